Background: an optimization exercise with open tools, aiming at small area and a short achievable clock period. Do not read the settings as production practice. At most, simulation tests tie the RTL to the original design; equivalence was not proved. The runs stand in the order in which they began. Some may have run side by side, so a run need not build on the results above it, and the first need not be the original design. Some runs may be left out. An edit can pass the tests and still lose a function that they never use. No functional check of the RTL was part of runs 3, 4, 8 and 10 to 13. Power figures rest on the tool's default switching activity, not on a simulated workload.

===== flow/config.mk =====
export PLATFORM = sky130hd
export DESIGN_NAME = rx_iq_fifo
export DESIGN_NICKNAME = rx_iq_fifo
export VERILOG_FILES = /design/flow/design.v
export SDC_FILE = /design/flow/constraint.sdc
export NUM_CORES = 4
export LEC_CHECK = 0
export CAP_MARGIN = 20
export CORE_MARGIN = 2
export CORE_UTILIZATION = 40
export SETUP_SLACK_MARGIN = 1.0
export SLEW_MARGIN = 20

===== flow/constraint.sdc =====
create_clock -name core_clock -period 3.5 [get_ports {clk_in}]
set_input_delay 0.7000 -clock core_clock [delete_from_list [all_inputs] [get_ports {clk_in}]]
set_output_delay 0.7000 -clock core_clock [all_outputs]
set_load 0.01 [all_outputs]

===== flow/design.v =====
package iq_pkg;
  localparam int IQ_W              = 16;
  localparam int RX_FIFO_ADDR_W    = 6;
  localparam int RX_FIFO_AFULL_LVL = 48;
  localparam int STAT_RX_OVF_BIT   = 6;
  localparam int STAT_RX_UDF_BIT   = 7;
  function automatic logic [7:0] rx_fifo_status(input logic ovf, input logic udf);
    logic [7:0] s;
    s                  = '0;
    s[STAT_RX_OVF_BIT] = ovf;
    s[STAT_RX_UDF_BIT] = udf;
    rx_fifo_status = s;
  endfunction
endpackage
module iq_dpram #(
  parameter int ADDR_W = 6,
  parameter int WIDTH  = 32
) (
  input  logic              clk_in,
  input  logic              rst,
  input  logic              wr_en,
  input  logic [ADDR_W-1:0] wr_addr,
  input  logic [WIDTH-1:0]  wr_dat,
  input  logic              rd_en,
  input  logic [ADDR_W-1:0] rd_addr,
  output logic [WIDTH-1:0]  rd_dat
);
  logic [WIDTH-1:0] mem_q [2**ADDR_W];
  logic [WIDTH-1:0] rd_dat_q;
  always_ff @(posedge clk_in) begin
    if (wr_en) mem_q[wr_addr] <= wr_dat;
  end
  always_ff @(posedge clk_in) begin
    if (rst)        rd_dat_q <= '0;
    else if (rd_en) rd_dat_q <= mem_q[rd_addr];
  end
  assign rd_dat = rd_dat_q;
endmodule
import iq_pkg::*;
module rx_iq_fifo #(
  parameter int DATA_W    = IQ_W,
  parameter int ADDR_W    = RX_FIFO_ADDR_W,
  parameter int AFULL_LVL = RX_FIFO_AFULL_LVL
) (
  input  logic                     clk_in,
  input  logic                     rst,
  input  logic signed [DATA_W-1:0] in_I,
  input  logic signed [DATA_W-1:0] in_Q,
  input  logic                     in_valid,
  input  logic                     rd_req,
  output logic signed [DATA_W-1:0] out_I,
  output logic signed [DATA_W-1:0] out_Q,
  output logic                     out_valid,
  output logic [ADDR_W:0]          level,
  output logic                     empty,
  output logic                     almost_full,
  output logic                     overflow,
  output logic                     underflow,
  input  logic                     clr_flags
);
  localparam logic [ADDR_W:0] ONE      = {{ADDR_W{1'b0}}, 1'b1};
  localparam logic [ADDR_W:0] AFULL_TH = AFULL_LVL[ADDR_W:0];
  logic [ADDR_W:0]     wr_ptr_q, wr_ptr_d;
  logic [ADDR_W:0]     rd_ptr_q, rd_ptr_d;
  logic [ADDR_W:0]     level_q, level_d;
  logic                ovf_q, ovf_d;
  logic                udf_q, udf_d;
  logic                out_vld_q;
  logic                ptr_full, ptr_empty;
  logic                wr_fire, rd_fire;
  logic [2*DATA_W-1:0] rd_dat;
  assign ptr_full  = (wr_ptr_q[ADDR_W] != rd_ptr_q[ADDR_W]) &&
                     (wr_ptr_q[ADDR_W-1:0] == rd_ptr_q[ADDR_W-1:0]);
  assign ptr_empty = (wr_ptr_q == rd_ptr_q);
  assign rd_fire = rd_req && !ptr_empty;
  assign wr_fire = in_valid && (!ptr_full || rd_fire);
  always_comb begin
    wr_ptr_d = wr_ptr_q;
    rd_ptr_d = rd_ptr_q;
    level_d  = level_q;
    ovf_d    = ovf_q;
    udf_d    = udf_q;
    if (wr_fire) wr_ptr_d = wr_ptr_q + ONE;
    if (rd_fire) rd_ptr_d = rd_ptr_q + ONE;
    case ({wr_fire, rd_fire})
      2'b10:   level_d = level_q + ONE;
      2'b01:   level_d = level_q - ONE;
      default: level_d = level_q;
    endcase
    if (clr_flags) begin
      ovf_d = 1'b0;
      udf_d = 1'b0;
    end
    if (in_valid && !wr_fire) ovf_d = 1'b1;
    if (rd_req && !rd_fire)   udf_d = 1'b1;
  end
  always_ff @(posedge clk_in) begin
    if (rst) begin
      wr_ptr_q  <= '0;
      rd_ptr_q  <= '0;
      level_q   <= '0;
      ovf_q     <= 1'b0;
      udf_q     <= 1'b0;
      out_vld_q <= 1'b0;
    end else begin
      wr_ptr_q  <= wr_ptr_d;
      rd_ptr_q  <= rd_ptr_d;
      level_q   <= level_d;
      ovf_q     <= ovf_d;
      udf_q     <= udf_d;
      out_vld_q <= rd_fire;
    end
  end
  iq_dpram #(
    .ADDR_W (ADDR_W),
    .WIDTH  (2*DATA_W)
  ) u_ram (
    .clk_in  (clk_in),
    .rst     (rst),
    .wr_en   (wr_fire && !rst),
    .wr_addr (wr_ptr_q[ADDR_W-1:0]),
    .wr_dat  ({in_Q, in_I}),
    .rd_en   (rd_fire && !rst),
    .rd_addr (rd_ptr_q[ADDR_W-1:0]),
    .rd_dat  (rd_dat)
  );
  assign out_I       = rd_dat[DATA_W-1:0];
  assign out_Q       = rd_dat[2*DATA_W-1:DATA_W];
  assign out_valid   = out_vld_q;
  assign level       = level_q;
  assign empty       = (level_q == '0);
  assign almost_full = (level_q >= AFULL_TH);
  assign overflow    = ovf_q;
  assign underflow   = udf_q;
endmodule

===== flow/run.sh =====
#!/bin/bash
# synth_recipe.tcl (not shown) runs the flow's synth.tcl, then flattens the netlist and writes it again
# the make line also repeats each setting of config.mk as NAME=value (left out here)
make -C /OpenROAD-flow-scripts/flow DESIGN_CONFIG=/design/flow/config.mk WORK_HOME=/design/flow/orfs CLKGATE_MAP_FILE= SYNTH_SCRIPT=/design/flow/synth_recipe.tcl finish

==> reports/metrics.csv, run 1 <==
stage;metric;value;unit
power_and_ir_drop;design_power_total;0.0595;W
synth;syn_area;0.0810;mm2
timing;tightest_slew;1190;ps
clock_network;cts_sinks;2104;
synth;synth.ff_latch_count;2104;
global_route;grt_use_total;23.4;%
timing;finalMaxSlewViolations;0;
power_and_ir_drop;intPower;0.0450;W
detailed_routing;route.detailed.drc;0;
worst_setup_path;crit_required;4230;ps
cells_and_area;fin_nets;4817;
synth;synth-seq-area-share;77.3;%
die;rows;165;
global_route;grtUsageMet1;32.3;%
global_route;antenna_found_initial;11;
timing;hold_viol_final;0;
synth;synthTopCellsByArea;edfxtp_1 (76%), mux4_2 (9.0%), mux2i_1 (3.3%);
place;dp_hpwl;138000;um
power_and_ir_drop;pwr-share-clk;36.6;%
worst_setup_path;worstSetupEndpointType;flop;
power_and_ir_drop;switchingPower;0.0145;W
run_status;outcome;complete, no violations;
global_route;grt_max_degree;65;
worst_setup_path;setup.worst_path.class;reg -> reg;
die;core;0.202;mm2
power_and_ir_drop;p_seq_share;47.2;%
detailed_routing;dr.pass1.iters;5;
global_route;grt_pass1_vias;42200;
cells_and_area;stdcell_count;7635;
die;die_x;454;um
power_and_ir_drop;peakVddDrop;562;uV
clock_network;cts_tree;built;
timing;holdWs;154;ps
synth;synth_edf_count;2048;
worst_hold_path;hp-class;in -> reg;
timing;slew_headroom;20.9;%
synth;async_flop_share;0;%
place;place_congestion;0.878;
die;ios;81;
clock_network;cts_inserted_buffers;212;
synth;synth_top_area_share;75.9;%
clock_network;clock_latency;860;ps
synth;synth_cells;3905;
place;port_buffers;80;
job;drv_cap;0;
timing;fmax;341;MHz
timing;tns;0;ps
die;die_area;0.206;mm2
cells_and_area;syn_to_final_growth;28.2;%
worst_setup_path;arrival;3660;ps
detailed_routing;drt-total-wl;254000;um
cells_and_area;drive_above_1_share;39.0;%
detailed_routing;viasPerCell;5.89;
global_route;top_usage_layer;met2;
timing;setup_viol;0;
clock_network;htreeDepth;4;
power_and_ir_drop;power_frac_comb;16.3;%
timing;clock_skew;40.9;ps
timing;fin_crit;2940;ps
synth;synth.largest_area_cell;edfxtp_1;
timing;rsz0062_at_grt;yes;
power_and_ir_drop;power.density;573;mW/mm2
power_and_ir_drop;p_leak;33.3;nW
synth;syn_nets;3950;
synth;yosysWarnings;2;
synth;synth_cell_types;62;
place;dp_cells;6719;
worst_setup_path;worstPathMaxFanout;5;
die;start_util;40.2;%
power_and_ir_drop;sw_frac_of_total;24.3;%
clock_network;clk_path_buf_depth;3;
worst_setup_path;critPathLaunchType;flop;
global_route;use_met3;3.40;%
clock_network;ctsHoldBuffers;0;
global_route;grt_pass1_wl;337000;um
clock_network;cts_root_buf;clkbuf_16;
synth;syn_area_per_cell;20.7;um2
timing;finalCritPeriodShare;83.9;%
global_route;grtUsageMet2;37.1;%
clock_network;clk_pin_slew_worst_paths;60;ps
detailed_routing;wire_per_inst;33.2;um
detailed_routing;vias;44900;
die;die_h;454;um
detailed_routing;postRouteAntennaNets;0;
global_route;grt_overflow;0;
synth;ys.flop_type;edfxtp_1;
detailed_routing;drt_iter0_markers;5833;
through the flow:
stage                     setup slack, ps  util [%]  instance area, um2
after floorplan                       595         -               81300
after global placement               -295      43.1               86900
after detailed placement             -211      43.3               87300
after CTS                             602      48.9               98600
after global routing                  505      51.5              104000
final                                 565      51.5              104000
synthesized netlist by cell type, types with 35 or more instances:
cell type,number
a21oi_1,121
a22oi_1,157
a311oi_1,35
buf_2,74
buf_4,43
clkbuf_1,64
dfxtp_1,56
edfxtp_1,2048
mux2_2,47
mux2i_1,269
mux4_1,40
mux4_2,322
nand2_1,97
nand3_1,57
nor2_1,144
o22ai_1,48
kinds of logic after synthesis:
| logic type | after synthesis | synth area share (%) |
|---|---|---|
| DFF | 2104 | 77.3 |
| muxes | 678 | 14.2 |
| AOI/OAI and AO/OA | 490 | 4.21 |
| and+or+nand+nor | 371 | 2.07 |
| buffers and inverters | 233 | 1.84 |
| xor gates and xnor gates | 21 | 0.227 |
| adders and majority gates | 8 | 0.133 |
state kept, by name, indices dropped and copies added, names as in the netlist:
register        cells
level_q             7
wr_ptr_q            7
rd_ptr_q            7
ovf_q               1
out_vld_q           1
udf_q               1
u_ram.mem_q      2048
u_ram.rd_dat_q     32
worst paths after layout:
path,start,end,slack (ps),cells after the start
worst max-delay path,rd_ptr_q[0],u_ram.rd_dat_q[31],560,15
worst min-delay path,rst,rd_ptr_q[4],150,2
worst max register to register,rd_ptr_q[0],u_ram.rd_dat_q[31],560,15
worst min register to register,ovf_q,ovf_q,480,2
routing by layer:
metal	wire [um]	share of wire (%)
met5	33	0.013
met1	98800	39
met4	12800	5.0
met2	122000	48
met3	20400	8.0
worst max-delay path, stage by stage (launching register included):
cell and delay, ps:
dfxtp_4 360, buf_12 120, buf_12 130, buf_4 130, buf_6 110, buf_12 130, buf_8 130, buf_16 140
buf_12 120, buf_4 120, mux4_2 350, o22ai_2 80, nor2_2 240, a22oi_2 130, buf_6 180, a311oi_1 310
final cells by class:
| type | count | area [um2] |
|---|---|---|
| repair buffers | 858 | 11400 |
| fillers | 15500 | 97800 |
| inverters | 8 | 38.8 |
| clock buffers | 261 | 5600 |
| clock inverters | 137 | 1030 |
| multi-input cells | 1588 | 19700 |
| well taps | 2672 | 3340 |
| diodes | 7 | 17.5 |
| flip-flops and latches | 2104 | 62700 |
cells in the final DEF, fill, tap and decap left out, types with 56 or more instances in the layout:
cell type and count:
buf_6 90, nand2_1 82, mux2i_1 264, nor2_4 90, nor2_1 64, buf_12 179, a21oi_1 87, buf_16 56
a22oi_1 84, edfxtp_1 2048, a22oi_2 73, mux4_2 335, buf_4 393, clkbuf_16 244
power by group through the flow:
stage                     Combinational (W)  Sequential (W)  Clock, W
after floorplan                     0.00421          0.0284         0
after global placement              0.00642          0.0286         0
after detailed placement            0.00645          0.0286         0
after CTS                           0.00861          0.0280    0.0220
after global routing                 0.0100          0.0280    0.0229
final                               0.00967          0.0280    0.0218
timing repair:
item	CTS	global route
pin swaps	118	171
endpoints found under the setup margin	1908	1939
cloned	60	41
gates resized for setup	391	429
setup buffers	169	241
==> run 2, diff against run 1 <==
==> flow/design.v (replaced) <==
package iq_pkg;
  localparam int IQ_W              = 16;
  localparam int RX_FIFO_ADDR_W    = 6;
  localparam int RX_FIFO_AFULL_LVL = 48;
  localparam int STAT_RX_OVF_BIT   = 6;
  localparam int STAT_RX_UDF_BIT   = 7;
  function automatic logic [7:0] rx_fifo_status(input logic ovf, input logic udf);
    logic [7:0] s;
    s                  = '0;
    s[STAT_RX_OVF_BIT] = ovf;
    s[STAT_RX_UDF_BIT] = udf;
    rx_fifo_status = s;
  endfunction
endpackage
module iq_dpram #(
  parameter int DEPTH = 64,
  parameter int WIDTH = 32
) (
  input  logic                         clk_in,
  input  logic [DEPTH-1:0]             wr_sel,
  input  logic [WIDTH-1:0]             wr_dat,
  input  logic [DEPTH-1:0]             rd_sel,
  output logic [WIDTH-1:0]             rd_dat
);
  logic [DEPTH-1:0][WIDTH-1:0] mem_q;
  always_ff @(posedge clk_in) begin
    for (int i = 0; i < DEPTH; i++)
      if (wr_sel[i]) mem_q[i] <= wr_dat;
  end
  always_comb begin
    rd_dat = '0;
    for (int i = 0; i < DEPTH; i++)
      rd_dat = rd_dat | (mem_q[i] & {WIDTH{rd_sel[i]}});
  end
endmodule
import iq_pkg::*;
module rx_iq_fifo #(
  parameter int DATA_W    = IQ_W,
  parameter int ADDR_W    = RX_FIFO_ADDR_W,
  parameter int AFULL_LVL = RX_FIFO_AFULL_LVL
) (
  input  logic                     clk_in,
  input  logic                     rst,
  input  logic signed [DATA_W-1:0] in_I,
  input  logic signed [DATA_W-1:0] in_Q,
  input  logic                     in_valid,
  input  logic                     rd_req,
  output logic signed [DATA_W-1:0] out_I,
  output logic signed [DATA_W-1:0] out_Q,
  output logic                     out_valid,
  output logic [ADDR_W:0]          level,
  output logic                     empty,
  output logic                     almost_full,
  output logic                     overflow,
  output logic                     underflow,
  input  logic                     clr_flags
);
  localparam int DEPTH = 2**ADDR_W;
  logic [ADDR_W-1:0]   wr_ptr_q, rd_ptr_q;
  logic [ADDR_W:0]     level_q, level_d;
  logic                empty_q, afull_q;
  logic                ovf_q, udf_q, out_vld_q;
  logic [2*DATA_W-1:0] out_q, rd_dat;
  logic                full, wr_fire, rd_fire, slot_free;
  logic [DEPTH-1:0]    wr_sel, rd_sel;
  assign full    = level_q[ADDR_W];
  assign rd_fire = rd_req && !empty_q;
  assign wr_fire = in_valid && (!full || rd_fire);
  assign slot_free = !full || rd_req;
  always_comb begin
    for (int i = 0; i < DEPTH; i++) begin
      wr_sel[i] = slot_free && (wr_ptr_q == ADDR_W'(i));
      rd_sel[i] = !rst && (rd_ptr_q == ADDR_W'(i));
    end
  end
  always_comb begin
    case ({wr_fire, rd_fire})
      2'b10:   level_d = level_q + 1'b1;
      2'b01:   level_d = level_q - 1'b1;
      default: level_d = level_q;
    endcase
  end
  always_ff @(posedge clk_in) begin
    if (rst) begin
      wr_ptr_q  <= '0;
      rd_ptr_q  <= '0;
      level_q   <= '0;
      empty_q   <= 1'b1;
      afull_q   <= 1'b0;
      ovf_q     <= 1'b0;
      udf_q     <= 1'b0;
      out_vld_q <= 1'b0;
    end else begin
      wr_ptr_q  <= wr_ptr_q + ADDR_W'(wr_fire);
      rd_ptr_q  <= rd_ptr_q + ADDR_W'(rd_fire);
      level_q   <= level_d;
      empty_q   <= (level_d == '0);
      afull_q   <= (level_d >= (ADDR_W+1)'(AFULL_LVL));
      ovf_q     <= (ovf_q && !clr_flags) || (in_valid && !wr_fire);
      udf_q     <= (udf_q && !clr_flags) || (rd_req && !rd_fire);
      out_vld_q <= rd_fire;
    end
  end
  always_ff @(posedge clk_in) begin
    if (rst || rd_fire) out_q <= rd_dat;
  end
  iq_dpram #(
    .DEPTH (DEPTH),
    .WIDTH (2*DATA_W)
  ) u_ram (
    .clk_in (clk_in),
    .wr_sel (wr_sel),
    .wr_dat ({in_Q, in_I}),
    .rd_sel (rd_sel),
    .rd_dat (rd_dat)
  );
  assign out_I       = out_q[DATA_W-1:0];
  assign out_Q       = out_q[2*DATA_W-1:DATA_W];
  assign out_valid   = out_vld_q;
  assign level       = level_q;
  assign empty       = empty_q;
  assign almost_full = afull_q;
  assign overflow    = ovf_q;
  assign underflow   = udf_q;
endmodule
==> run 2 against run 1 <==
Final cell count grew 2.3%; critical path depth shrank 7; synthesized area shrank 5.0%; register-to-register slack gained 60 ps; wire length grew 44%; power shrank 8.5%.
==> reports/metrics.csv, run 2 <==
stage;metric;value;unit
clock_network;ctsHoldBuffers;0;
power_and_ir_drop;peakVddDrop;550;uV
synth;syn_area_per_cell;18.0;um2
synth;synth_edf_count;2080;
timing;finalMaxSlewViolations;0;
worst_setup_path;worstPathMaxFanout;10;
global_route;grt_pass1_wl;470000;um
clock_network;htreeDepth;4;
cells_and_area;fillers;15000;
detailed_routing;wire_per_inst;46.9;um
die;die_x;443;um
cells_and_area;final_cell_mix;edfxtp_1 (2,080), a22oi_1 (671), buf_4 (510);
clock_network;clk_path_buf_depth;3;
synth;yosysWarnings;2;
detailed_routing;vias;55800;
place;dp_hpwl;211000;um
cells_and_area;multi_input_area;0.0162;mm2
synth;synth.most_common_cell;edfxtp_1;
clock_network;clk_pin_slew_worst_paths;60;ps
worst_setup_path;worstSetupEndpointType;flop;
cells_and_area;largest_register;u_ram.mem_q;
worst_hold_path;hp-class;in -> reg;
cells_and_area;syn_to_final_growth;28.3;%
cells_and_area;seqCellArea;0.0630;mm2
place;port_buffers;80;
cells_and_area;drive_above_1_share;29.3;%
global_route;grt_pass1_vias;49800;
global_route;grt_max_degree;65;
synth;synthTopCellsByArea;edfxtp_1 (81%), a22oi_1 (7.0%), and3_1 (1.1%);
die;core;0.191;mm2
timing;clock_skew;88.7;ps
synth;ys.flop_type;edfxtp_1;
worst_setup_path;slowest_delay;780;ps
timing;rsz0062_at_grt;yes;
timing;finalCritPeriodShare;82.2;%
power_and_ir_drop;switchingPower;0.0129;W
timing;tightest_slew;1270;ps
synth;syn_nets;4327;
synth;synth.ff_latch_count;2104;
clock_network;clock_latency;900;ps
synth;syn_area;0.0769;mm2
power_and_ir_drop;p_seq_share;52.4;%
die;die_h;443;um
power_and_ir_drop;power.density;551;mW/mm2
detailed_routing;viasPerCell;7.14;
clock_network;cts_inserted_buffers;203;
worst_setup_path;setup.worst_path.class;reg -> reg;
worst_setup_path;crit_required;4130;ps
detailed_routing;postRouteAntennaNets;0;
place;dp_cells;7111;
die;start_util;40.4;%
cells_and_area;top_regs;u_ram.mem_q x2048, out_q x32, level_q x7;
job;drv_cap;0;
global_route;grt_use_total;36.1;%
synth;async_flop_share;0;%
global_route;antenna_found_initial;38;
worst_setup_path;path_cells;buf_6 > nand4bb_4 > nor2_4 > buf_12 > a222oi_1 > o21ai_2 > nor4_2 > nand3_1;
die;rows;160;
detailed_routing;drt_iter0_markers;14100;
run_status;outcome;complete, no violations;
power_and_ir_drop;sw_frac_of_total;23.7;%
timing;setup_viol;0;
power_and_ir_drop;intPower;0.0415;W
timing;holdWs;122;ps
cells_and_area;fin_nets;5143;
synth;synth_top_area_share;81.2;%
timing;fin_crit;2880;ps
worst_setup_path;critPathSlowestCell;a222oi_1;
synth;synth.largest_area_cell;edfxtp_1;
die;ios;81;
clock_network;cts_tree;built;
cells_and_area;layout_commonest_cell;edfxtp_1;
power_and_ir_drop;design_power_total;0.0544;W
cells_and_area;stdcell_count;7808;
detailed_routing;dr.pass1.iters;12;
global_route;grt_overflow;0;
place;place_congestion;0.973;
timing;hold_viol_final;0;
synth;synth_cells;4279;
worst_setup_path;arrival;3500;ps
detailed_routing;route.detailed.drc;0;
cells_and_area;largest_register_ffs;2048;
power_and_ir_drop;p_leak;32.5;nW
clock_network;cts_sinks;2104;
detailed_routing;drt-total-wl;366000;um
timing;slew_headroom;15.4;%
synth;synth-seq-area-share;81.8;%
power_and_ir_drop;pwr-share-clk;40.4;%
clock_network;cts_root_buf;clkbuf_16;
worst_setup_path;critPathLaunchType;flop;
timing;fmax;348;MHz
synth;synth_common_cells;edfxtp_1 (2,080), a22oi_1 (715), clkbuf_1 (189);
power_and_ir_drop;power_frac_comb;7.2;%
synth;synth_cell_types;74;
die;die_area;0.196;mm2
==> run 2: cell count changes after synthesis, sizes merged, moves of 61 or more <==
cell    delta
a222oi    +61
a22oi    +558
a21oi     -68
and3     +125
mux4     -362
mux2i    -265
buf       -95
nand4     +74
clkbuf   +124
==> run 2: cell families (layout without fill, tap and decap cells) <==
logic type      count (synthesis)  in the layout  share of synthesized area, %
fa+ha+maj                      11             11                         0.189
flops                        2104           2104                          81.8
xor+xnor                       14             14                         0.159
simple gates                  793            794                          5.46
mux                             7              7                        0.0959
buf+inv                       260           1246                          1.43
other cells                     0             31                             0
compound gates               1090           1090                          10.9
==> run 2: through the flow <==
step	setup slack (ps)	area, um2	TNS, ps	utilization, %
6_report	624	98700	0	51.8
5_1_grt	643	98700	0	51.8
4_1_cts	697	97200	0	51.0
3_5_place_dp	-591	86300	-2440	45.3
3_3_place_gp	-791	86200	-2810	45.2
2_1_floorplan	496	77300	0	-
==> run 2: area by class of cell <==
type / instances / share of cell area, %
Multi-Input combinational cell: 1916 / 16.4
Clock inverter: 132 / 1.36
Antenna cell: 31 / 0.0786
Timing Repair Buffer: 864 / 9.87
Sequential cell: 2104 / 63.8
Clock buffer: 244 / 5.31
Inverter: 6 / 0.0228
Tap cell: 2511 / 3.18
==> run 2: metal layers <==
| metal | up-vias | global-route usage, % | part of all wire (%) |
|---|---|---|---|
| met5 | - | 0.464 | 0.10 |
| met4 | 39 | 22.8 | 8.2 |
| met3 | 1549 | 15.2 | 19 |
| met2 | 6608 | 50.7 | 41 |
| met1 | 27900 | 45.9 | 32 |
| li1 | 19600 | - | - |
==> run 2: repair_timing <==
action                     in CTS  in global routing
setup buffers                 215                 62
pin swaps                     156                128
gates resized for setup       474                154
gates cloned                   10                  3
setup endpoints to repair      94                 41
==> run 2: worst max-delay path, delay by kind of cell, from the launching register on <==
kind | cells | cell delay [ps]
AOI/OAI and AO/OA | 2 | 1080
buffers and inverters | 2 | 380
DFF | 1 | 410
and+or+nand+nor | 4 | 770
==> run 2: power groups by stage <==
| stage | Clock [W] | Combinational (W) | Sequential (W) |
|---|---|---|---|
| floorplan | 0 | 0.00110 | 0.0289 |
| global placement | 0 | 0.00323 | 0.0290 |
| detailed placement | 0 | 0.00326 | 0.0290 |
| CTS | 0.0219 | 0.00364 | 0.0285 |
| global route | 0.0228 | 0.00393 | 0.0285 |
| finish | 0.0220 | 0.00392 | 0.0285 |
==> run 2: final timing paths <==
check | slack (ps) | start | cells past startpoint | end
worst max-delay path | 620 | rd_ptr_q[3] | 8 | out_q[12]
worst min-delay path | 120 | in_Q[2] | 1 | u_ram.mem_q[1938]
worst max register to register | 620 | rd_ptr_q[3] | 8 | out_q[12]
worst min register to register | 520 | ovf_q | 2 | ovf_q
==> run 3, diff against run 2 <==
--- a/flow/design.v
+++ b/flow/design.v
@@ -58,3 +58,8 @@
   localparam int DEPTH = 2**ADDR_W;
-  logic [ADDR_W-1:0]   wr_ptr_q, rd_ptr_q;
+  localparam int LO_W  = ADDR_W / 2;
+  localparam int HI_W  = ADDR_W - LO_W;
+  localparam int NLO   = 2**LO_W;
+  localparam int NHI   = 2**HI_W;
+  logic [NLO-1:0]      wr_lo_q, rd_lo_q;
+  logic [NHI-1:0]      wr_hi_q, rd_hi_q;
   logic [ADDR_W:0]     level_q, level_d;
@@ -71,4 +76,4 @@
     for (int i = 0; i < DEPTH; i++) begin
-      wr_sel[i] = slot_free && (wr_ptr_q == ADDR_W'(i));
-      rd_sel[i] = !rst && (rd_ptr_q == ADDR_W'(i));
+      wr_sel[i] = slot_free && wr_hi_q[i / NLO] && wr_lo_q[i % NLO];
+      rd_sel[i] = rd_hi_q[i / NLO] && rd_lo_q[i % NLO];
     end
@@ -84,4 +89,6 @@
     if (rst) begin
-      wr_ptr_q  <= '0;
-      rd_ptr_q  <= '0;
+      wr_lo_q   <= NLO'(1);
+      wr_hi_q   <= NHI'(1);
+      rd_lo_q   <= NLO'(1);
+      rd_hi_q   <= NHI'(1);
       level_q   <= '0;
@@ -93,4 +100,10 @@
     end else begin
-      wr_ptr_q  <= wr_ptr_q + ADDR_W'(wr_fire);
-      rd_ptr_q  <= rd_ptr_q + ADDR_W'(rd_fire);
+      if (wr_fire) begin
+        wr_lo_q <= {wr_lo_q[NLO-2:0], wr_lo_q[NLO-1]};
+        if (wr_lo_q[NLO-1]) wr_hi_q <= {wr_hi_q[NHI-2:0], wr_hi_q[NHI-1]};
+      end
+      if (rd_fire) begin
+        rd_lo_q <= {rd_lo_q[NLO-2:0], rd_lo_q[NLO-1]};
+        if (rd_lo_q[NLO-1]) rd_hi_q <= {rd_hi_q[NHI-2:0], rd_hi_q[NHI-1]};
+      end
       level_q   <= level_d;
@@ -104,3 +117,4 @@
   always_ff @(posedge clk_in) begin
-    if (rst || rd_fire) out_q <= rd_dat;
+    if (rst)          out_q <= '0;
+    else if (rd_fire) out_q <= rd_dat;
   end
==> run 3 against run 2 <==
Via count is 6.3% lower; final cell count decreased by 4.4%; maximum frequency increased by 11%; worst setup slack gained 280 ps; synthesized area up 1.6%; critical endpoint is now out_q[9]; combinational power down 5%; first-iteration DRC count shrank 23%; power rose by 0.36%; still clean; utilization fell by 4.6 points; synthesized cell count is 4.4% higher.
==> reports/metrics.csv, run 3 <==
stage;metric;value;unit
timing;finalCritPeriodShare;74.2;%
cells_and_area;largest_register_ffs;2048;
job;drv_cap;0;
timing;fin_crit;2600;ps
detailed_routing;wire_per_inst;42.0;um
cells_and_area;layout_commonest_cell;edfxtp_1;
synth;synth.most_common_cell;edfxtp_1;
synth;synth_cells;4467;
clock_network;cts_sinks;2124;
global_route;grt_use_total;30.7;%
timing;rsz0062_at_grt;yes;
power_and_ir_drop;pwr-share-clk;40.8;%
clock_network;clk_pin_slew_worst_paths;60;ps
worst_setup_path;critPathLaunchType;flop;
power_and_ir_drop;design_power_total;0.0546;W
worst_setup_path;setup.worst_path.class;reg -> reg;
global_route;grt_pass1_vias;47900;
place;dp_hpwl;170000;um
die;die_x;446;um
power_and_ir_drop;power_frac_comb;6.8;%
cells_and_area;syn_to_final_growth;17.5;%
clock_network;clk_path_buf_depth;3;
power_and_ir_drop;intPower;0.0419;W
place;port_buffers;80;
run_status;outcome;complete, no violations;
global_route;grt_pass1_wl;417000;um
place;placed_cell_area;0.0845;mm2
die;start_util;40.2;%
synth;ys.flop_type;edfxtp_1;
synth;synth_edf_count;2048;
clock_network;cts_root_buf;clkbuf_16;
detailed_routing;viasPerCell;7.00;
worst_setup_path;worstPathMaxFanout;31;
synth;synth_cell_types;68;
detailed_routing;postRouteAntennaNets;0;
clock_network;clock_latency;890;ps
place;dp_cells;7040;
timing;clock_skew;48.4;ps
detailed_routing;route.detailed.drc;0;
timing;setup_viol;0;
clock_network;htreeDepth;4;
synth;synthTopCellsByArea;edfxtp_1 (79%), a22oi_1 (5.9%), dfxtp_1 (1.9%);
timing;finalMaxSlewViolations;0;
die;core;0.195;mm2
timing;fmax;385;MHz
die;rows;162;
die;die_h;446;um
clock_network;cts_tree;built;
synth;synth.ff_latch_count;2124;
cells_and_area;final_util;47.2;%
power_and_ir_drop;power.density;595;mW/mm2
synth;synth.largest_area_cell;edfxtp_1;
detailed_routing;dr.pass1.iters;8;
power_and_ir_drop;peakVddDrop;588;uV
synth;yosysWarnings;2;
synth;syn_area_per_cell;17.5;um2
global_route;grt_overflow;0;
timing;tightest_slew;1120;ps
power_and_ir_drop;p_leak;28.0;nW
power_and_ir_drop;sw_frac_of_total;23.4;%
synth;synth-seq-area-share;80.7;%
worst_hold_path;hp-class;in -> reg;
cells_and_area;stdcell_count;7466;
global_route;grt_max_degree;74;
synth;synth_common_cells;edfxtp_1 (2,048), a22oi_1 (610), a21oi_1 (188);
synth;async_flop_share;0;%
worst_setup_path;arrival;3330;ps
cells_and_area;finalInstanceArea;0.0918;mm2
cells_and_area;fin_nets;4774;
synth;syn_nets;4511;
power_and_ir_drop;p_seq_share;52.4;%
cells_and_area;fillers;16300;
die;ios;81;
worst_setup_path;crit_required;4230;ps
die;die_area;0.199;mm2
power_and_ir_drop;switchingPower;0.0128;W
timing;slew_headroom;25.2;%
synth;syn_area;0.0781;mm2
place;place_congestion;0.856;
timing;tns;0;ps
cells_and_area;drive_above_1_share;16.8;%
cells_and_area;largest_register;u_ram.mem_q;
worst_setup_path;worstSetupEndpointType;flop;
worst_setup_path;r2r_slack;900;ps
detailed_routing;drt_iter0_markers;10800;
timing;hold_viol_final;0;
cells_and_area;top_regs;u_ram.mem_q x2048, out_q x32;
detailed_routing;drt-total-wl;314000;um
global_route;antenna_found_initial;21;
synth;synth_top_area_share;78.7;%
cells_and_area;final_cell_mix;edfxtp_1 (2,048), a22oi_1 (610), clkbuf_16 (214);
detailed_routing;vias;52200;
clock_network;cts_inserted_buffers;212;
## run 3: cell count changes in the layout (fill, tap and decap cells not counted), sizes merged, moves of 41 or more
cell	previous run	this run
a2111oi	48	5
nand2	156	54
o22ai	22	142
dfxtp	24	76
nor2	183	101
a21oi	53	188
a22oi	715	610
nand3	91	132
a32oi	2	61
buf	810	346
a222oi	61	112
## run 3: final cells by class
cell class | instances | area, um2 | area share (%)
inverter | 20 | 87.6 | 0.0954
multi-input combinational | 1978 | 13900 | 15.2
tap | 2542 | 3180 | 3.46
antenna | 11 | 27.5 | 0.0300
sequential | 2124 | 63100 | 68.8
timing repair buffer | 394 | 4700 | 5.12
clock inverter | 111 | 966 | 1.05
clock buffer | 286 | 5760 | 6.27
## run 3: through the flow
step	setup WS, ps	hold WS, ps
2_1_floorplan	663	503
3_3_place_gp	110	476
3_5_place_dp	115	479
4_1_cts	813	215
5_1_grt	900	237
6_report	904	252
## run 3: power by group through the flow
stage	combinational [W]	sequential, W	clock (W)
global placement	0.00346	0.0291	0
finish	0.00373	0.0286	0.0223
global route	0.00384	0.0286	0.0233
CTS	0.00357	0.0286	0.0223
detailed placement	0.00349	0.0291	0
floorplan	0.00165	0.0289	0
## run 3: final timing paths
path,start,to,cells after the start
min,in_I[6],u_ram.mem_q[774],1
min reg2reg,ovf_q,ovf_q,2
max,rd_hi_q[3],out_q[9],5
max reg2reg,rd_hi_q[3],out_q[9],5
## run 3: layer usage
metal / global-route usage [%] / vias to the layer above / wire (um)
li1: - / 19400 / -
met3: 7.49 / 959 / 45200
met4: 16.6 / 18 / 20200
met5: 0 / - / 158
met1: 41.5 / 26700 / 110000
met2: 45.8 / 5118 / 138000
## run 3: critical path: stages, from the launching register on
cell	delay (ps)
dfxtp_4	590
and2_2	420
a2111oi_0	800
nand4_1	210
and4bb_2	350
a41oi_1	100
## run 3: cells by family after synthesis
group	count (synthesis)	synth area share, %
fa+ha+maj	7	0.122
mux	10	0.130
simple gates	575	3.99
flops	2124	80.7
xor+xnor	2	0.0224
buf+inv	365	2.03
compound gates	1384	13.1
## run 3: what timing repair did
| action | CTS | global route |
|---|---|---|
| pin swaps | 13 | 12 |
| hold buffers | 0 | 0 |
| endpoints found under the hold margin | 0 | 0 |
| setup buffers | 10 | 7 |
| gates resized for setup | 104 | 20 |
| setup endpoints to repair | 60 | 17 |
==> run 4, diff against run 3 <==
--- a/flow/config.mk
+++ b/flow/config.mk
@@ -7,6 +7,9 @@
 export LEC_CHECK = 0
-export CAP_MARGIN = 20
+export CAP_MARGIN = 10
 export CORE_MARGIN = 2
-export CORE_UTILIZATION = 40
-export SETUP_SLACK_MARGIN = 1.0
-export SLEW_MARGIN = 20
+export CORE_UTILIZATION = 60
+export CTS_CLUSTER_DIAMETER = 100
+export CTS_CLUSTER_SIZE = 30
+export PLACE_DENSITY = 0.7
+export SETUP_SLACK_MARGIN = 0.3
+export SLEW_MARGIN = 10
==> run 4 against run 3 <==
Still clean; power decreased by 19%; synthesized area unchanged; non-clock buffer count decreased by 2; worst hold slack improved by 200 ps; global-route usage increased by 12 points; synthesized cell count unchanged; via count decreased by 1.4%; wire length decreased by 8.0%; sequential power about the same; worst setup slack got worse by 310 ps; sequential cell count unchanged; clock-buffer cell count decreased by 149; largest cell class unchanged.
==> reports/metrics.csv, run 4 <==
stage;metric;value;unit
cells_and_area;fin_nets;4641;
synth;syn_area;0.0781;mm2
die;start_util;60.4;%
die;die_h;365;um
clock_network;ctsHoldBuffers;0;
power_and_ir_drop;power.density;518;mW/mm2
power_and_ir_drop;power_frac_comb;8.0;%
place;post-place-ws;22.2;ps
power_and_ir_drop;pwr-share-clk;27.8;%
cells_and_area;top_regs;u_ram.mem_q x2048, out_q x32;
clock_network;cts_sinks;2124;
synth;synth_top_area_share;78.7;%
synth;synthTopCellsByArea;edfxtp_1 (79%), a22oi_1 (5.9%), dfxtp_1 (1.9%);
die;rows;132;
timing;tightest_slew;1330;ps
global_route;grt_use_total;43.1;%
worst_setup_path;crit_required;4140;ps
power_and_ir_drop;switchingPower;0.0104;W
clock_network;cts_tree;built;
global_route;grtUsageMet1;57.1;%
cells_and_area;final_util;66.4;%
place;placed_cell_area;0.0834;mm2
job;drv_cap;0;
synth;synth_cells;4467;
power_and_ir_drop;p_leak;25.6;nW
cells_and_area;final_cell_mix;edfxtp_1 (2,048), a22oi_1 (610), buf_4 (199);
clock_network;htreeDepth;3;
die;die_area;0.133;mm2
timing;finalCritPeriodShare;83.0;%
synth;syn_nets;4511;
place;place_congestion;0.896;
timing;hold_viol_final;0;
worst_setup_path;critPathLaunchType;flop;
worst_setup_path;worstSetupEndpointType;flop;
global_route;use_met3;14.3;%
worst_setup_path;reg2regPathDepth;6;
cells_and_area;drive_above_1_share;11.8;%
timing;rsz0062_at_grt;no;
power_and_ir_drop;sw_frac_of_total;23.4;%
global_route;antenna_found_initial;19;
worst_setup_path;r2r_slack;600;ps
detailed_routing;wire_per_inst;45.0;um
synth;synth.ff_latch_count;2124;
timing;clock_skew;37.1;ps
global_route;grt_pass1_wl;388000;um
synth;ys.flop_type;edfxtp_1;
global_route;grtUsageMet2;61.4;%
die;ios;81;
worst_setup_path;worstPathMaxFanout;23;
detailed_routing;drt-total-wl;289000;um
timing;fmax;344;MHz
detailed_routing;viasPerCell;8.03;
run_status;outcome;complete, no violations;
power_and_ir_drop;p_seq_share;64.2;%
place;dp_hpwl;159000;um
synth;async_flop_share;0;%
die;die_x;365;um
clock_network;clk_pin_slew_worst_paths;120;ps
cells_and_area;syn_to_final_growth;9.89;%
worst_setup_path;arrival;3540;ps
worst_hold_path;min_path_cells;3;
place;port_buffers;80;
cells_and_area;largest_register_ffs;2048;
detailed_routing;postRouteAntennaNets;0;
synth;synth_cell_types;68;
synth;synth-seq-area-share;80.7;%
global_route;grt_max_degree;65;
clock_network;cts_inserted_buffers;81;
synth;synth_common_cells;edfxtp_1 (2,048), a22oi_1 (610), a21oi_1 (188);
cells_and_area;largest_register;u_ram.mem_q;
global_route;grt_pass1_vias;47300;
synth;synth_edf_count;2048;
synth;syn_area_per_cell;17.5;um2
synth;synth.largest_area_cell;edfxtp_1;
synth;synth.most_common_cell;edfxtp_1;
power_and_ir_drop;intPower;0.0341;W
detailed_routing;route.detailed.drc;0;
global_route;grt_overflow;0;
clock_network;cts_root_buf;clkbuf_16;
synth;yosysWarnings;2;
global_route;top_usage_layer;met2;
cells_and_area;layout_commonest_cell;edfxtp_1;
timing;fin_ws;596;ps
worst_setup_path;setup.worst_path.class;reg -> reg;
detailed_routing;vias;51500;
detailed_routing;drt_iter0_markers;11900;
detailed_routing;dr.pass1.iters;9;
clock_network;cts_resized;0;
worst_hold_path;hp-class;in -> reg;
power_and_ir_drop;peakVddDrop;477;uV
clock_network;clk_path_buf_depth;3;
cells_and_area;finalInstanceArea;0.0859;mm2
timing;finalMaxSlewViolations;0;
clock_network;post-cts-setup-buffers;0;
clock_network;clock_latency;760;ps
cells_and_area;fillers;8551;
die;core;0.129;mm2
timing;setup_viol;0;
timing;slew_headroom;11.2;%
timing;fin_crit;2900;ps
run 4: cell counts after synthesis:
Identical to the previous run, type by type.
run 4: stage by stage:
stage	hold slack, ps	TNS [ps]	power, W	std cells
2_1_floorplan	503	0	0.0305	4467
3_3_place_gp	479	-31.8	0.0325	6256
3_5_place_dp	477	0	0.0325	6256
4_1_cts	429	0	0.0441	6401
5_1_grt	434	0	0.0452	6404
6_report	449	0	0.0444	6411
run 4: logic make-up after synthesis:
kind of cell / Yosys count / synth area share (%)
simple gates: 575 / 3.99
buf+inv: 365 / 2.03
flops: 2124 / 80.7
mux: 10 / 0.130
compound gates: 1384 / 13.1
xor+xnor: 2 / 0.0224
fa+ha+maj: 7 / 0.122
run 4: metal layers:
| layer | vias to the layer above | wire, um |
|---|---|---|
| li1 | 19000 | - |
| met1 | 25400 | 92000 |
| met2 | 5864 | 123000 |
| met3 | 1207 | 50600 |
| met4 | 16 | 23400 |
| met5 | - | 117 |
run 4: cell type report:
| class | count | area (um2) | area share [%] |
|---|---|---|---|
| Antenna cell | 10 | 25.0 | 0.0291 |
| Inverter | 20 | 76.3 | 0.0889 |
| Tap cell | 1742 | 2180 | 2.54 |
| Clock inverter | 8 | 175 | 0.204 |
| Clock buffer | 137 | 2290 | 2.67 |
| Timing Repair Buffer | 392 | 4390 | 5.11 |
| Sequential cell | 2124 | 63100 | 73.5 |
| Multi-Input combinational cell | 1978 | 13600 | 15.9 |
run 4: worst paths after layout:
| path | startpoint | endpoint |
|---|---|---|
| max | rd_lo_q[5] | out_q[29] |
| min | rst | wr_hi_q[0] |
| max reg2reg | rd_lo_q[5] | out_q[29] |
| min reg2reg | ovf_q | ovf_q |
run 4: power groups by stage:
stage | Sequential (W) | Combinational, W | Clock (W)
floorplan | 0.0289 | 0.00156 | 0
global placement | 0.0291 | 0.00337 | 0
detailed placement | 0.0291 | 0.00342 | 0
CTS | 0.0285 | 0.00342 | 0.0122
global route | 0.0285 | 0.00365 | 0.0130
finish | 0.0286 | 0.00355 | 0.0123
run 4: worst max-delay path, stage by stage, from the launching register on:
cell and delay (ps):
dfxtp_4 520, inv_1 850, buf_4 320, o22ai_1 100
nor4_1 460, nand2_1 210, o221a_2 280
==> run 5, diff against run 4 <==
--- a/flow/design.v
+++ b/flow/design.v
@@ -16,3 +16,5 @@
   parameter int DEPTH = 64,
-  parameter int WIDTH = 32
+  parameter int WIDTH = 32,
+  parameter int NLO   = 8,
+  parameter int NHI   = 8
 ) (
@@ -21,3 +23,4 @@
   input  logic [WIDTH-1:0]             wr_dat,
-  input  logic [DEPTH-1:0]             rd_sel,
+  input  logic [NLO-1:0]               rd_lo,
+  input  logic [NHI-1:0]               rd_hi,
   output logic [WIDTH-1:0]             rd_dat
@@ -25,2 +28,3 @@
   logic [DEPTH-1:0][WIDTH-1:0] mem_q;
+  logic [NHI-1:0][WIDTH-1:0]   grp;
   always_ff @(posedge clk_in) begin
@@ -31,4 +35,8 @@
     rd_dat = '0;
-    for (int i = 0; i < DEPTH; i++)
-      rd_dat = rd_dat | (mem_q[i] & {WIDTH{rd_sel[i]}});
+    for (int j = 0; j < NHI; j++) begin
+      grp[j] = '0;
+      for (int k = 0; k < NLO; k++)
+        grp[j] = grp[j] | (mem_q[j*NLO+k] & {WIDTH{rd_lo[k]}});
+      rd_dat = rd_dat | (grp[j] & {WIDTH{rd_hi[j]}});
+    end
   end
@@ -69,3 +77,3 @@
   logic                full, wr_fire, rd_fire, slot_free;
-  logic [DEPTH-1:0]    wr_sel, rd_sel;
+  logic [DEPTH-1:0]    wr_sel;
   assign full    = level_q[ADDR_W];
@@ -77,11 +85,18 @@
       wr_sel[i] = slot_free && wr_hi_q[i / NLO] && wr_lo_q[i % NLO];
-      rd_sel[i] = rd_hi_q[i / NLO] && rd_lo_q[i % NLO];
     end
   end
+  logic            wr_only, rd_only;
+  logic [ADDR_W:0] level_inc, level_dec;
+  logic            lvl_is1, lvl_is47, lvl_is48;
+  assign wr_only   = wr_fire && !rd_fire;
+  assign rd_only   = rd_fire && !wr_fire;
+  assign level_inc = level_q + 1'b1;
+  assign level_dec = level_q - 1'b1;
+  assign lvl_is1   = (level_q == (ADDR_W+1)'(1));
+  assign lvl_is47  = (level_q == (ADDR_W+1)'(AFULL_LVL-1));
+  assign lvl_is48  = (level_q == (ADDR_W+1)'(AFULL_LVL));
   always_comb begin
-    case ({wr_fire, rd_fire})
-      2'b10:   level_d = level_q + 1'b1;
-      2'b01:   level_d = level_q - 1'b1;
-      default: level_d = level_q;
-    endcase
+    level_d = level_q;
+    if (wr_only) level_d = level_inc;
+    if (rd_only) level_d = level_dec;
   end
@@ -109,4 +124,4 @@
       level_q   <= level_d;
-      empty_q   <= (level_d == '0);
-      afull_q   <= (level_d >= (ADDR_W+1)'(AFULL_LVL));
+      empty_q   <= (empty_q && !in_valid) || (lvl_is1 && rd_only);
+      afull_q   <= (afull_q && !(lvl_is48 && rd_only)) || (lvl_is47 && wr_only);
       ovf_q     <= (ovf_q && !clr_flags) || (in_valid && !wr_fire);
@@ -122,3 +137,5 @@
     .DEPTH (DEPTH),
-    .WIDTH (2*DATA_W)
+    .WIDTH (2*DATA_W),
+    .NLO   (NLO),
+    .NHI   (NHI)
   ) u_ram (
@@ -127,3 +144,4 @@
     .wr_dat ({in_Q, in_I}),
-    .rd_sel (rd_sel),
+    .rd_lo  (rd_lo_q),
+    .rd_hi  (rd_hi_q),
     .rd_dat (rd_dat)
--- a/flow/config.mk
+++ b/flow/config.mk
@@ -10,6 +10,6 @@
 export CORE_UTILIZATION = 60
-export CTS_CLUSTER_DIAMETER = 100
-export CTS_CLUSTER_SIZE = 30
+export CTS_CLUSTER_DIAMETER = 80
+export CTS_CLUSTER_SIZE = 20
 export PLACE_DENSITY = 0.7
-export SETUP_SLACK_MARGIN = 0.3
+export SETUP_SLACK_MARGIN = 1.5
 export SLEW_MARGIN = 10
==> run 5 against run 4 <==
Worst setup slack improved by 270 ps; die area decreased by 2.1%; final area increased by 1.6%; global-route usage decreased by 6.8 points; combinational power decreased by 48%; sequential power decreased by 2%; clock power increased by 15%; utilization increased by 2.3 points.
==> reports/metrics.csv, run 5 <==
stage;metric;value;unit
clock_network;ctsHoldBuffers;0;
synth;synth-seq-area-share;82.4;%
die;rows;131;
timing;fin_ws;871;ps
worst_hold_path;hp-class;in -> reg;
detailed_routing;wire_per_inst;38.4;um
synth;synth_cells;4145;
cells_and_area;fillers;7859;
synth;yosysWarnings;2;
clock_network;clock_latency;800;ps
clock_network;cts_inserted_buffers;117;
synth;synth_edf_count;2048;
die;die_area;0.130;mm2
detailed_routing;vias;45700;
clock_network;clk_pin_slew_worst_paths;90;ps
timing;tightest_slew;1280;ps
cells_and_area;top_regs;u_ram.mem_q x2048, out_q x32;
synth;synth.ff_latch_count;2124;
clock_network;htreeDepth;3;
synth;async_flop_share;0;%
cells_and_area;multi_input_area;0.0129;mm2
timing;fmax;380;MHz
place;place_congestion;0.901;
timing;finalCritPeriodShare;75.1;%
worst_setup_path;path_cells;buf_16 > buf_16 > a22oi_2 > nand4_1 > a222oi_1 > buf_4 > nand4_1 > nor3b_2;
cells_and_area;stdcell_count;6194;
worst_setup_path;setup.worst_path.class;reg -> reg;
detailed_routing;drt_iter0_markers;8924;
global_route;antenna_found_initial;18;
global_route;grt_overflow;0;
worst_setup_path;worstPathMaxFanout;7;
timing;clock_skew;46.9;ps
cells_and_area;final_cell_mix;edfxtp_1 (2,048), a22oi_1 (982), nand4_1 (283);
die;core;0.127;mm2
global_route;grt_pass1_vias;42800;
run_status;outcome;complete, no violations;
timing;rsz0062_at_grt;yes;
timing;hold_viol_final;0;
timing;slew_headroom;14.4;%
cells_and_area;seqCellArea;0.0632;mm2
clock_network;cts_tree;built;
clock_network;cts_root_buf;clkbuf_16;
synth;syn_nets;4188;
clock_network;cts_sinks;2124;
worst_setup_path;crit_required;4130;ps
detailed_routing;postRouteAntennaNets;0;
place;dp_hpwl;134000;um
worst_setup_path;slowest_delay;470;ps
worst_setup_path;r2r_slack;870;ps
cells_and_area;largest_register_ffs;2048;
die;start_util;60.2;%
worst_setup_path;critPathSlowestCell;nand4_1;
power_and_ir_drop;p_leak;26.4;nW
cells_and_area;syn_to_final_growth;14.0;%
detailed_routing;drt-total-wl;238000;um
detailed_routing;dr.pass1.iters;8;
detailed_routing;viasPerCell;7.38;
timing;setup_viol;0;
timing;fin_crit;2630;ps
cells_and_area;layout_commonest_cell;edfxtp_1;
die;die_x;361;um
job;drv_cap;0;
synth;synth.largest_area_cell;edfxtp_1;
cells_and_area;largest_register;u_ram.mem_q;
worst_setup_path;arrival;3260;ps
power_and_ir_drop;power.density;504;mW/mm2
synth;syn_area;0.0765;mm2
die;ios;81;
global_route;grt_use_total;36.3;%
synth;synth.most_common_cell;edfxtp_1;
synth;syn_area_per_cell;18.5;um2
die;die_h;361;um
timing;holdWs;231;ps
synth;synth_cell_types;42;
worst_setup_path;critPathLaunchType;flop;
synth;synth_top_area_share;80.4;%
worst_setup_path;worstSetupEndpointType;flop;
cells_and_area;drive_above_1_share;18.7;%
place;dp_cells;5866;
synth;synthTopCellsByArea;edfxtp_1 (80%), a22oi_1 (11%), nand4_1 (2.3%);
timing;finalMaxSlewViolations;0;
synth;ys.flop_type;edfxtp_1;
place;post-place-ws;447;ps
global_route;grt_pass1_wl;329000;um
cells_and_area;fin_nets;4488;
global_route;grt_max_degree;77;
clock_network;clk_path_buf_depth;3;
place;port_buffers;80;
timing;tns;0;ps
detailed_routing;route.detailed.drc;0;
synth;synth_common_cells;edfxtp_1 (2,048), a22oi_1 (1,089), nand4_1 (283);
power_and_ir_drop;peakVddDrop;433;uV
[run 5: changes by cell type after synthesis, moves of 34 or more]
cell      change
a22oi_1     +479
nand4_1     +237
o22ai_1     -141
nand3_1     -124
a21oi_1     -122
a222oi_1     -80
a32oi_1      -60
nor2_1       -59
a31oi_1      -56
a22o_1       -54
buf_1        -52
nor4_1       -51
a221oi_1     -34
[run 5: worst max-delay path, delay by kind of cell (launching register included)]
kind	cells	cell delay (ps)
flip-flops	1	390
buffers and inverters	3	600
AND/OR/NAND/NOR	3	810
AO/OA/AOI/OAI	2	630
[run 5: kinds of logic after synthesis]
| logic type | synth area share (%) |
|---|---|
| flip-flops | 82.4 |
| AO/OA/AOI/OAI | 11.6 |
| AND/OR/NAND/NOR | 3.90 |
| buffers and inverters | 1.94 |
| XOR/XNOR | 0.0687 |
| adder cells (fa/ha/maj) | 0.0981 |
| multiplexers | 0.0131 |
[run 5: stage by stage]
step                utilization (%)  power [W]  instance area (um2)
floorplan                         -     0.0291                76900
global placement               64.0     0.0302                81300
detailed placement             64.0     0.0302                81300
CTS                            68.3     0.0439                86800
global route                   68.7     0.0449                87200
finish                         68.7     0.0440                87200
[run 5: routing by layer]
| metal | global-route usage, % | wire length (um) | vias to the layer above | part of all wire (%) |
|---|---|---|---|---|
| met1 | 50.0 | 82400 | 23200 | 35 |
| met4 | 19.0 | 13900 | 18 | 5.8 |
| met2 | 54.3 | 108000 | 3793 | 45 |
| met5 | 0 | 129 | - | 0.054 |
| met3 | 8.84 | 33300 | 614 | 14 |
| li1 | - | - | 18100 | - |
[run 5: final cells by class]
cell class	count	area share, %
Antenna cell	6	0.0172
Clock buffer	192	3.68
Clock inverter	8	0.122
Inverter	6	0.0287
Multi-Input combinational cell	1719	14.8
Sequential cell	2124	72.4
Tap cell	1662	2.38
Timing Repair Buffer	477	6.54
[run 5: power by group]
group | internal (W) | switching [W]
sequential | 0.0279 | 0.0000947
clock | 0.00629 | 0.00783
combinational | 0.000531 | 0.00133
[run 5: worst paths after layout]
| path | start | endpoint | depth (start not counted) |
|---|---|---|---|
| hold reg to reg | ovf_q | ovf_q | 2 |
| setup / recovery | rd_lo_q[3] | out_q[18] | 8 |
| setup reg to reg | rd_lo_q[3] | out_q[18] | 8 |
| hold / removal | in_I[15] | u_ram.mem_q[1679] | 1 |
[run 5: timing repair]
| action | in CTS | in global routing |
|---|---|---|
| pin swaps | 92 | 74 |
| cloned | 13 | 1 |
| setup buffers | 98 | 10 |
| hold endpoints to repair | 0 | 0 |
| resized for setup | 398 | 73 |
| endpoints found under the setup margin | 114 | 74 |
==> run 6, diff against run 5 <==
--- a/flow/config.mk
+++ b/flow/config.mk
@@ -13,3 +13,3 @@
 export PLACE_DENSITY = 0.7
-export SETUP_SLACK_MARGIN = 1.5
+export SETUP_SLACK_MARGIN = 1.2
 export SLEW_MARGIN = 10
==> run 6 against run 5 <==
Sequential power hardly changed; power is 1.4% lower; clock-buffer cell count is 25 lower; via count is 3.7% lower; non-clock buffer count is 106 lower; critical path depth stayed put; register-to-register slack better by 270 ps; first-iteration DRC count is 20% lower; worst hold slack better by 210 ps; critical endpoint is now out_q[30]; worst setup slack better by 270 ps; maximum frequency is 11% higher; highest routed layer unchanged.
==> reports/metrics.csv, run 6 <==
stage;metric;value;unit
synth;synthMuxAreaShare;0.0131;%
detailed_routing;route.detailed.drc;0;
timing;tightest_slew;1260;ps
cells_and_area;largest_register_ffs;2048;
detailed_routing;viasPerCell;7.26;
synth;synth_cells;4145;
timing;finalCritPeriodShare;67.5;%
global_route;grt_max_degree;77;
synth;yosysWarnings;2;
place;port_buffers;80;
timing;clock_skew;31.0;ps
die;rows;131;
timing;fmax;423;MHz
synth;synth_top_area_share;80.4;%
synth;synth.ff_latch_count;2124;
die;ios;81;
worst_setup_path;setup.worst_path.class;reg -> reg;
cells_and_area;layout_commonest_cell;edfxtp_1;
clock_network;cts_inserted_buffers;116;
synth;synth_common_cells;edfxtp_1 (2,048), a22oi_1 (1,089), nand4_1 (283);
cells_and_area;fin_nets;4381;
worst_setup_path;critPathBufInv;3;
worst_setup_path;critPathSlowestCell;a22oi_1;
cells_and_area;largest_register;u_ram.mem_q;
power_and_ir_drop;p_leak;25.7;nW
run_status;outcome;complete, no violations;
timing;hold_viol_final;0;
synth;synth-seq-area-share;82.4;%
global_route;grt_use_total;32.6;%
global_route;grt_pass1_wl;305000;um
worst_setup_path;path_cells;buf_12 > buf_4 > clkbuf_16 > a22oi_1 > nand4_1 > a22oi_1 > nand4_1 > nor3b_1;
worst_setup_path;worstPathMaxFanout;11;
job;drv_cap;0;
clock_network;ctsHoldBuffers;0;
power_and_ir_drop;peakVddDrop;467;uV
synth;syn_nets;4188;
die;die_area;0.130;mm2
detailed_routing;wire_per_inst;35.5;um
worst_setup_path;worstSetupEndpointType;flop;
synth;synth_edf_count;2048;
synth;synth_comb_area_leader;compound AO/OA/AOI/OAI gates;
timing;tns;0;ps
place;place_congestion;0.838;
synth;synth_xor_area_share;0.0687;%
clock_network;cts_sinks;2124;
cells_and_area;final_cell_mix;edfxtp_1 (2,048), a22oi_1 (1,057), nand4_1 (283);
die;start_util;60.2;%
cells_and_area;syn_to_final_growth;11.0;%
global_route;grt_pass1_vias;41800;
synth;synth.most_common_cell;edfxtp_1;
power_and_ir_drop;power.density;511;mW/mm2
synth;async_flop_share;0;%
timing;finalMaxSlewViolations;0;
cells_and_area;drive_above_1_share;13.4;%
synth;synthAdderAreaFrac;0.0981;%
timing;setup_viol;0;
die;die_h;361;um
synth;synthTopCellsByArea;edfxtp_1 (80%), a22oi_1 (11%), nand4_1 (2.3%);
timing;rsz0062_at_grt;yes;
worst_setup_path;critPathLaunchType;flop;
timing;fin_crit;2360;ps
worst_hold_path;hp-class;in -> reg;
global_route;grt_overflow;0;
clock_network;clock_latency;750;ps
clock_network;cts_root_buf;clkbuf_16;
synth;synth.largest_area_cell;edfxtp_1;
detailed_routing;drt-total-wl;215000;um
synth;synth_compound_area_share;11.6;%
timing;slew_headroom;15.7;%
worst_setup_path;arrival;2960;ps
clock_network;htreeDepth;3;
clock_network;clk_path_buf_depth;3;
global_route;antenna_found_initial;10;
detailed_routing;dr.pass1.iters;7;
synth;syn_area_per_cell;18.5;um2
clock_network;cts_tree;built;
die;die_x;361;um
place;placed_cell_area;0.0806;mm2
worst_setup_path;crit_required;4100;ps
die;core;0.127;mm2
synth;ys.flop_type;edfxtp_1;
cells_and_area;top_regs;u_ram.mem_q x2048, out_q x32;
worst_setup_path;cp_top_family;compound AO/OA/AOI/OAI gates;
synth;syn_area;0.0765;mm2
detailed_routing;drt_iter0_markers;7102;
cells_and_area;finalInstanceArea;0.0849;mm2
synth;yosys.area_share.simple;3.90;%
detailed_routing;vias;44000;
place;dp_hpwl;120000;um
synth;synth_cell_types;42;
cells_and_area;final_util;66.8;%
clock_network;clk_pin_slew_worst_paths;90;ps
worst_setup_path;slowest_delay;590;ps
detailed_routing;postRouteAntennaNets;0;
## run 6: logic make-up after synthesis
logic type | after synthesis
AOI/OAI and AO/OA | 1195
xor gates and xnor gates | 6
adders and majority gates | 6
buffers and inverters | 302
DFF | 2124
muxes | 1
and+or+nand+nor | 511
## run 6: layout make-up
class | count | area, um2
Sequential cell | 2124 | 63100
Fill cell | 8151 | 42100
Multi-Input combinational cell | 1719 | 12300
Timing Repair Buffer | 371 | 4200
Clock buffer | 167 | 3140
Tap cell | 1662 | 2080
Clock inverter | 6 | 67.6
Inverter | 6 | 25.0
Antenna cell | 3 | 7.51
## run 6: repair_timing
item                                    CTS  global route
setup buffers                            39             8
endpoints found under the setup margin   76            24
pin swaps                                 5            35
resized for setup                        72            44
gates cloned                              2             2
## run 6: worst paths after layout
kind                                     endpoint  cells after the start       start  slack, ps
worst max-delay path                    out_q[30]                      8  rd_lo_q[6]       1140
worst min register to register              ovf_q                      2       ovf_q        500
worst max register to register          out_q[30]                      8  rd_lo_q[6]       1140
worst min-delay path            u_ram.mem_q[1954]                      1     in_I[2]        440
## run 6: stage by stage
step	power, W	worst slack [ps]	std cells	hold WS, ps
4_1_cts	0.0434	1190	6043	506
2_1_floorplan	0.0291	1130	4145	495
3_3_place_gp	0.0300	575	5829	481
5_1_grt	0.0444	1130	6055	435
6_report	0.0434	1140	6058	445
3_5_place_dp	0.0300	604	5829	491
## run 6: metal layers
metal  GRT usage [%]  part of all wire [%]  vias up
met5               0                 0.017        -
met2            50.1                    47     3156
met3            4.86                    11      422
met4            14.7                   5.0        6
met1            47.1                    37    22600
li1                -                     -    17800
## run 6: power breakdown
part	total (W)	leakage (nW)	switching [W]	internal, W
Combinational	0.00152	5.11	0.00109	0.000429
Clock	0.0138	1.54	0.00762	0.00620
Sequential	0.0280	19.1	0.0000954	0.0279
==> run 7, diff against run 6 <==
==> flow/flow/run.sh (new file) <==
#!/bin/bash
# The standard layout, with plain buffers (not delay cells) on the ports and a clock
# tree without dummy balancing loads. Make's full output goes to standard.log here.
set -euo pipefail
export BUFFER_PORTS_ARGS="-buffer_cell sky130_fd_sc_hd__buf_2"
export CTS_ARGS="-sink_clustering_enable -repair_clock_nets -sink_clustering_size 20 -sink_clustering_max_diameter 80 -dont_use_dummy_load"
bash standard.sh > standard.log 2>&1
==> flow/standard.sh (new file) <==
#!/bin/bash
# synth_recipe.tcl (not shown) runs the flow's synth.tcl, then flattens the netlist and writes it again
# the make line also repeats each setting of config.mk as NAME=value (left out here)
make -C /OpenROAD-flow-scripts/flow DESIGN_CONFIG=/design/flow/config.mk WORK_HOME=/design/flow/orfs CLKGATE_MAP_FILE= SYNTH_SCRIPT=/design/flow/synth_recipe.tcl "${@:-finish}"
removed: flow/run.sh
==> run 7 against run 6 <==
Largest power group unchanged; global-route usage rose by 0.87 points; combinational power is essentially flat; worst setup slack worse by 35 ps; die area stayed put; clock-buffer cell count shrank 51; largest cell class unchanged; clock power shrank 4%; maximum frequency down 1.4%; clock skew increased by 7.6 ps.
==> reports/metrics.csv, run 7 <==
stage;metric;value;unit
run_status;outcome;complete, no violations;
power_and_ir_drop;peakVddDrop;436;uV
timing;clock_skew;38.6;ps
cells_and_area;final_cell_mix;edfxtp_1 (2,048), a22oi_1 (1,046), nand4_1 (283);
detailed_routing;dr.pass1.iters;9;
power_and_ir_drop;intPower;0.0342;W
synth;syn_nets;4188;
timing;setup_viol;0;
cells_and_area;top_regs;u_ram.mem_q x2048, out_q x32;
synth;synthTopCellsByArea;edfxtp_1 (80%), a22oi_1 (11%), nand4_1 (2.3%);
clock_network;htreeDepth;3;
place;dp_cells;5807;
cells_and_area;fin_nets;4386;
synth;ys.flop_type;edfxtp_1;
synth;synth_top_area_share;80.4;%
synth;synth_common_cells;edfxtp_1 (2,048), a22oi_1 (1,089), nand4_1 (283);
power_and_ir_drop;pwr-share-clk;31.0;%
clock_network;cts_root_buf;clkbuf_16;
die;die_area;0.130;mm2
timing;fin_crit;2400;ps
cells_and_area;layout_commonest_cell;edfxtp_1;
synth;synth.largest_area_cell;edfxtp_1;
detailed_routing;postRouteAntennaNets;0;
place;place_congestion;0.839;
clock_network;cts_inserted_buffers;116;
timing;rsz0062_at_grt;yes;
cells_and_area;syn_to_final_growth;10.7;%
die;rows;131;
worst_setup_path;worstPathMaxFanout;20;
place;port_buffers;80;
global_route;grt_overflow;0;
die;die_x;361;um
detailed_routing;vias;45000;
worst_setup_path;arrival;2980;ps
detailed_routing;drt-total-wl;226000;um
clock_network;cts_sinks;2124;
timing;tns;0;ps
synth;syn_area;0.0765;mm2
global_route;grt_pass1_wl;310000;um
global_route;grt_use_total;33.5;%
power_and_ir_drop;p_seq_share;65.4;%
synth;synth_edf_count;2048;
timing;fmax;417;MHz
cells_and_area;stdcell_count;6008;
detailed_routing;route.detailed.drc;0;
worst_hold_path;hp-class;in -> reg;
job;drv_cap;0;
clock_network;cts_tree;built;
clock_network;ctsHoldBuffers;0;
synth;async_flop_share;0;%
power_and_ir_drop;power_frac_comb;3.6;%
die;ios;81;
synth;yosysWarnings;2;
synth;synth_cells;4145;
power_and_ir_drop;sw_frac_of_total;20.1;%
global_route;grt_max_degree;65;
die;start_util;60.2;%
synth;synth.ff_latch_count;2124;
timing;slew_headroom;14.0;%
worst_setup_path;crit_required;4080;ps
cells_and_area;largest_register;u_ram.mem_q;
die;die_h;361;um
clock_network;clk_pin_slew_worst_paths;80;ps
place;dp_hpwl;120000;um
synth;synth.most_common_cell;edfxtp_1;
die;core;0.127;mm2
cells_and_area;drive_above_1_share;14.5;%
synth;synth_cell_types;42;
synth;synth-seq-area-share;82.4;%
timing;finalMaxSlewViolations;0;
detailed_routing;wire_per_inst;37.6;um
cells_and_area;largest_register_ffs;2048;
power_and_ir_drop;switchingPower;0.00862;W
global_route;grt_pass1_vias;42000;
power_and_ir_drop;p_leak;25.6;nW
power_and_ir_drop;power.density;506;mW/mm2
synth;syn_area_per_cell;18.5;um2
timing;finalCritPeriodShare;68.5;%
detailed_routing;viasPerCell;7.49;
worst_setup_path;setup.worst_path.class;reg -> reg;
clock_network;clk_path_buf_depth;3;
worst_setup_path;critPathLaunchType;flop;
detailed_routing;drt_iter0_markers;8272;
global_route;antenna_found_initial;9;
timing;hold_viol_final;0;
timing;tightest_slew;1290;ps
worst_setup_path;worstSetupEndpointType;flop;
clock_network;clock_latency;730;ps
run 7: changes by cell type in the layout (fill, tap and decap cells not counted), sizes merged, moves of 2 or more:
cell / before / now
buf: 321 / 366
dlygate4sd2: 44 / 0
clkdlybuf4s50: 3 / 0
inv: 11 / 6
diode: 3 / 5
clkbuf: 169 / 126
run 7: final cells by class:
| type | instances | area, um2 |
|---|---|---|
| Inverter | 6 | 25.0 |
| Sequential cell | 2124 | 63100 |
| Timing Repair Buffer | 376 | 4230 |
| Tap cell | 1662 | 2080 |
| Fill cell | 8141 | 42400 |
| Multi-Input combinational cell | 1719 | 12400 |
| Clock buffer | 116 | 2900 |
| Antenna cell | 5 | 12.5 |
run 7: metrics by stage:
| stage | instance area [um2] | setup slack, ps | total power (W) | utilization [%] | hold slack, ps |
|---|---|---|---|---|---|
| 2_1_floorplan | 76600 | 1130 | 0.0291 | - | 495 |
| 3_3_place_gp | 80200 | 736 | 0.0300 | 63.2 | 479 |
| 3_5_place_dp | 80200 | 750 | 0.0300 | 63.2 | 480 |
| 4_1_cts | 83700 | 1150 | 0.0428 | 65.9 | 253 |
| 5_1_grt | 84700 | 1080 | 0.0437 | 66.6 | 262 |
| 6_report | 84700 | 1100 | 0.0428 | 66.7 | 283 |
run 7: power by group through the flow:
stage	combinational, W	clock [W]	sequential [W]
floorplan	0.000562	0	0.0286
finish	0.00152	0.0133	0.0280
detailed placement	0.00140	0	0.0286
CTS	0.00146	0.0133	0.0280
global route	0.00160	0.0141	0.0280
global placement	0.00137	0	0.0286
run 7: logic make-up (layout without fill, tap and decap cells):
logic type / count (synthesis) / in the layout / share of synthesized area (%)
adders and majority gates: 6 / 6 / 0.0981
and+or+nand+nor: 511 / 511 / 3.90
xor gates and xnor gates: 6 / 6 / 0.0687
DFF: 2124 / 2124 / 82.4
AOI/OAI and AO/OA: 1195 / 1195 / 11.6
muxes: 1 / 1 / 0.0131
buffers and inverters: 302 / 498 / 1.94
other: 0 / 5 / 0
run 7: layer usage:
metal	vias up	part of all wire (%)	track usage, %	wire length [um]
met5	-	0.015	0	34
li1	17800	-	-	-
met3	432	13	6.67	30300
met1	23000	36	48.6	82300
met4	6	4.0	12.2	9090
met2	3746	46	51.3	104000
run 7: worst paths after layout:
check	startpoint	slack [ps]	endpoint	depth (start not counted)
worst min register to register	out_q[21]	490	out_q[21]	2
worst max-delay path	rd_lo_q[4]	1100	out_q[13]	7
worst max register to register	rd_lo_q[4]	1100	out_q[13]	7
worst min-delay path	rd_req	280	udf_q	3
run 7: worst max-delay path, stage by stage, from the launching register on:
cell,delay (ps)
dfxtp_4,390
buf_12,170
buf_4,260
a22oi_1,190
nand4_1,180
a222oi_1,710
nand4_1,160
nor3b_1,170
run 7: what timing repair did:
action / 4_1_cts / 5_1_grt
endpoints found under the setup margin: 53 / 367
cloned: 0 / 12
setup buffers: 39 / 29
resized for setup: 11 / 86
pin swaps: 13 / 41
==> run 8, diff against run 7 <==
--- a/flow/design.v
+++ b/flow/design.v
@@ -16,5 +16,3 @@
   parameter int DEPTH = 64,
-  parameter int WIDTH = 32,
-  parameter int NLO   = 8,
-  parameter int NHI   = 8
+  parameter int WIDTH = 32
 ) (
@@ -23,4 +21,3 @@
   input  logic [WIDTH-1:0]             wr_dat,
-  input  logic [NLO-1:0]               rd_lo,
-  input  logic [NHI-1:0]               rd_hi,
+  input  logic [DEPTH-1:0]             rd_sel,
   output logic [WIDTH-1:0]             rd_dat
@@ -28,3 +25,2 @@
   logic [DEPTH-1:0][WIDTH-1:0] mem_q;
-  logic [NHI-1:0][WIDTH-1:0]   grp;
   always_ff @(posedge clk_in) begin
@@ -35,8 +31,4 @@
     rd_dat = '0;
-    for (int j = 0; j < NHI; j++) begin
-      grp[j] = '0;
-      for (int k = 0; k < NLO; k++)
-        grp[j] = grp[j] | (mem_q[j*NLO+k] & {WIDTH{rd_lo[k]}});
-      rd_dat = rd_dat | (grp[j] & {WIDTH{rd_hi[j]}});
-    end
+    for (int i = 0; i < DEPTH; i++)
+      rd_dat = rd_dat | (mem_q[i] & {WIDTH{rd_sel[i]}});
   end
@@ -70,4 +62,5 @@
   localparam int NHI   = 2**HI_W;
-  logic [NLO-1:0]      wr_lo_q, rd_lo_q;
-  logic [NHI-1:0]      wr_hi_q, rd_hi_q;
+  logic [NLO-1:0]      wr_lo_q;
+  logic [NHI-1:0]      wr_hi_q;
+  logic [DEPTH-1:0]    rd_sel_q;
   logic [ADDR_W:0]     level_q, level_d;
@@ -106,4 +99,3 @@
       wr_hi_q   <= NHI'(1);
-      rd_lo_q   <= NLO'(1);
-      rd_hi_q   <= NHI'(1);
+      rd_sel_q  <= DEPTH'(1);
       level_q   <= '0;
@@ -119,6 +111,3 @@
       end
-      if (rd_fire) begin
-        rd_lo_q <= {rd_lo_q[NLO-2:0], rd_lo_q[NLO-1]};
-        if (rd_lo_q[NLO-1]) rd_hi_q <= {rd_hi_q[NHI-2:0], rd_hi_q[NHI-1]};
-      end
+      if (rd_fire) rd_sel_q <= {rd_sel_q[DEPTH-2:0], rd_sel_q[DEPTH-1]};
       level_q   <= level_d;
@@ -137,5 +126,3 @@
     .DEPTH (DEPTH),
-    .WIDTH (2*DATA_W),
-    .NLO   (NLO),
-    .NHI   (NHI)
+    .WIDTH (2*DATA_W)
   ) u_ram (
@@ -144,4 +131,3 @@
     .wr_dat ({in_Q, in_I}),
-    .rd_lo  (rd_lo_q),
-    .rd_hi  (rd_hi_q),
+    .rd_sel (rd_sel_q),
     .rd_dat (rd_dat)
==> flow/run.sh (new file) <==
#!/bin/bash
# synth_recipe.tcl (not shown) runs the flow's synth.tcl, then flattens the netlist and writes it again
# the make line also repeats each setting of config.mk as NAME=value (left out here)
make -C /OpenROAD-flow-scripts/flow DESIGN_CONFIG=/design/flow/config.mk WORK_HOME=/design/flow/orfs CLKGATE_MAP_FILE= SYNTH_SCRIPT=/design/flow/synth_recipe.tcl finish
--- a/flow/config.mk
+++ b/flow/config.mk
@@ -13,3 +13,3 @@
 export PLACE_DENSITY = 0.7
-export SETUP_SLACK_MARGIN = 1.2
+export SETUP_SLACK_MARGIN = 1.45
 export SLEW_MARGIN = 10
removed: flow/flow/run.sh
removed: flow/standard.sh
==> run 8 against run 7 <==
Critical endpoint is now out_q[27]; via count grew 14%; first-iteration DRC count grew 50%; highest routed layer unchanged; register-to-register slack lost 160 ps; clock-buffer cell count grew 102; worst hold slack gained 74 ps; sequential cell count grew 48; maximum frequency shrank 6.1%; still clean; final area grew 4.6%; clock power grew 12%; sequential power grew 2%; synthesized cell count grew 2.6%.
==> reports/metrics.csv, run 8 <==
stage;metric;value;unit
run_status;outcome;complete, no violations;
synth;ys.flop_type;edfxtp_1;
detailed_routing;drt-total-wl;307000;um
detailed_routing;wire_per_inst;48.6;um
detailed_routing;dr.pass1.iters;7;
global_route;grt_pass1_vias;45700;
worst_setup_path;worstReg2RegStart;rd_sel_q[53];
power_and_ir_drop;power.density;505;mW/mm2
timing;fin_crit;2550;ps
die;die_area;0.132;mm2
timing;fmax;391;MHz
power_and_ir_drop;p_leak;27.1;nW
worst_setup_path;worstPathMaxFanout;6;
cells_and_area;multi_input_area;0.0135;mm2
worst_setup_path;arrival;3200;ps
worst_setup_path;crit_required;4150;ps
cells_and_area;final_util;69.3;%
clock_network;cts_sinks;2172;
place;placed_cell_area;0.0818;mm2
die;start_util;60.6;%
place;place_congestion;1.01;
synth;yosysWarnings;2;
cells_and_area;final_cell_mix;edfxtp_1 (2,048), a22oi_1 (768), buf_4 (246);
synth;syn_nets;4294;
die;die_x;363;um
synth;syn_area_per_cell;18.2;um2
cells_and_area;syn_to_final_growth;14.4;%
timing;slew_headroom;19.4;%
global_route;grt_max_degree;97;
clock_network;htreeDepth;3;
global_route;grt_use_total;45.6;%
cells_and_area;fillers;7951;
timing;finalCritPeriodShare;73.0;%
cells_and_area;seqCellArea;0.0643;mm2
synth;async_flop_share;0;%
detailed_routing;route.detailed.drc;0;
detailed_routing;drt_iter0_markers;12400;
cells_and_area;drive_above_1_share;20.1;%
timing;tns;0;ps
cells_and_area;layout_commonest_cell;edfxtp_1;
worst_setup_path;worstSetupEndpointType;flop;
timing;clock_skew;36.9;ps
detailed_routing;postRouteAntennaNets;0;
timing;finalMaxSlewViolations;0;
synth;synth_cell_types;44;
worst_setup_path;setup.worst_path.class;reg -> reg;
worst_hold_path;hp-class;in -> reg;
clock_network;cts_tree;built;
cells_and_area;top_regs;u_ram.mem_q x2048, rd_sel_q x64, out_q x32;
cells_and_area;largest_register_ffs;2048;
worst_hold_path;hp-start;in_I[10];
timing;holdWs;357;ps
synth;synth.most_common_cell;edfxtp_1;
timing;tightest_slew;1210;ps
die;rows;131;
die;die_h;363;um
synth;synth_edf_count;2048;
timing;rsz0062_at_grt;yes;
clock_network;clk_path_buf_depth;3;
detailed_routing;vias;51200;
synth;synth_cells;4251;
die;ios;81;
global_route;grt_pass1_wl;398000;um
worst_setup_path;critPathLaunchType;flop;
synth;syn_area;0.0775;mm2
place;port_buffers;80;
clock_network;clk_pin_slew_worst_paths;80;ps
cells_and_area;largest_register;u_ram.mem_q;
cells_and_area;fin_nets;4585;
synth;synthTopCellsByArea;edfxtp_1 (79%), a22oi_1 (7.8%), dfxtp_1 (3.2%);
global_route;antenna_found_initial;21;
synth;synth_common_cells;edfxtp_1 (2,048), a22oi_1 (807), nand4_1 (212);
place;dp_hpwl;176000;um
die;core;0.128;mm2
synth;synth-seq-area-share;82.6;%
synth;synth_top_area_share;79.4;%
synth;synth.largest_area_cell;edfxtp_1;
clock_network;cts_inserted_buffers;119;
detailed_routing;viasPerCell;8.10;
clock_network;cts_root_buf;clkbuf_16;
timing;setup_viol;0;
timing;hold_viol_final;0;
synth;synth.ff_latch_count;2172;
power_and_ir_drop;peakVddDrop;488;uV
global_route;grt_overflow;0;
worst_setup_path;crit_start;rd_sel_q[53];
clock_network;clock_latency;800;ps
cells_and_area;finalInstanceArea;0.0886;mm2
job;drv_cap;0;
==> run 8: changes by cell type after synthesis, sizes merged, moves of 31 or more <==
cell and change:
nand2 +94, buf -73, nor4 +32, a211oi +31
clkbuf +81, a22o +77, a21oi +49, and3 +33
dfxtp +48, a22oi -282, nand4 -71, a221oi +77
==> run 8: area by class of cell <==
class / count / share of cell area (%)
multi-input combinational: 1773 / 15.2
clock inverter: 7 / 0.0974
sequential: 2172 / 72.6
timing repair buffer: 466 / 5.74
inverter: 10 / 0.0452
tap: 1662 / 2.35
antenna: 16 / 0.0452
clock buffer: 218 / 3.89
==> run 8: kinds of logic (layout without fill, tap and decap cells) <==
group                    count (synthesis)  in the layout  synth area share, %
buffers and inverters                  314            701                 1.86
flip-flops                            2172           2172                 82.6
other                                    0             16                    0
adder cells (fa/ha/maj)                  6              6               0.0969
AO/OA/AOI/OAI                         1149           1149                 11.2
multiplexers                             1              1               0.0129
AND/OR/NAND/NOR                        604            612                 4.17
XOR/XNOR                                 5              5               0.0565
==> run 8: power breakdown <==
part	switching [W]	total [W]	internal (W)
Clock	0.00821	0.0149	0.00673
Combinational	0.000989	0.00126	0.000272
Sequential	0.000116	0.0285	0.0284
Total	0.00931	0.0447	0.0354
==> run 8: metal layers <==
metal	vias up	share of wire (%)	track usage, %
met5	-	0.16	0.0726
li1	18400	-	-
met1	25200	31	58.8
met4	34	8.0	26.7
met2	6360	41	62.4
met3	1270	20	23.0
==> run 8: metrics by stage <==
step                std cells  setup WS (ps)  power [W]
floorplan                4251           1170     0.0294
global placement         5924          -83.5     0.0302
CTS                      6269           1240     0.0444
finish                   6324            945     0.0447
detailed placement       5924            321     0.0303
global route             6309           1080     0.0454
==> run 8: critical path, stage by stage, from the launching register on <==
cell      delay, ps
dfxtp_4         410
a222oi_1        810
nand4_1         550
nor4_4          520
a211oi_2        120
==> run 8: repair_timing <==
| action | 4_1_cts | 5_1_grt |
|---|---|---|
| resized for setup | 483 | 72 |
| setup buffers | 117 | 30 |
| hold buffers | 0 | 0 |
| setup endpoints to repair | 989 | 278 |
| gates cloned | 3 | 9 |
| pin swaps | 142 | 61 |
==> run 8: path summary, 6_finish.rpt <==
| kind | endpoint | slack (ps) | depth (start not counted) |
|---|---|---|---|
| setup / recovery | out_q[27] | 950 | 4 |
| hold / removal | u_ram.mem_q[1002] | 360 | 1 |
| setup reg to reg | out_q[27] | 950 | 4 |
| hold reg to reg | afull_q | 470 | 2 |
==> run 9, diff against run 8 <==
--- a/flow/design.v
+++ b/flow/design.v
@@ -16,3 +16,5 @@
   parameter int DEPTH = 64,
-  parameter int WIDTH = 32
+  parameter int WIDTH = 32,
+  parameter int NLO   = 8,
+  parameter int NHI   = 8
 ) (
@@ -21,3 +23,4 @@
   input  logic [WIDTH-1:0]             wr_dat,
-  input  logic [DEPTH-1:0]             rd_sel,
+  input  logic [NLO-1:0]               rd_lo,
+  input  logic [NHI-1:0]               rd_hi,
   output logic [WIDTH-1:0]             rd_dat
@@ -25,2 +28,3 @@
   logic [DEPTH-1:0][WIDTH-1:0] mem_q;
+  logic [NHI-1:0][WIDTH-1:0]   grp;
   always_ff @(posedge clk_in) begin
@@ -31,4 +35,8 @@
     rd_dat = '0;
-    for (int i = 0; i < DEPTH; i++)
-      rd_dat = rd_dat | (mem_q[i] & {WIDTH{rd_sel[i]}});
+    for (int j = 0; j < NHI; j++) begin
+      grp[j] = '0;
+      for (int k = 0; k < NLO; k++)
+        grp[j] = grp[j] | (mem_q[j*NLO+k] & {WIDTH{rd_lo[k]}});
+      rd_dat = rd_dat | (grp[j] & {WIDTH{rd_hi[j]}});
+    end
   end
@@ -62,5 +70,4 @@
   localparam int NHI   = 2**HI_W;
-  logic [NLO-1:0]      wr_lo_q;
-  logic [NHI-1:0]      wr_hi_q;
-  logic [DEPTH-1:0]    rd_sel_q;
+  logic [NLO-1:0]      wr_lo_q, rd_lo_q;
+  logic [NHI-1:0]      wr_hi_q, rd_hi_q;
   logic [ADDR_W:0]     level_q, level_d;
@@ -99,3 +106,4 @@
       wr_hi_q   <= NHI'(1);
-      rd_sel_q  <= DEPTH'(1);
+      rd_lo_q   <= NLO'(1);
+      rd_hi_q   <= NHI'(1);
       level_q   <= '0;
@@ -111,3 +119,6 @@
       end
-      if (rd_fire) rd_sel_q <= {rd_sel_q[DEPTH-2:0], rd_sel_q[DEPTH-1]};
+      if (rd_fire) begin
+        rd_lo_q <= {rd_lo_q[NLO-2:0], rd_lo_q[NLO-1]};
+        if (rd_lo_q[NLO-1]) rd_hi_q <= {rd_hi_q[NHI-2:0], rd_hi_q[NHI-1]};
+      end
       level_q   <= level_d;
@@ -126,3 +137,5 @@
     .DEPTH (DEPTH),
-    .WIDTH (2*DATA_W)
+    .WIDTH (2*DATA_W),
+    .NLO   (NLO),
+    .NHI   (NHI)
   ) u_ram (
@@ -131,3 +144,4 @@
     .wr_dat ({in_Q, in_I}),
-    .rd_sel (rd_sel_q),
+    .rd_lo  (rd_lo_q),
+    .rd_hi  (rd_hi_q),
     .rd_dat (rd_dat)
--- a/flow/config.mk
+++ b/flow/config.mk
@@ -13,3 +13,4 @@
 export PLACE_DENSITY = 0.7
-export SETUP_SLACK_MARGIN = 1.45
+export SETUP_SLACK_MARGIN = 1.3
 export SLEW_MARGIN = 10
+export TNS_END_PERCENT = 10
==> run 9 against run 8 <==
Still clean; worst setup slack better by 20 ps; clock skew shrank 4.5 ps; critical path depth up 3; sequential share of layout area grew 1.6 points; via count fell by 15%; final cell count decreased by 4.6%; combinational power grew 25%; maximum frequency up 0.78%; final area down 4.0%; non-clock buffer count fell by 125; clock power is 7% lower; largest cell class unchanged.
==> reports/metrics.csv, run 9 <==
stage;metric;value;unit
power_and_ir_drop;power.density;512;mW/mm2
worst_setup_path;slowest_delay;940;ps
clock_network;clk_pin_slew_worst_paths;90;ps
power_and_ir_drop;design_power_total;0.0435;W
clock_network;htreeDepth;3;
cells_and_area;syn_to_final_growth;11.2;%
worst_setup_path;worstReg2RegStart;rd_lo_q[2];
place;port_buffers;80;
synth;synth_edf_count;2048;
cells_and_area;layout_commonest_cell;edfxtp_1;
synth;yosysWarnings;2;
timing;tightest_slew;1250;ps
cells_and_area;top_regs;u_ram.mem_q x2048, out_q x32;
global_route;grt_pass1_vias;41300;
timing;tns;0;ps
cells_and_area;largest_register;u_ram.mem_q;
synth;synth_cells;4145;
cells_and_area;largest_register_ffs;2048;
worst_setup_path;critPathLaunchType;flop;
global_route;grt_max_degree;72;
cells_and_area;fin_nets;4351;
job;drv_cap;0;
detailed_routing;drt_iter0_markers;7107;
detailed_routing;wire_per_inst;34.6;um
cells_and_area;drive_above_1_share;13.0;%
clock_network;clk_path_buf_depth;3;
die;rows;131;
place;place_congestion;0.888;
timing;finalMaxSlewViolations;0;
clock_network;cts_tree;built;
synth;synth_cell_types;42;
worst_setup_path;path_cells;buf_16 > buf_6 > a22oi_1 > nand4_1 > a222oi_1 > nand4_1 > nor3b_1;
synth;synth-seq-area-share;82.4;%
die;die_h;361;um
detailed_routing;drt-total-wl;209000;um
worst_setup_path;crit_required;4120;ps
worst_setup_path;cp.depth;7;
detailed_routing;dr.pass1.iters;8;
synth;ys.flop_type;edfxtp_1;
global_route;grt_pass1_wl;297000;um
worst_setup_path;r2r_slack;960;ps
run_status;outcome;complete, no violations;
clock_network;cts_root_buf;clkbuf_16;
synth;synth.largest_area_cell;edfxtp_1;
synth;async_flop_share;0;%
clock_network;clock_latency;780;ps
die;core;0.127;mm2
power_and_ir_drop;p_leak;25.6;nW
synth;synthTopCellsByArea;edfxtp_1 (80%), a22oi_1 (11%), nand4_1 (2.3%);
synth;syn_nets;4188;
worst_hold_path;hp-class;in -> reg;
worst_setup_path;critPathBufInv;2;
worst_hold_path;hp-start;in_Q[0];
global_route;grt_use_total;31.6;%
synth;synth_top_area_share;80.4;%
worst_setup_path;reg2regPathDepth;7;
timing;hold_viol_final;0;
place;dp_hpwl;117000;um
synth;synth.ff_latch_count;2124;
timing;clock_skew;32.4;ps
worst_setup_path;crit_start;rd_lo_q[2];
timing;fmax;394;MHz
synth;syn_area;0.0765;mm2
synth;synth.most_common_cell;edfxtp_1;
timing;fin_crit;2540;ps
place;placed_cell_area;0.0805;mm2
place;dp_cells;5791;
global_route;grt_overflow;0;
worst_setup_path;cp_top_family;compound AO/OA/AOI/OAI gates;
synth;syn_area_per_cell;18.5;um2
worst_setup_path;worstPathMaxFanout;9;
power_and_ir_drop;peakVddDrop;412;uV
worst_setup_path;setup.worst_path.class;reg -> reg;
cells_and_area;final_util;67.0;%
detailed_routing;viasPerCell;7.22;
worst_setup_path;cpMostUsedCell;nand4_1;
worst_setup_path;reg2reg_to;out_q[18];
global_route;antenna_found_initial;8;
worst_setup_path;critPathSlowestCell;a222oi_1;
timing;slew_headroom;16.6;%
synth;synth_common_cells;edfxtp_1 (2,048), a22oi_1 (1,089), nand4_1 (283);
clock_network;cts_inserted_buffers;116;
die;die_x;361;um
clock_network;cts_sinks;2124;
die;ios;81;
detailed_routing;postRouteAntennaNets;0;
timing;finalCritPeriodShare;72.4;%
cells_and_area;fillers;8064;
detailed_routing;route.detailed.drc;0;
die;die_area;0.130;mm2
worst_setup_path;arrival;3150;ps
timing;setup_viol;0;
cells_and_area;stdcell_count;6031;
die;start_util;60.2;%
cells_and_area;final_cell_mix;edfxtp_1 (2,048), a22oi_1 (1,063), nand4_1 (283);
worst_setup_path;worstSetupEndpointType;flop;
timing;rsz0062_at_grt;yes;
worst_setup_path;cp-endpoint;out_q[18];
detailed_routing;vias;43500;
cells_and_area;finalInstanceArea;0.0850;mm2
==> run 9: cell count changes after synthesis, moves of 65 or more <==
cell / delta
nand2_1: -94
a22o_1: -77
a22oi_1: +282
clkbuf_1: -79
a221oi_1: -65
nand4_1: +71
==> run 9: area by class of cell <==
class / instances / area [um2] / share of cell area, %
Clock buffer: 167 / 3090 / 3.64
Inverter: 6 / 25.0 / 0.0294
Antenna cell: 2 / 5.00 / 0.00588
Clock inverter: 10 / 151 / 0.178
Tap cell: 1662 / 2080 / 2.45
Multi-Input combinational cell: 1719 / 12300 / 14.4
Sequential cell: 2124 / 63100 / 74.2
Timing Repair Buffer: 341 / 4290 / 5.04
==> run 9: what timing repair did <==
| item | CTS | global route |
|---|---|---|
| setup endpoints to repair | 85 | 73 |
| setup buffers | 44 | 10 |
| hold buffers | 0 | 0 |
| cloned | 6 | 0 |
| pin swaps | 17 | 22 |
| gates resized for setup | 86 | 29 |
==> run 9: power by group <==
group          switching [W]  total (W)  internal (W)
combinational        0.00111    0.00157      0.000461
sequential          0.000105     0.0280        0.0279
clock                0.00772     0.0139       0.00623
==> run 9: worst reg2reg max path, stage by stage, from the launching register on <==
cell,delay [ps]
dfxtp_4,420
buf_16,190
buf_6,190
a22oi_1,170
nand4_1,110
a222oi_1,940
nand4_1,180
nor3b_1,190
==> run 9: per-layer routing <==
| layer | GRT usage [%] | wire (um) | vias up |
|---|---|---|---|
| li1 | - | - | 17800 |
| met1 | 45.2 | 77800 | 22300 |
| met2 | 48.9 | 98100 | 3039 |
| met3 | 5.72 | 23400 | 393 |
| met4 | 13.2 | 9420 | 10 |
| met5 | 0 | 88 | - |
==> run 9: worst min-delay path by stage <==
stage / to / slack, ps / cells past startpoint
2_1_floorplan: wr_hi_q[7] / 500 / 2
3_3_place_gp: udf_q / 480 / 2
3_5_place_dp: out_q[0] / 490 / 2
4_1_cts: u_ram.mem_q[1872] / 360 / 1
5_1_grt: u_ram.mem_q[961] / 380 / 1
6_report: u_ram.mem_q[880] / 390 / 1
==> run 9: stage by stage <==
step	hold slack [ps]	setup slack, ps
after floorplan	495	1010
after global placement	482	569
after detailed placement	486	600
after CTS	364	1030
after global routing	378	1000
final	388	965
==> run 9: logic make-up after synthesis <==
logic type,share of synthesized area [%]
AO/OA/AOI/OAI,11.6
XOR/XNOR,0.0687
adder cells (fa/ha/maj),0.0981
buffers and inverters,1.94
flip-flops,82.4
multiplexers,0.0131
AND/OR/NAND/NOR,3.90
==> run 10, diff against run 9 <==
--- a/flow/design.v
+++ b/flow/design.v
@@ -24,2 +24,3 @@
   input  logic [NLO-1:0]               rd_lo,
+  input  logic [NLO-1:0]               rd_lo_n,
   input  logic [NHI-1:0]               rd_hi,
@@ -29,2 +30,7 @@
   logic [NHI-1:0][WIDTH-1:0]   grp;
+  logic [NLO-1:0][WIDTH-1:0]   lo_sel;
+  always_comb begin
+    for (int k = 0; k < NLO; k++)
+      lo_sel[k] = {{(WIDTH-WIDTH/2){~rd_lo_n[k]}}, {(WIDTH/2){rd_lo[k]}}};
+  end
   always_ff @(posedge clk_in) begin
@@ -38,3 +44,3 @@
       for (int k = 0; k < NLO; k++)
-        grp[j] = grp[j] | (mem_q[j*NLO+k] & {WIDTH{rd_lo[k]}});
+        grp[j] = grp[j] | (mem_q[j*NLO+k] & lo_sel[k]);
       rd_dat = rd_dat | (grp[j] & {WIDTH{rd_hi[j]}});
@@ -70,3 +76,3 @@
   localparam int NHI   = 2**HI_W;
-  logic [NLO-1:0]      wr_lo_q, rd_lo_q;
+  logic [NLO-1:0]      wr_lo_q, rd_lo_q, rd_lo_n_q;
   logic [NHI-1:0]      wr_hi_q, rd_hi_q;
@@ -107,2 +113,3 @@
       rd_lo_q   <= NLO'(1);
+      rd_lo_n_q <= ~NLO'(1);
       rd_hi_q   <= NHI'(1);
@@ -120,3 +127,4 @@
       if (rd_fire) begin
-        rd_lo_q <= {rd_lo_q[NLO-2:0], rd_lo_q[NLO-1]};
+        rd_lo_q   <= {rd_lo_q[NLO-2:0], rd_lo_q[NLO-1]};
+        rd_lo_n_q <= {rd_lo_n_q[NLO-2:0], rd_lo_n_q[NLO-1]};
         if (rd_lo_q[NLO-1]) rd_hi_q <= {rd_hi_q[NHI-2:0], rd_hi_q[NHI-1]};
@@ -145,2 +153,3 @@
     .rd_lo  (rd_lo_q),
+    .rd_lo_n(rd_lo_n_q),
     .rd_hi  (rd_hi_q),
--- a/flow/config.mk
+++ b/flow/config.mk
@@ -13,4 +13,3 @@
 export PLACE_DENSITY = 0.7
-export SETUP_SLACK_MARGIN = 1.3
+export SETUP_SLACK_MARGIN = 1.2
 export SLEW_MARGIN = 10
-export TNS_END_PERCENT = 10
==> run 10 against run 9 <==
Sequential power is essentially flat; non-clock buffer count grew 48; clock skew shrank 7.8 ps; first-iteration DRC count grew 15%; still clean; highest routed layer unchanged; die area grew 0.31%; via count grew 3.9%; sequential cell count grew 8.
==> reports/metrics.csv, run 10 <==
stage;metric;value;unit
detailed_routing;wire_per_inst;36.6;um
timing;tightest_slew;1220;ps
synth;syn_area;0.0768;mm2
timing;fmax;406;MHz
synth;synth-seq-area-share;82.3;%
synth;synth_cell_types;49;
power_and_ir_drop;peakVddDrop;446;uV
timing;finalMaxSlewViolations;0;
worst_setup_path;worstPathMaxFanout;16;
detailed_routing;dr.pass1.iters;8;
synth;synthTopCellsByArea;edfxtp_1 (80%), a22oi_1 (10%), dfxtp_1 (2.2%);
clock_network;ctsHoldBuffers;0;
worst_setup_path;critPathLaunchType;flop;
synth;yosysWarnings;2;
synth;synth.ff_latch_count;2132;
cells_and_area;syn_to_final_growth;11.9;%
synth;synth_common_cells;edfxtp_1 (2,048), a22oi_1 (1,022), a41oi_1 (168);
clock_network;cts_inserted_buffers;116;
cells_and_area;drive_above_1_share;14.8;%
synth;synth.most_common_cell;edfxtp_1;
timing;tns;0;ps
clock_network;cts_root_buf;clkbuf_16;
cells_and_area;seqCellArea;0.0633;mm2
timing;rsz0062_at_grt;yes;
clock_network;clock_latency;770;ps
cells_and_area;multi_input_area;0.0127;mm2
clock_network;cts_sinks;2132;
die;start_util;60.3;%
timing;clock_skew;24.5;ps
cells_and_area;stdcell_count;6116;
die;die_x;362;um
timing;fin_crit;2470;ps
timing;slew_headroom;19.0;%
worst_setup_path;setup.worst_path.class;reg -> reg;
worst_hold_path;hp-class;in -> reg;
detailed_routing;drt_iter0_markers;8158;
timing;holdWs;489;ps
synth;ys.flop_type;edfxtp_1;
die;core;0.127;mm2
run_status;outcome;complete, no violations;
global_route;antenna_found_initial;9;
synth;synth.largest_area_cell;edfxtp_1;
clock_network;htreeDepth;3;
cells_and_area;final_cell_mix;edfxtp_1 (2,048), a22oi_1 (995), buf_4 (196);
worst_setup_path;critPathSlowestCell;a222oi_1;
detailed_routing;drt-total-wl;224000;um
clock_network;clk_pin_slew_worst_paths;80;ps
place;dp_hpwl;113000;um
clock_network;cts_tree;built;
timing;setup_viol;0;
die;ios;81;
synth;synth_cells;4126;
power_and_ir_drop;p_leak;27.1;nW
synth;syn_area_per_cell;18.6;um2
worst_setup_path;crit_required;4140;ps
clock_network;clk_path_buf_depth;3;
cells_and_area;largest_register_ffs;2048;
global_route;grt_pass1_wl;310000;um
power_and_ir_drop;power.density;506;mW/mm2
synth;syn_nets;4169;
cells_and_area;top_regs;u_ram.mem_q x2048, out_q x32;
detailed_routing;route.detailed.drc;0;
cells_and_area;fin_nets;4393;
detailed_routing;postRouteAntennaNets;0;
cells_and_area;largest_register;u_ram.mem_q;
global_route;grt_max_degree;77;
synth;synth_edf_count;2048;
synth;async_flop_share;0;%
detailed_routing;vias;45200;
place;port_buffers;80;
place;dp_cells;5812;
worst_setup_path;path_cells;buf_8 > a22oi_1 > nand4_1 > a222oi_1 > nand2_1 > nor3_2 > nor3_1;
timing;finalCritPeriodShare;70.4;%
detailed_routing;viasPerCell;7.40;
die;rows;131;
global_route;grt_overflow;0;
die;die_h;362;um
synth;synth_top_area_share;80.1;%
die;die_area;0.131;mm2
global_route;grt_pass1_vias;42500;
cells_and_area;layout_commonest_cell;edfxtp_1;
global_route;grt_use_total;33.5;%
worst_setup_path;slowest_delay;690;ps
worst_setup_path;worstSetupEndpointType;flop;
timing;hold_viol_final;0;
worst_setup_path;arrival;3110;ps
cells_and_area;fillers;8071;
job;drv_cap;0;
place;place_congestion;0.805;
## run 10: changes by cell type after synthesis, sizes merged, moves of 17 or more
| cell | previous run | this run |
|---|---|---|
| a2111oi | 0 | 28 |
| nand4 | 283 | 91 |
| nand2 | 62 | 93 |
| nor3b | 27 | 9 |
| buf | 184 | 158 |
| a22oi | 1089 | 1025 |
| a41oi | 0 | 168 |
| nor4 | 1 | 18 |
## run 10: power by group
| group | switching [W] | internal, W |
|---|---|---|
| clock network | 0.00777 | 0.00636 |
| registers | 0.0000785 | 0.0280 |
| logic | 0.000901 | 0.000308 |
| total | 0.00875 | 0.0347 |
## run 10: path summary, 6_finish.rpt
path / from / to / slack, ps / depth (start not counted)
min reg2reg: afull_q / afull_q / 490 / 2
min: rst / afull_q / 490 / 2
max: rd_lo_q[5] / out_q[4] / 1030 / 7
max reg2reg: rd_lo_q[5] / out_q[4] / 1030 / 7
## run 10: worst max-delay path: cells and delay by family (launching register included)
family          cells  cell delay, ps
flops               1             460
simple gates        4             760
buf+inv             1             220
compound gates      2             890
## run 10: per-layer routing
metal	vias to the layer above	wire [um]	GRT usage, %
met5	-	46	0
met4	8	8950	12.7
met3	491	32000	7.29
met2	3731	101000	50.0
met1	23100	81600	49.3
li1	17900	-	-
## run 10: kinds of logic after synthesis
group	count (synthesis)	synth area share (%)
AO/OA/AOI/OAI	1320	13.1
XOR/XNOR	6	0.0685
adder cells (fa/ha/maj)	6	0.0978
buffers and inverters	304	1.94
flip-flops	2132	82.3
multiplexers	1	0.0130
AND/OR/NAND/NOR	357	2.46
## run 10: what timing repair did
action | 4_1_cts | 5_1_grt
cloned | 1 | 6
setup endpoints to repair | 76 | 30
pin swaps | 7 | 54
setup buffers | 31 | 44
gates resized for setup | 128 | 99
## run 10: layout make-up
| class | count | area share [%] |
|---|---|---|
| Inverter | 21 | 0.198 |
| Clock inverter | 7 | 0.0714 |
| Timing Repair Buffer | 389 | 5.02 |
| Antenna cell | 2 | 0.00583 |
| Tap cell | 1662 | 2.42 |
| Clock buffer | 213 | 3.83 |
| Multi-Input combinational cell | 1690 | 14.8 |
| Sequential cell | 2132 | 73.7 |
## run 10: metrics by stage
| stage | setup slack [ps] | instance area (um2) | power (W) | utilization, % |
|---|---|---|---|---|
| 2_1_floorplan | 1130 | 76900 | 0.0291 | - |
| 3_3_place_gp | 524 | 80800 | 0.0298 | 63.6 |
| 3_5_place_dp | 531 | 80800 | 0.0298 | 63.6 |
| 4_1_cts | 1040 | 84800 | 0.0434 | 66.7 |
| 5_1_grt | 989 | 85900 | 0.0444 | 67.5 |
| 6_report | 1030 | 85900 | 0.0434 | 67.5 |
==> run 11, diff against run 10 <==
==> flow/flow/run.sh (new file) <==
#!/bin/bash
# The standard layout, with plain buffers (not delay cells) on the ports and a clock
# tree without dummy balancing loads. Make's full output goes to standard.log here.
set -euo pipefail
export BUFFER_PORTS_ARGS="-buffer_cell sky130_fd_sc_hd__buf_2"
export CTS_ARGS="-sink_clustering_enable -repair_clock_nets -sink_clustering_size 20 -sink_clustering_max_diameter 80 -dont_use_dummy_load"
bash standard.sh > standard.log 2>&1
==> flow/standard.sh (new file) <==
#!/bin/bash
# synth_recipe.tcl (not shown) runs the flow's synth.tcl, then flattens the netlist and writes it again
# the make line also repeats each setting of config.mk as NAME=value (left out here)
make -C /OpenROAD-flow-scripts/flow DESIGN_CONFIG=/design/flow/config.mk WORK_HOME=/design/flow/orfs CLKGATE_MAP_FILE= SYNTH_SCRIPT=/design/flow/synth_recipe.tcl "${@:-finish}"
--- a/flow/config.mk
+++ b/flow/config.mk
@@ -13,3 +13,3 @@
 export PLACE_DENSITY = 0.7
-export SETUP_SLACK_MARGIN = 1.2
+export SETUP_SLACK_MARGIN = 1.3
 export SLEW_MARGIN = 10
removed: flow/run.sh
==> run 11 against run 10 <==
Worst setup slack better by 180 ps; critical path depth is 1 higher; still clean on timing, DRC and antenna; clock-buffer cell count decreased by 97; critical path type unchanged.
==> reports/metrics.csv, run 11 <==
stage;metric;value;unit
global_route;grt_overflow;0;
global_route;grt_use_total;34.1;%
place;dp_hpwl;116000;um
power_and_ir_drop;intPower;0.0342;W
worst_hold_path;min_path_cells;4;
detailed_routing;drt-total-wl;236000;um
timing;clock_skew;54.0;ps
detailed_routing;route.detailed.drc;0;
job;drv_cap;0;
power_and_ir_drop;p_leak;27.1;nW
timing;hold_viol_final;0;
synth;synth-seq-area-share;82.3;%
synth;syn_area;0.0768;mm2
cells_and_area;layout_commonest_cell;edfxtp_1;
run_status;outcome;complete, no violations;
die;ios;81;
worst_setup_path;cp_top_family;compound AO/OA/AOI/OAI gates;
timing;tightest_slew;1230;ps
synth;yosysWarnings;2;
synth;ys.flop_type;edfxtp_1;
timing;fin_ws;1210;ps
clock_network;clock_latency;770;ps
worst_setup_path;worstPathMaxFanout;6;
worst_setup_path;reg2regPathDepth;8;
clock_network;cts_inserted_buffers;116;
place;port_buffers;80;
clock_network;cts_tree;built;
die;start_util;60.3;%
synth;synthTopCellsByArea;edfxtp_1 (80%), a22oi_1 (10%), dfxtp_1 (2.2%);
worst_setup_path;crit_required;4110;ps
detailed_routing;postRouteAntennaNets;0;
clock_network;cts_root_buf;clkbuf_16;
clock_network;clk_pin_slew_worst_paths;90;ps
place;placed_cell_area;0.0804;mm2
global_route;antenna_found_initial;6;
timing;slew_headroom;17.7;%
timing;finalCritPeriodShare;65.4;%
synth;synth_cells;4126;
worst_setup_path;cpMostUsedCell;buf_4;
timing;tns;0;ps
global_route;grt_max_degree;84;
synth;synth_top_area_share;80.1;%
power_and_ir_drop;sw_frac_of_total;20.0;%
worst_setup_path;arrival;2900;ps
detailed_routing;viasPerCell;7.61;
power_and_ir_drop;power_frac_comb;2.9;%
timing;rsz0062_at_grt;yes;
die;die_x;362;um
die;die_area;0.131;mm2
detailed_routing;dr.pass1.iters;8;
worst_setup_path;worstSetupEndpointType;flop;
cells_and_area;largest_register;u_ram.mem_q;
clock_network;ctsHoldBuffers;0;
die;core;0.127;mm2
synth;synth_common_cells;edfxtp_1 (2,048), a22oi_1 (1,022), a41oi_1 (168);
worst_setup_path;critPathLaunchType;flop;
timing;finalMaxSlewViolations;0;
synth;async_flop_share;0;%
power_and_ir_drop;switchingPower;0.00853;W
cells_and_area;drive_above_1_share;17.5;%
power_and_ir_drop;power.density;495;mW/mm2
worst_setup_path;path_cells;buf_4 > buf_4 > a22oi_1 > nand4_1 > a222oi_1 > nand2_1 > nor3_2 > nor3_1;
synth;syn_nets;4169;
clock_network;clk_path_buf_depth;3;
timing;holdWs;278;ps
synth;synth.largest_area_cell;edfxtp_1;
detailed_routing;vias;45900;
timing;fmax;437;MHz
cells_and_area;fin_nets;4416;
detailed_routing;drt_iter0_markers;8464;
synth;synth_cell_types;49;
place;post-place-ws;577;ps
worst_hold_path;hp-class;in -> reg;
worst_setup_path;cp.depth;8;
synth;syn_area_per_cell;18.6;um2
cells_and_area;antenna_cells;0;
clock_network;cts_sinks;2132;
worst_setup_path;critPathSlowestCell;a222oi_1;
global_route;grt_pass1_vias;42400;
worst_setup_path;critPathBufInv;2;
clock_network;htreeDepth;3;
power_and_ir_drop;peakVddDrop;419;uV
worst_setup_path;setup.worst_path.class;reg -> reg;
cells_and_area;final_cell_mix;edfxtp_1 (2,048), a22oi_1 (959), buf_4 (178);
cells_and_area;finalInstanceArea;0.0863;mm2
die;die_h;362;um
power_and_ir_drop;pwr-share-clk;31.3;%
cells_and_area;syn_to_final_growth;12.4;%
worst_setup_path;slowest_delay;650;ps
timing;fin_crit;2290;ps
global_route;grt_pass1_wl;315000;um
detailed_routing;wire_per_inst;39.1;um
cells_and_area;largest_register_ffs;2048;
place;place_congestion;0.833;
power_and_ir_drop;p_seq_share;65.7;%
synth;synth_edf_count;2048;
die;rows;131;
timing;setup_viol;0;
synth;synth.ff_latch_count;2132;
cells_and_area;top_regs;u_ram.mem_q x2048, out_q x32;
synth;synth.most_common_cell;edfxtp_1;
[run 11: cell count changes in the layout (fill, tap and decap cells not counted), moves of 7 or more]
cell,change
buf_4,-18
dfxtp_2,-10
inv_6,-7
buf_6,+16
a22oi_1,-36
clkbuf_16,+8
dfxtp_1,+9
buf_2,+45
a41oi_2,+20
clkbuf_1,-96
a41oi_1,-20
a22oi_2,+36
dlygate4sd2_1,-42
[run 11: kinds of logic after synthesis]
logic type | Yosys count | synth area share [%]
muxes | 1 | 0.0130
xor gates and xnor gates | 6 | 0.0685
adders and majority gates | 6 | 0.0978
and+or+nand+nor | 357 | 2.46
AOI/OAI and AO/OA | 1320 | 13.1
buffers and inverters | 304 | 1.94
DFF | 2132 | 82.3
[run 11: layer usage]
metal	vias up	wire (um)	share of wire (%)	track usage (%)
met5	-	29	0.012	0
met3	563	34900	15	6.60
li1	17900	-	-	-
met4	6	9750	4.1	12.2
met1	23400	84200	36	50.3
met2	4014	107000	45	51.8
[run 11: timing repair]
| item | in CTS | in global routing |
|---|---|---|
| pin swaps | 17 | 77 |
| resized for setup | 121 | 184 |
| setup buffers | 54 | 38 |
| cloned | 4 | 24 |
| hold endpoints to repair | 0 | 0 |
| setup endpoints to repair | 51 | 53 |
[run 11: final timing paths]
| kind | from | slack (ps) | endpoint |
|---|---|---|---|
| worst max register to register | rd_lo_q[7] | 1210 | out_q[4] |
| worst min register to register | out_q[6] | 500 | out_q[6] |
| worst min-delay path | clr_flags | 280 | ovf_q |
| worst max-delay path | rd_lo_q[7] | 1210 | out_q[4] |
[run 11: per-stage QoR]
| step | power, W | utilization [%] | cells |
|---|---|---|---|
| floorplan | 0.0291 | - | 4126 |
| global placement | 0.0297 | 63.2 | 5794 |
| detailed placement | 0.0298 | 63.2 | 5797 |
| CTS | 0.0426 | 66.5 | 5971 |
| global route | 0.0436 | 67.8 | 6033 |
| finish | 0.0427 | 67.8 | 6033 |
[run 11: tightest hold or removal path: cells and delay by family]
kind | cells | cell delay (ps)
AO/OA/AOI/OAI | 1 | 50
buffers and inverters | 2 | 160
AND/OR/NAND/NOR | 1 | 70
[run 11: final cells by class]
type | count | area (um2)
inverters | 21 | 235
clock buffers | 116 | 2900
repair buffers | 403 | 4620
multi-input cells | 1690 | 13100
well taps | 1662 | 2080
repair inverters | 9 | 101
flip-flops and latches | 2132 | 63200
fillers | 7996 | 40900
[run 11: power groups by stage]
stage | Sequential [W] | Combinational (W) | Clock (W)
2_1_floorplan | 0.0286 | 0.000439 | 0
3_3_place_gp | 0.0287 | 0.00106 | 0
3_5_place_dp | 0.0287 | 0.00108 | 0
4_1_cts | 0.0281 | 0.00119 | 0.0133
5_1_grt | 0.0281 | 0.00132 | 0.0141
6_report | 0.0281 | 0.00126 | 0.0134
==> run 12, diff against run 11 <==
--- a/flow/config.mk
+++ b/flow/config.mk
@@ -7,3 +7,3 @@
 export LEC_CHECK = 0
-export CAP_MARGIN = 10
+export CAP_MARGIN = 5
 export CORE_MARGIN = 2
@@ -14,2 +14,2 @@
 export SETUP_SLACK_MARGIN = 1.3
-export SLEW_MARGIN = 10
+export SLEW_MARGIN = 5
==> run 12 against run 11 <==
Still clean; maximum frequency unchanged; combinational power about the same; final area unchanged; synthesized area unchanged; first-iteration DRC count unchanged; via count unchanged; critical path type unchanged; largest power group unchanged.
==> reports/metrics.csv, run 12 <==
stage;metric;value;unit
global_route;grt_use_total;34.1;%
clock_network;cts_tree;built;
worst_setup_path;reg2regPathDepth;8;
synth;synth.most_common_cell;edfxtp_1;
cells_and_area;fin_nets;4416;
synth;synthMuxAreaShare;0.0130;%
clock_network;ctsHoldBuffers;0;
die;start_util;60.3;%
synth;syn_nets;4169;
synth;synth_common_cells;edfxtp_1 (2,048), a22oi_1 (1,022), a41oi_1 (168);
timing;tightest_slew;1230;ps
run_status;outcome;complete, no violations;
synth;yosysWarnings;2;
cells_and_area;layout_commonest_cell;edfxtp_1;
synth;ys.flop_type;edfxtp_1;
worst_hold_path;hp-class;in -> reg;
place;dp_cells;5797;
die;rows;131;
power_and_ir_drop;power.density;495;mW/mm2
detailed_routing;viasPerCell;7.61;
place;place_congestion;0.833;
clock_network;clk_pin_slew_worst_paths;90;ps
detailed_routing;drt-total-wl;236000;um
synth;synth_cells;4126;
synth;synth_edf_count;2048;
synth;synth.largest_area_cell;edfxtp_1;
global_route;grt_pass1_vias;42400;
cells_and_area;largest_register_ffs;2048;
power_and_ir_drop;p_leak;27.1;nW
worst_setup_path;cpMostUsedCell;buf_4;
die;die_x;362;um
power_and_ir_drop;peakVddDrop;419;uV
detailed_routing;drt_iter0_markers;8464;
synth;yosys.area_share.simple;2.46;%
timing;fin_crit;2290;ps
cells_and_area;finalInstanceArea;0.0863;mm2
cells_and_area;final_util;67.8;%
synth;synth-seq-area-share;82.3;%
synth;synth_cell_types;49;
worst_hold_path;hp-start;clr_flags;
detailed_routing;dr.pass1.iters;8;
worst_setup_path;crit_required;4110;ps
worst_setup_path;crit_start;rd_lo_q[7];
synth;synth.ff_latch_count;2132;
clock_network;cts_inserted_buffers;116;
worst_setup_path;critPathSlowestCell;a222oi_1;
global_route;antenna_found_initial;6;
worst_setup_path;worstPathMaxFanout;6;
cells_and_area;drive_above_1_share;17.5;%
global_route;grt_pass1_wl;315000;um
cells_and_area;largest_register;u_ram.mem_q;
timing;tns;0;ps
worst_setup_path;worstReg2RegStart;rd_lo_q[7];
synth;synth_comb_area_leader;compound AO/OA/AOI/OAI gates;
cells_and_area;fillers;7996;
timing;hold_viol_final;0;
worst_setup_path;slowest_delay;650;ps
worst_setup_path;path_cells;buf_4 > buf_4 > a22oi_1 > nand4_1 > a222oi_1 > nand2_1 > nor3_2 > nor3_1;
global_route;grt_max_degree;84;
job;drv_cap;0;
synth;synthAdderAreaFrac;0.0978;%
detailed_routing;vias;45900;
place;placed_cell_area;0.0804;mm2
timing;rsz0062_at_grt;yes;
clock_network;htreeDepth;3;
worst_setup_path;arrival;2900;ps
timing;finalCritPeriodShare;65.4;%
detailed_routing;postRouteAntennaNets;0;
timing;setup_viol;0;
clock_network;cts_sinks;2132;
die;ios;81;
worst_setup_path;setup.worst_path.class;reg -> reg;
cells_and_area;stdcell_count;6033;
synth;async_flop_share;0;%
clock_network;clk_path_buf_depth;3;
detailed_routing;route.detailed.drc;0;
synth;synth_xor_area_share;0.0685;%
synth;synthTopCellsByArea;edfxtp_1 (80%), a22oi_1 (10%), dfxtp_1 (2.2%);
die;core;0.127;mm2
place;dp_hpwl;116000;um
die;die_h;362;um
cells_and_area;top_regs;u_ram.mem_q x2048, out_q x32;
cells_and_area;final_cell_mix;edfxtp_1 (2,048), a22oi_1 (959), buf_4 (178);
cells_and_area;antenna_cells;0;
worst_setup_path;critPathLaunchType;flop;
synth;synth_compound_area_share;13.1;%
worst_setup_path;worstSetupEndpointType;flop;
detailed_routing;wire_per_inst;39.1;um
timing;fmax;437;MHz
cells_and_area;syn_to_final_growth;12.4;%
synth;syn_area;0.0768;mm2
timing;finalMaxSlewViolations;0;
die;die_area;0.131;mm2
synth;syn_area_per_cell;18.6;um2
global_route;grt_overflow;0;
synth;synth_top_area_share;80.1;%
clock_network;clock_latency;770;ps
clock_network;cts_root_buf;clkbuf_16;
place;port_buffers;80;
timing;clock_skew;54.0;ps
worst_hold_path;min_path_cells;4;
timing;slew_headroom;17.7;%
## run 12: kinds of logic (layout without fill, tap and decap cells)
kind of cell | count (synthesis) | in the layout
AO/OA/AOI/OAI | 1320 | 1320
XOR/XNOR | 6 | 6
adder cells (fa/ha/maj) | 6 | 6
buffers and inverters | 304 | 549
flip-flops | 2132 | 2132
multiplexers | 1 | 1
AND/OR/NAND/NOR | 357 | 357
## run 12: per-stage QoR
step	hold slack, ps	power, W	setup slack, ps
finish	278	0.0427	1210
CTS	237	0.0426	1250
global route	309	0.0436	1170
global placement	468	0.0297	92.4
detailed placement	484	0.0298	577
floorplan	444	0.0291	1150
## run 12: repair_timing
action | 4_1_cts | 5_1_grt
setup endpoints to repair | 51 | 53
gates cloned | 4 | 24
gates resized for setup | 121 | 184
setup buffers | 54 | 38
pin swaps | 17 | 77
## run 12: worst max-delay path: cells and delay by family, from the launching register on
family | cells | cell delay, ps
DFF | 1 | 370
buffers and inverters | 2 | 390
AOI/OAI and AO/OA | 2 | 810
and+or+nand+nor | 4 | 600
## run 12: final timing paths
check	to	slack, ps
hold / removal	ovf_q	280
setup / recovery	out_q[4]	1210
setup reg to reg	out_q[4]	1210
hold reg to reg	out_q[6]	500
## run 12: layout make-up
type                       count  area (um2)  area share, %
clock buffer                 116        2900           3.36
inverter                      21         235          0.273
multi-input combinational   1690       13100           15.2
sequential                  2132       63200           73.3
tap                         1662        2080           2.41
timing repair buffer         403        4620           5.36
timing repair inverter         9         101          0.117
## run 12: routing by layer
metal / global-route usage, % / routed length, um
met1: 50.3 / 84200
met3: 6.60 / 34900
met5: 0 / 29
met2: 51.8 / 107000
met4: 12.2 / 9750
## run 12: power breakdown
part,switching (W),total (W),leakage (nW),internal (W)
sequential,0.0000769,0.0281,19.1,0.0280
clock,0.00752,0.0134,1.43,0.00585
combinational,0.000929,0.00126,6.56,0.000330
total,0.00853,0.0427,27.1,0.0342
==> run 13, diff against run 12 <==
--- a/flow/config.mk
+++ b/flow/config.mk
@@ -7,3 +7,3 @@
 export LEC_CHECK = 0
-export CAP_MARGIN = 5
+export CAP_MARGIN = 10
 export CORE_MARGIN = 2
@@ -13,3 +13,3 @@
 export PLACE_DENSITY = 0.7
-export SETUP_SLACK_MARGIN = 1.3
-export SLEW_MARGIN = 5
+export SETUP_SLACK_MARGIN = 1.25
+export SLEW_MARGIN = 10
==> run 13 against run 12 <==
Final cell count shrank 0.83%; maximum frequency down 1.9%; largest power group unchanged; clock power about the same; clock skew increased by 26 ps; die area unchanged; critical endpoint is now out_q[20]; sequential cell count is the same; first-iteration DRC count up 11%; still clean on timing, DRC and antenna; power hardly changed; sequential share of layout area rose by 1.1 points; register-to-register slack got worse by 50 ps; global-route usage is 0.52 points higher.
==> reports/metrics.csv, run 13 <==
stage;metric;value;unit
synth;syn_nets;4169;
timing;fin_crit;2330;ps
cells_and_area;top_regs;u_ram.mem_q x2048, out_q x32;
timing;hold_viol_final;0;
cells_and_area;finalInstanceArea;0.0850;mm2
place;dp_hpwl;117000;um
synth;syn_area_per_cell;18.6;um2
worst_setup_path;worstPathMaxFanout;74;
synth;synth-seq-area-share;82.3;%
place;dp_cells;5790;
synth;synth_common_cells;edfxtp_1 (2,048), a22oi_1 (1,022), a41oi_1 (168);
synth;async_flop_share;0;%
worst_setup_path;setup.worst_path.class;reg -> reg;
cells_and_area;stdcell_count;5983;
clock_network;clk_path_buf_depth;3;
place;placed_cell_area;0.0804;mm2
global_route;grtUsageMet1;50.7;%
clock_network;cts_sinks;2132;
worst_setup_path;reg2regPathDepth;8;
global_route;antenna_found_initial;9;
die;die_area;0.131;mm2
worst_hold_path;whs_endpoint;rd_lo_n_q[4];
cells_and_area;fin_nets;4360;
synth;synth_edf_count;2048;
detailed_routing;viasPerCell;7.62;
power_and_ir_drop;power.density;503;mW/mm2
worst_hold_path;hp-class;in -> reg;
cells_and_area;syn_to_final_growth;10.7;%
timing;finalMaxSlewViolations;0;
global_route;grt_use_total;34.7;%
cells_and_area;final_util;66.8;%
worst_setup_path;critPathSlowestCell;dfxtp_4;
synth;synth.ff_latch_count;2132;
cells_and_area;largest_register;u_ram.mem_q;
job;drv_cap;0;
clock_network;clk_pin_slew_worst_paths;90;ps
synth;yosysWarnings;2;
worst_setup_path;arrival;2920;ps
detailed_routing;dr.pass1.iters;8;
synth;synth.most_common_cell;edfxtp_1;
power_and_ir_drop;peakVddDrop;427;uV
timing;rsz0062_at_grt;yes;
synth;synth.largest_area_cell;edfxtp_1;
detailed_routing;postRouteAntennaNets;0;
cells_and_area;drive_above_1_share;14.8;%
worst_setup_path;worstReg2RegStart;rd_lo_n_q[1];
timing;slew_headroom;14.0;%
timing;fmax;429;MHz
detailed_routing;drt_iter0_markers;9397;
global_route;top_usage_layer;met1;
die;die_x;362;um
clock_network;cts_root_buf;clkbuf_16;
synth;synth_top_area_share;80.1;%
synth;synth_comb_area_leader;compound AO/OA/AOI/OAI gates;
worst_setup_path;reg2reg_to;out_q[20];
worst_setup_path;crit_required;4090;ps
die;die_h;362;um
timing;tightest_slew;1290;ps
global_route;grt_pass1_vias;42700;
worst_hold_path;min_path_cells;2;
clock_network;cts_inserted_buffers;117;
die;start_util;60.3;%
synth;ys.flop_type;edfxtp_1;
synth;synth_xor_area_share;0.0685;%
timing;finalCritPeriodShare;66.7;%
place;place_congestion;0.831;
synth;syn_area;0.0768;mm2
synth;synthTopCellsByArea;edfxtp_1 (80%), a22oi_1 (10%), dfxtp_1 (2.2%);
global_route;grt_pass1_wl;319000;um
clock_network;ctsHoldBuffers;0;
detailed_routing;vias;45600;
global_route;grt_overflow;0;
synth;synth_cells;4126;
synth;synthAdderAreaFrac;0.0978;%
clock_network;htreeDepth;3;
cells_and_area;final_cell_mix;edfxtp_1 (2,048), a22oi_1 (1,005), buf_4 (159);
worst_setup_path;critPathLaunchType;flop;
clock_network;cts_tree;built;
run_status;outcome;complete, no violations;
detailed_routing;route.detailed.drc;0;
power_and_ir_drop;p_leak;26.6;nW
place;port_buffers;80;
cells_and_area;largest_register_ffs;2048;
cells_and_area;fillers;8204;
place;post-place-ws;522;ps
cells_and_area;layout_commonest_cell;edfxtp_1;
worst_setup_path;critPathBufInv;3;
worst_setup_path;crit_start;rd_lo_n_q[1];
worst_setup_path;path_cells;inv_16 > buf_16 > a22oi_1 > a41oi_1 > nor4_2 > buf_4 > nand3_1 > nor3b_1;
die;ios;81;
synth;yosys.area_share.simple;2.46;%
worst_setup_path;cp_top_family;buffers and inverters;
worst_hold_path;hp-start;rst;
worst_setup_path;r2r_slack;1170;ps
global_route;use_met3;9.71;%
synth;synth_cell_types;49;
synth;synthMuxAreaShare;0.0130;%
synth;synth_compound_area_share;13.1;%
clock_network;clock_latency;770;ps
detailed_routing;wire_per_inst;38.7;um
worst_setup_path;slowest_delay;420;ps
die;core;0.127;mm2
timing;clock_skew;79.5;ps
global_route;grt_max_degree;75;
timing;setup_viol;0;
timing;fin_ws;1170;ps
die;rows;131;
detailed_routing;drt-total-wl;231000;um
worst_setup_path;worstSetupEndpointType;flop;
global_route;grtUsageMet2;50.6;%
[run 13: timing repair]
action                                  in CTS  in global routing
resized for setup                           90                 87
pin swaps                                    8                 28
gates cloned                                 2                  9
endpoints found under the setup margin      43                 87
setup buffers                               40                 19
[run 13: metal layers]
metal,up-vias,wire [um]
met3,542,36300
met1,23100,83000
met4,18,9110
met5,-,111
li1,17800,-
met2,4119,103000
[run 13: worst register-to-register path, cell delays in order (launching register included)]
cell	delay, ps
dfxtp_4	420
inv_16	110
buf_16	400
a22oi_1	260
a41oi_1	200
nor4_2	300
buf_4	210
nand3_1	80
nor3b_1	170
[run 13: kinds of logic after synthesis]
group | after synthesis
XOR/XNOR | 6
AND/OR/NAND/NOR | 357
flip-flops | 2132
AO/OA/AOI/OAI | 1320
buffers and inverters | 304
adder cells (fa/ha/maj) | 6
multiplexers | 1
[run 13: worst max path at each step]
stage / slack, ps / cells past startpoint / end
3_5_place_dp: 520 / 8 / out_q[15]
3_3_place_gp: -500 / 6 / out_q[31]
2_1_floorplan: 1150 / 12 / level_q[5]
4_1_cts: 1250 / 5 / out_q[26]
6_report: 1170 / 8 / out_q[20]
5_1_grt: 1180 / 9 / out_q[6]
[run 13: cell type report]
type / instances / area [um2] / share of cell area, %
flip-flops and latches: 2132 / 63200 / 74.4
multi-input cells: 1690 / 12700 / 14.9
repair buffers: 355 / 3860 / 4.54
clock buffers: 117 / 2930 / 3.45
well taps: 1662 / 2080 / 2.45
inverters: 21 / 195 / 0.230
diodes: 6 / 15.0 / 0.0177
[run 13: where the power goes]
group / switching, W / total, W / internal [W]
Clock: 0.00753 / 0.0134 / 0.00590
Combinational: 0.000911 / 0.00123 / 0.000318
Sequential: 0.0000859 / 0.0281 / 0.0280
[run 13: stage by stage]
step,hold WS (ps),setup TNS [ps],total power [W]
3_3_place_gp,466,-497,0.0298
5_1_grt,255,0,0.0436
2_1_floorplan,444,0,0.0291
3_5_place_dp,482,0,0.0298
6_report,243,0,0.0427
4_1_cts,213,0,0.0427
==> run 14, diff against run 13 <==
--- a/flow/design.v
+++ b/flow/design.v
@@ -76,2 +76,4 @@
   localparam int NHI   = 2**HI_W;
+  localparam logic [NLO-1:0] LO_FIRST = NLO'(1);
+  localparam logic [NHI-1:0] HI_FIRST = NHI'(1);
   logic [NLO-1:0]      wr_lo_q, rd_lo_q, rd_lo_n_q;
@@ -110,7 +112,7 @@
     if (rst) begin
-      wr_lo_q   <= NLO'(1);
-      wr_hi_q   <= NHI'(1);
-      rd_lo_q   <= NLO'(1);
-      rd_lo_n_q <= ~NLO'(1);
-      rd_hi_q   <= NHI'(1);
+      wr_lo_q   <= LO_FIRST;
+      wr_hi_q   <= HI_FIRST;
+      rd_lo_q   <= LO_FIRST;
+      rd_lo_n_q <= ~LO_FIRST;
+      rd_hi_q   <= HI_FIRST;
       level_q   <= '0;
--- a/flow/config.mk
+++ b/flow/config.mk
@@ -13,3 +13,3 @@
 export PLACE_DENSITY = 0.7
-export SETUP_SLACK_MARGIN = 1.25
+export SETUP_SLACK_MARGIN = 1.3
 export SLEW_MARGIN = 10
==> run 14 against run 13 <==
Synthesized cell count about the same; synthesized area shrank 0.15%; combinational power grew 56%; global-route usage is 0.67 points lower; sequential cell count stayed put; register-to-register slack got worse by 90 ps; first-iteration DRC count decreased by 15%; clock-buffer cell count fell by 1; worst setup slack worse by 87 ps; utilization increased by 0.24 points; clock skew down 47 ps; power increased by 1.4%; critical path type unchanged.
==> reports/metrics.csv, run 14 <==
stage;metric;value;unit
power_and_ir_drop;power_frac_comb;4.4;%
synth;synth_xor_area_share;0.0686;%
worst_setup_path;cp_top_family;compound AO/OA/AOI/OAI gates;
timing;fmax;413;MHz
synth;synth_compound_area_share;13.1;%
clock_network;cts_inserted_buffers;116;
detailed_routing;vias;45000;
detailed_routing;postRouteAntennaNets;0;
global_route;grt_pass1_wl;314000;um
clock_network;cts_tree;built;
worst_setup_path;setup.worst_path.class;reg -> reg;
synth;synth.largest_area_cell;edfxtp_1;
cells_and_area;fillers;8136;
synth;synth-seq-area-share;82.4;%
synth;synth_comb_area_leader;compound AO/OA/AOI/OAI gates;
worst_setup_path;slowest_delay;700;ps
power_and_ir_drop;sw_frac_of_total;20.5;%
timing;fin_crit;2420;ps
die;ios;81;
worst_setup_path;worstPathMaxFanout;7;
place;place_congestion;0.805;
detailed_routing;dr.pass1.iters;6;
timing;clock_skew;32.5;ps
synth;synth_cell_types;47;
die;die_area;0.131;mm2
worst_hold_path;hp-class;in -> reg;
worst_setup_path;critPathSlowestCell;a222oi_1;
detailed_routing;drt-total-wl;228000;um
clock_network;htreeDepth;3;
die;die_h;361;um
power_and_ir_drop;pwr-share-clk;30.7;%
cells_and_area;drive_above_1_share;15.5;%
cells_and_area;top_regs;u_ram.mem_q x2048, out_q x32;
worst_setup_path;crit_required;4120;ps
synth;synth.most_common_cell;edfxtp_1;
worst_setup_path;critPathLaunchType;flop;
synth;ys.flop_type;edfxtp_1;
power_and_ir_drop;power.density;508;mW/mm2
synth;yosys.area_share.simple;2.54;%
power_and_ir_drop;design_power_total;0.0433;W
worst_setup_path;critPathBufInv;2;
power_and_ir_drop;p_seq_share;64.9;%
cells_and_area;multi_input_area;0.0128;mm2
synth;synthMuxAreaShare;0.0131;%
die;rows;131;
timing;finalCritPeriodShare;69.2;%
clock_network;cts_sinks;2132;
timing;setup_viol;0;
synth;synth_edf_count;2048;
synth;synthAdderAreaFrac;0.0979;%
synth;syn_nets;4173;
detailed_routing;wire_per_inst;38.1;um
timing;tightest_slew;1300;ps
synth;synth_cells;4130;
die;start_util;60.3;%
cells_and_area;layout_commonest_cell;edfxtp_1;
synth;async_flop_share;0;%
cells_and_area;final_cell_mix;edfxtp_1 (2,048), a22oi_1 (980), a41oi_1 (148);
place;port_buffers;80;
timing;rsz0062_at_grt;yes;
synth;syn_area_per_cell;18.6;um2
worst_setup_path;cpMostUsedCell;buf_4;
power_and_ir_drop;switchingPower;0.00889;W
clock_network;clk_path_buf_depth;3;
global_route;grt_use_total;34.0;%
clock_network;clock_latency;760;ps
synth;synth_common_cells;edfxtp_1 (2,048), a22oi_1 (1,024), a41oi_1 (157);
die;die_x;361;um
place;dp_hpwl;114000;um
synth;syn_area;0.0766;mm2
synth;synth_top_area_share;80.2;%
job;drv_cap;0;
global_route;grt_pass1_vias;42300;
detailed_routing;route.detailed.drc;0;
place;placed_cell_area;0.0802;mm2
detailed_routing;viasPerCell;7.52;
run_status;outcome;complete, no violations;
power_and_ir_drop;intPower;0.0344;W
detailed_routing;drt_iter0_markers;7989;
cells_and_area;largest_register_ffs;2048;
cells_and_area;largest_register;u_ram.mem_q;
cells_and_area;syn_to_final_growth;11.3;%
synth;synthTopCellsByArea;edfxtp_1 (80%), a22oi_1 (10%), dfxtp_1 (2.2%);
timing;finalMaxSlewViolations;0;
global_route;grt_max_degree;81;
clock_network;cts_root_buf;clkbuf_16;
cells_and_area;finalInstanceArea;0.0853;mm2
cells_and_area;seqCellArea;0.0632;mm2
global_route;grt_overflow;0;
worst_setup_path;arrival;3040;ps
clock_network;clk_pin_slew_worst_paths;80;ps
timing;hold_viol_final;0;
global_route;antenna_found_initial;5;
synth;yosysWarnings;2;
power_and_ir_drop;peakVddDrop;490;uV
synth;synth.ff_latch_count;2132;
worst_setup_path;path_cells;buf_4 > buf_4 > a22oi_2 > nand4_1 > a222oi_1 > nand3_1 > nor3_2 > nor3_1;
die;core;0.127;mm2
worst_setup_path;worstSetupEndpointType;flop;
timing;tns;0;ps
power_and_ir_drop;p_leak;25.6;nW
clock_network;ctsHoldBuffers;0;
timing;slew_headroom;13.4;%
cells_and_area;fin_nets;4366;
## run 14: cell types whose count changed in the layout (fill, tap and decap cells not counted), moves of 7 or more
cell / previous run / this run
a2111oi_1: 8 / 1
a22oi_2: 20 / 45
nand4_1: 91 / 104
a22oi_1: 1005 / 980
a41oi_1: 156 / 148
buf_6: 20 / 27
buf_4: 159 / 147
nand2_1: 92 / 75
## run 14: area by class of cell
cell class                      count  share of cell area (%)
Antenna cell                        5                  0.0147
Clock buffer                      116                    3.40
Inverter                           21                   0.230
Multi-Input combinational cell   1694                    15.0
Sequential cell                  2132                    74.1
Tap cell                         1662                    2.44
Timing Repair Buffer              358                    4.77
## run 14: power by group through the flow
stage / sequential (W) / clock (W) / combinational [W]
5_1_grt: 0.0281 / 0.0141 / 0.00202
6_report: 0.0281 / 0.0133 / 0.00192
2_1_floorplan: 0.0287 / 0 / 0.000823
4_1_cts: 0.0281 / 0.0133 / 0.00180
3_5_place_dp: 0.0287 / 0 / 0.00167
3_3_place_gp: 0.0287 / 0 / 0.00164
## run 14: worst register-to-register path: stages (launching register included)
cell and delay [ps]:
dfxtp_4 430, buf_4 170, buf_4 130, a22oi_2 160, nand4_1 160, a222oi_1 700, nand3_1 250, nor3_2 220
nor3_1 70
## run 14: final timing paths
kind,start,to,slack (ps),cells past startpoint
worst max-delay path,rd_lo_q[5],out_q[15],1080,8
worst min-delay path,clr_flags,ovf_q,280,4
worst max register to register,rd_lo_q[5],out_q[15],1080,8
worst min register to register,afull_q,afull_q,500,2
## run 14: stage by stage
step	instances	hold slack (ps)	util [%]	worst slack, ps
after global routing	5984	296	67.0	1120
final	5988	276	67.1	1080
after CTS	5957	241	66.3	1180
after floorplan	4130	457	-	1250
after global placement	5789	467	63.1	618
after detailed placement	5789	480	63.1	586
## run 14: cells by family (layout without fill, tap and decap cells)
group / after synthesis / count (layout)
compound gates: 1319 / 1319
xor+xnor: 6 / 6
fa+ha+maj: 6 / 6
buf+inv: 304 / 495
flops: 2132 / 2132
mux: 1 / 1
other cells: 0 / 5
simple gates: 362 / 362
## run 14: repair_timing
action / in CTS / in global routing
resized for setup: 94 / 120
setup endpoints to repair: 35 / 131
setup buffers: 47 / 17
cloned: 5 / 9
pin swaps: 24 / 50
## run 14: routing by layer
layer	global-route usage [%]	share of wire [%]	vias to the layer above	wire length (um)
li1	-	-	17800	-
met1	47.2	35	23000	80800
met2	52.7	47	3679	106000
met3	7.10	13	584	29200
met4	15.2	5.2	0	11900
met5	0	0	-	0
==> run 15, diff against run 14 <==
--- a/flow/config.mk
+++ b/flow/config.mk
@@ -13,3 +13,3 @@
 export PLACE_DENSITY = 0.7
-export SETUP_SLACK_MARGIN = 1.3
+export SETUP_SLACK_MARGIN = 1.25
 export SLEW_MARGIN = 10
==> run 15 against run 14 <==
Utilization shrank 0.34 points; non-clock buffer count grew 13; final area shrank 0.50%; synthesized area is the same; critical endpoint is now out_q[10]; largest power group unchanged; highest routed layer is now met5.
==> reports/metrics.csv, run 15 <==
stage;metric;value;unit
cells_and_area;largest_register_ffs;2048;
clock_network;cts_root_buf;clkbuf_16;
timing;slew_headroom;17.5;%
power_and_ir_drop;peakVddDrop;585;uV
die;die_h;361;um
clock_network;cts_tree;built;
synth;yosysWarnings;2;
synth;syn_nets;4173;
place;dp_hpwl;120000;um
cells_and_area;syn_to_final_growth;10.7;%
die;die_x;361;um
synth;synth_top_area_share;80.2;%
worst_setup_path;worstPathMaxFanout;45;
worst_setup_path;critPathLaunchType;flop;
global_route;grt_max_degree;82;
synth;synth-seq-area-share;82.4;%
place;place_congestion;0.834;
power_and_ir_drop;p_seq_share;64.9;%
power_and_ir_drop;pwr-share-clk;30.7;%
clock_network;cts_inserted_buffers;116;
worst_hold_path;whs_endpoint;udf_q;
worst_setup_path;reg2reg_to;out_q[10];
cells_and_area;fin_nets;4381;
power_and_ir_drop;switchingPower;0.00889;W
cells_and_area;stdcell_count;6001;
worst_setup_path;worstReg2RegStart;rd_lo_q[0];
worst_setup_path;arrival;3170;ps
synth;synth_cells;4130;
detailed_routing;drt-total-wl;228000;um
synth;synth.ff_latch_count;2132;
cells_and_area;final_cell_mix;edfxtp_1 (2,048), a22oi_1 (994), buf_4 (196);
power_and_ir_drop;power_frac_comb;4.4;%
worst_hold_path;hp-start;rd_req;
timing;fmax;395;MHz
timing;hold_viol_final;0;
worst_setup_path;r2r_slack;970;ps
worst_hold_path;min_path_cells;3;
place;dp_cells;5816;
power_and_ir_drop;design_power_total;0.0433;W
cells_and_area;drive_above_1_share;15.2;%
clock_network;htreeDepth;3;
job;drv_cap;0;
clock_network;ctsHoldBuffers;0;
cells_and_area;top_regs;u_ram.mem_q x2048, out_q x32;
synth;synth_common_cells;edfxtp_1 (2,048), a22oi_1 (1,024), a41oi_1 (157);
synth;synth_edf_count;2048;
global_route;grt_overflow;0;
detailed_routing;postRouteAntennaNets;0;
place;placed_cell_area;0.0802;mm2
die;rows;131;
die;core;0.127;mm2
die;start_util;60.3;%
timing;finalCritPeriodShare;72.4;%
timing;rsz0062_at_grt;yes;
worst_setup_path;crit_required;4140;ps
worst_hold_path;hp-class;in -> reg;
synth;syn_area;0.0766;mm2
worst_setup_path;worstSetupEndpointType;flop;
cells_and_area;largest_register;u_ram.mem_q;
clock_network;cts_sinks;2132;
global_route;grt_pass1_wl;315000;um
timing;clock_skew;63.1;ps
synth;synth.most_common_cell;edfxtp_1;
power_and_ir_drop;intPower;0.0344;W
die;ios;81;
die;die_area;0.131;mm2
clock_network;clock_latency;780;ps
synth;synthTopCellsByArea;edfxtp_1 (80%), a22oi_1 (10%), dfxtp_1 (2.2%);
global_route;grt_use_total;34.3;%
worst_setup_path;reg2regPathDepth;7;
global_route;grt_pass1_vias;42100;
timing;tightest_slew;1240;ps
detailed_routing;viasPerCell;7.46;
power_and_ir_drop;power.density;510;mW/mm2
detailed_routing;route.detailed.drc;0;
timing;fin_crit;2530;ps
timing;finalMaxSlewViolations;0;
power_and_ir_drop;sw_frac_of_total;20.5;%
place;port_buffers;80;
clock_network;clk_pin_slew_worst_paths;80;ps
timing;tns;0;ps
synth;syn_area_per_cell;18.6;um2
synth;synth.largest_area_cell;edfxtp_1;
synth;async_flop_share;0;%
synth;synth_cell_types;47;
detailed_routing;dr.pass1.iters;8;
power_and_ir_drop;p_leak;25.6;nW
clock_network;clk_path_buf_depth;3;
global_route;antenna_found_initial;10;
detailed_routing;wire_per_inst;38.0;um
detailed_routing;drt_iter0_markers;7495;
synth;ys.flop_type;edfxtp_1;
worst_setup_path;setup.worst_path.class;reg -> reg;
cells_and_area;layout_commonest_cell;edfxtp_1;
detailed_routing;vias;44800;
run_status;outcome;complete, no violations;
cells_and_area;finalInstanceArea;0.0849;mm2
timing;setup_viol;0;
-- run 15: cell type report --
| cell class | instances | area (um2) |
|---|---|---|
| antenna | 3 | 7.51 |
| clock buffer | 116 | 2900 |
| fill | 8229 | 42300 |
| inverter | 21 | 185 |
| multi-input combinational | 1694 | 12700 |
| sequential | 2132 | 63200 |
| tap | 1662 | 2080 |
| timing repair buffer | 371 | 3770 |
| timing repair inverter | 2 | 20.0 |
-- run 15: repair_timing --
action | in CTS | in global routing
endpoints found under the setup margin | 32 | 47
cloned | 6 | 4
pin swaps | 34 | 49
setup buffers | 45 | 11
gates resized for setup | 108 | 67
-- run 15: worst max path at each step --
stage / slack, ps / start / to
after floorplan: 1180 / rd_req / level_q[5]
after global placement: 680 / rd_lo_q[3] / out_q[10]
after detailed placement: 620 / rd_lo_n_q[2] / out_q[28]
after CTS: 1140 / rd_lo_q[5] / out_q[14]
after global routing: 950 / rd_lo_q[3] / out_q[12]
final: 970 / rd_lo_q[0] / out_q[10]
-- run 15: stage by stage --
| step | setup WS (ps) | util [%] | hold slack [ps] |
|---|---|---|---|
| 2_1_floorplan | 1180 | - | 457 |
| 3_3_place_gp | 675 | 63.1 | 474 |
| 3_5_place_dp | 617 | 63.1 | 486 |
| 4_1_cts | 1140 | 66.3 | 216 |
| 5_1_grt | 947 | 66.7 | 274 |
| 6_report | 966 | 66.7 | 244 |
-- run 15: per-layer routing --
layer  GRT usage, %  up-vias  share of wire [%]
li1               -    17800                  -
met1           47.3    22900                 36
met2           53.7     3499                 47
met3           6.55      594                 12
met4           16.0        6                5.4
met5              0        -              0.018
-- run 15: kinds of logic (layout without fill, tap and decap cells) --
group | count (synthesis) | after routing | synth area share, %
flops | 2132 | 2132 | 82.4
compound gates | 1319 | 1319 | 13.1
simple gates | 362 | 362 | 2.54
buf+inv | 304 | 510 | 1.78
fa+ha+maj | 6 | 6 | 0.0979
xor+xnor | 6 | 6 | 0.0686
mux | 1 | 1 | 0.0131
other cells | 0 | 3 | 0
-- run 15: power by group through the flow --
stage          registers, W  logic [W]  clock network [W]
6_report             0.0281    0.00189             0.0133
5_1_grt              0.0281    0.00199             0.0141
4_1_cts              0.0281    0.00180             0.0133
3_5_place_dp         0.0287    0.00169                  0
3_3_place_gp         0.0287    0.00166                  0
2_1_floorplan        0.0287   0.000820                  0
-- run 15: worst max-delay path: stages, from the launching register on --
cell and delay (ps):
dfxtp_4 390, buf_12 200, a22oi_2 210, nand4_1 250
a222oi_1 930, nand3_1 230, o21ai_2 120, nor2_1 50

-- re-timing with driven ports --
The flow's constraints put no driver on any port. The routed layouts listed below were extracted and timed again, unchanged, in two steps.
Step 1 (the two cells are an assumption about what drives the block):
set clk [get_ports {clk_in}]
set_driving_cell -lib_cell sky130_fd_sc_hd__clkbuf_16 $clk
set_driving_cell -lib_cell sky130_fd_sc_hd__buf_2 [delete_from_list [all_inputs] $clk]
Step 2, shift: input delay + t, output delay - t, t = (earliest + latest rising clock arrival at the registers) / 2. This alone moves slack from input paths to output paths.
a / b / c = ideal ports / drivers / drivers and shift; a / b = the first two.
| run | t (ns) | setup slack, ns | cell pins on the clock port's net |
|---|---|---|---|
| run 1 | 0.920 | 0.565 / 0.565 / 0.083 | 1 |
| run 2 | 0.963 | 0.624 / 0.624 / -0.100 | 1 |
| run 3 | 0.957 | 0.904 / 0.904 / 0.114 | 1 |
| run 4 | 0.821 | 0.596 / 0.596 / -0.025 | 1 |
| run 5 | 0.863 | 0.871 / 0.871 / 0.871 | 1 |
| run 6 | 0.824 | 1.136 / 1.136 / 0.580 | 1 |
| run 7 | 0.796 | 1.102 / 1.102 / 0.845 | 1 |
| run 8 | 0.855 | 0.945 / 0.945 / 0.540 | 1 |
| run 9 | 0.848 | 0.965 / 0.930 / 0.581 | 1 |
| run 10 | 0.833 | 1.035 / 1.035 / 0.579 | 1 |
| run 11 | 0.826 | 1.212 / 1.212 / 0.886 | 1 |
| run 12 | 0.826 | 1.212 / 1.212 / 0.886 | 1 |
| run 13 | 0.808 | 1.167 / 1.167 / 0.995 | 1 |
| run 14 | 0.826 | 1.080 / 1.080 / 0.905 | 1 |
| run 15 | 0.832 | 0.966 / 0.966 / 0.961 | 1 |
Met with ideal ports but missed after step 2: setup timing in run 2 and run 4. For run 3, which loses most, drivers alone change the setup slack by 0.000 ns; drivers and shift together by -0.790 ns.
